Source: an optimization exercise on an open RTL-to-GDS flow (aim: small area). Production flows keep margins and buffers that such runs may drop.
Only simulation tests tie the RTL to the original design; equivalence was not proved.
Runs are listed by start time; runs that overlapped did not see each other's results, and the first one shown may already differ from the original design.
Some runs may be left out. An edit can pass the tests and still lose a function that they never use.
No activity file was given, so power comes from the tool's default toggle rates.

`design.v`:
```
package dcache_pkg;
    localparam int NUM_LINES  = 16;
    localparam int LINE_BITS  = 128;
    localparam int LINE_BYTES = LINE_BITS / 8;
    localparam int ADDR_W     = 12;
    localparam int TAG_W      = 4;
    localparam int INDEX_W    = 4;
    localparam int OFFSET_W   = 4;
    typedef enum logic [1:0] {
        ST_IDLE      = 2'd0,
        ST_WRITEBACK = 2'd1,
        ST_REFILL    = 2'd2
    } state_t;
    localparam logic [1:0] SIZE_BYTE = 2'b00;
    localparam logic [1:0] SIZE_HALF = 2'b01;
    localparam logic [1:0] SIZE_WORD = 2'b10;
    function automatic logic [LINE_BYTES-1:0] byte_mask(input logic [1:0]          size,
                                                        input logic [OFFSET_W-1:0] offset);
        logic [LINE_BYTES-1:0] mask;
        case (size)
            SIZE_BYTE: mask = 16'h0001 << offset;
            SIZE_HALF: mask = 16'h0003 << {offset[3:1], 1'b0};
            default:   mask = 16'h000F << {offset[3:2], 2'b00};
        endcase
        byte_mask = mask;
    endfunction
endpackage
import dcache_pkg::*;
module dcache_line_array
(
    input  logic                  clk,
    input  logic                  reset,
    input  logic [INDEX_W-1:0]    i_index,
    input  logic                  i_be_we,
    input  logic [LINE_BYTES-1:0] i_be_mask,
    input  logic [LINE_BITS-1:0]  i_be_data,
    input  logic                  i_fill_we,
    input  logic [TAG_W-1:0]      i_fill_tag,
    input  logic [LINE_BITS-1:0]  i_fill_data,
    input  logic                  i_clr_dirty,
    output logic                  o_valid,
    output logic                  o_dirty,
    output logic [TAG_W-1:0]      o_tag,
    output logic [LINE_BITS-1:0]  o_data
);
    logic [NUM_LINES-1:0] r_valid;
    logic [NUM_LINES-1:0] r_dirty;
    logic [TAG_W-1:0]     r_tag  [NUM_LINES];
    logic [LINE_BITS-1:0] r_data [NUM_LINES];
    assign o_valid = r_valid[i_index];
    assign o_dirty = r_dirty[i_index];
    assign o_tag   = r_tag[i_index];
    assign o_data  = r_data[i_index];
    always_ff @(posedge clk) begin
        if (reset) begin
            r_valid <= '0;
            r_dirty <= '0;
        end else if (i_fill_we) begin
            r_valid[i_index] <= 1'b1;
            r_dirty[i_index] <= 1'b0;
        end else if (i_be_we) begin
            r_dirty[i_index] <= 1'b1;
        end else if (i_clr_dirty) begin
            r_dirty[i_index] <= 1'b0;
        end
    end
    always_ff @(posedge clk) begin
        if (i_fill_we) begin
            r_tag[i_index]  <= i_fill_tag;
            r_data[i_index] <= i_fill_data;
        end else if (i_be_we) begin
            for (int b = 0; b < LINE_BYTES; b++) begin
                if (i_be_mask[b]) begin
                    r_data[i_index][b*8 +: 8] <= i_be_data[b*8 +: 8];
                end
            end
        end
    end
endmodule
import dcache_pkg::*;
module dcache_controller
(
    input  logic                 clk,
    input  logic                 reset,
    input  logic                 dcache_read_req,
    input  logic                 dcache_write_req,
    input  logic [ADDR_W-1:0]    dcache_addr,
    input  logic [31:0]          dcache_write_data,
    input  logic [1:0]           mem_size,
    input  logic                 mem_unsigned,
    output logic [31:0]          dcache_read_data,
    output logic                 dcache_hit,
    output logic                 dcache_stall,
    output logic                 mem_req,
    output logic                 mem_we,
    output logic [ADDR_W-1:0]    mem_addr,
    output logic [LINE_BITS-1:0] mem_wdata,
    input  logic [LINE_BITS-1:0] mem_rdata,
    input  logic                 mem_ready
);
    dcache_pkg::state_t       r_state;
    logic                     r_mem_req;
    logic                     r_mem_we;
    logic [ADDR_W-1:0]        r_mem_addr;
    logic [ADDR_W-1:OFFSET_W] r_miss_line;
    logic                  w_idle;
    logic                  w_req;
    logic                  w_is_load;
    logic                  w_hit;
    logic [INDEX_W-1:0]    w_arr_index;
    logic                  w_line_valid;
    logic                  w_line_dirty;
    logic [TAG_W-1:0]      w_line_tag;
    logic [LINE_BITS-1:0]  w_line_data;
    logic                  w_be_we;
    logic [LINE_BYTES-1:0] w_be_mask;
    logic [LINE_BITS-1:0]  w_be_data;
    logic                  w_fill_we;
    logic                  w_clr_dirty;
    logic [31:0]           w_word;
    logic [15:0]           w_half;
    logic [7:0]            w_byte;
    logic [31:0]           w_load_ext;
    assign w_idle    = (r_state == ST_IDLE);
    assign w_req     = dcache_read_req | dcache_write_req;
    assign w_is_load = dcache_read_req & ~dcache_write_req;
    assign w_arr_index = w_idle ? dcache_addr[7:4] : r_miss_line[7:4];
    assign w_hit       = w_line_valid & (w_line_tag == dcache_addr[11:8]);
    assign w_be_we     = ~reset & w_idle & dcache_write_req & w_hit;
    assign w_be_mask   = dcache_pkg::byte_mask(mem_size, dcache_addr[3:0]);
    assign w_fill_we   = ~reset & (r_state == ST_REFILL) & mem_ready;
    assign w_clr_dirty = ~reset & (r_state == ST_WRITEBACK) & mem_ready;
    dcache_line_array u_line_array (
        .clk         (clk),
        .reset       (reset),
        .i_index     (w_arr_index),
        .i_be_we     (w_be_we),
        .i_be_mask   (w_be_mask),
        .i_be_data   (w_be_data),
        .i_fill_we   (w_fill_we),
        .i_fill_tag  (r_miss_line[11:8]),
        .i_fill_data (mem_rdata),
        .i_clr_dirty (w_clr_dirty),
        .o_valid     (w_line_valid),
        .o_dirty     (w_line_dirty),
        .o_tag       (w_line_tag),
        .o_data      (w_line_data)
    );
    assign w_word = w_line_data[{dcache_addr[3:2], 5'b0} +: 32];
    assign w_half = w_word[{dcache_addr[1], 4'b0} +: 16];
    assign w_byte = w_word[{dcache_addr[1:0], 3'b0} +: 8];
    always_comb begin
        w_load_ext = w_word;
        w_be_data  = {4{dcache_write_data}};
        case (mem_size)
            SIZE_BYTE: begin
                w_load_ext = mem_unsigned ? {24'b0, w_byte} : {{24{w_byte[7]}}, w_byte};
                w_be_data  = {16{dcache_write_data[7:0]}};
            end
            SIZE_HALF: begin
                w_load_ext = mem_unsigned ? {16'b0, w_half} : {{16{w_half[15]}}, w_half};
                w_be_data  = {8{dcache_write_data[15:0]}};
            end
            default: ;
        endcase
    end
    assign dcache_read_data = (~reset & w_idle & w_is_load & w_hit) ? w_load_ext : 32'b0;
    assign dcache_hit       = ~reset & w_req & w_hit;
    assign dcache_stall     = ~reset & ((w_idle & w_req & ~w_hit) | ~w_idle);
    always_ff @(posedge clk) begin
        if (reset) begin
            r_state     <= ST_IDLE;
            r_mem_req   <= 1'b0;
            r_mem_we    <= 1'b0;
            r_mem_addr  <= '0;
            r_miss_line <= '0;
        end else begin
            case (r_state)
                ST_IDLE: begin
                    if (w_req && !w_hit) begin
                        r_miss_line <= dcache_addr[11:4];
                        r_mem_req   <= 1'b1;
                        if (w_line_valid && w_line_dirty) begin
                            r_state    <= ST_WRITEBACK;
                            r_mem_we   <= 1'b1;
                            r_mem_addr <= {w_line_tag, dcache_addr[7:4], 4'b0};
                        end else begin
                            r_state    <= ST_REFILL;
                            r_mem_we   <= 1'b0;
                            r_mem_addr <= {dcache_addr[11:4], 4'b0};
                        end
                    end
                end
                ST_WRITEBACK: begin
                    if (mem_ready) begin
                        r_state    <= ST_REFILL;
                        r_mem_we   <= 1'b0;
                        r_mem_addr <= {r_miss_line, 4'b0};
                    end
                end
                ST_REFILL: begin
                    if (mem_ready) begin
                        r_state   <= ST_IDLE;
                        r_mem_req <= 1'b0;
                        r_mem_we  <= 1'b0;
                    end
                end
                default: begin
                    r_state   <= ST_IDLE;
                    r_mem_req <= 1'b0;
                    r_mem_we  <= 1'b0;
                end
            endcase
        end
    end
    assign mem_req   = r_mem_req;
    assign mem_we    = r_mem_we;
    assign mem_addr  = r_mem_addr;
    assign mem_wdata = w_line_data;
endmodule
```
`run.sh`:
```
#!/bin/bash
# synth_recipe.tcl (not shown) runs the flow's synth.tcl, then flattens the netlist and writes it again
# the make line also repeats each setting of config.mk as NAME=value (left out here)
make -C /OpenROAD-flow-scripts/flow DESIGN_CONFIG=/design/flow/config.mk WORK_HOME=/design/flow/orfs CLKGATE_MAP_FILE= SYNTH_SCRIPT=/design/flow/synth_recipe.tcl finish
```
`config.mk`:
```
export PLATFORM = sky130hd
export DESIGN_NAME = dcache_controller
export DESIGN_NICKNAME = dcache_controller
export VERILOG_FILES = /design/flow/design.v
export SDC_FILE = /design/flow/constraint.sdc
export NUM_CORES = 4
export LEC_CHECK = 0
export CAP_MARGIN = 20
export CORE_MARGIN = 2
export CORE_UTILIZATION = 30
export SLEW_MARGIN = 20
```
`constraint.sdc`:
```
create_clock -name core_clock -period 9.0 [get_ports {clk}]
set_input_delay 1.8000 -clock core_clock [delete_from_list [all_inputs] [get_ports {clk}]]
set_output_delay 1.8000 -clock core_clock [all_outputs]
set_load 0.01 [all_outputs]
```
==> results.txt, run 1 <==
routability-driven placement congestion ratio -> 0.922
dominant delay contributor by cell family on the critical path -> buffers and inverters
Syn Area/Cell -> 13.3 µm²
horizontal die dimension -> 558 µm
sequential cell area in the final layout -> 0.0645 mm²
Total Routed Length -> 322 mm
flip-flop and latch count after synthesis -> 2,164
Layout Area Growth over Synthesis -> 17.6%
cell chain of the critical path -> clkdlybuf4s50_1 > mux2_8 > inv_8 > buf_12 > buf_4 > nand2_1 > nand3_1 > nand3_1 > a31oi_1 > buf_4 > mux4_2 > nor2_1 > nor3_1 > o311a_1 > clkdlybuf4s50_1
Hold Worst Slack -> 0.475 ns
vias per cell -> 5.40
share of flip-flops with an asynchronous set or reset after synthesis -> 0
transition at the pin with the smallest max-transition slack -> 1.20 ns
number of buffer and inverter stages on the critical path -> 6
sinks on the clock net -> 2,164
static leakage power -> 36.3 nW
Detail Route Antenna Nets -> 0
count of nets after finishing -> 7,482
initial standard-cell utilization of the core -> 0.301
signal arrival time at the worst endpoint -> 7.01 ns
sum of overflow across all layers after global routing -> 0
CORE AREA -> 0.306 mm²
top achievable clock speed -> 113 MHz
later-pin clock latency in the skew report -> 0.93 ns
fraction of layout cells with a size suffix above 1 -> 0.122
power per unit of standard cell area -> 293 mW/mm²
crit path kind -> in2out
top flip-flop cell by instance count after synthesis -> edfxtp_1
TritonRoute pass-1 iters -> 6
maximum fanout along the worst path -> 78
std cell rows -> 203
count of mapped cells out of synthesis -> 6,945
Slew Limit Headroom -> 0.199
number of antenna violations at the first check in global routing -> 25
Worst path max stage delay -> 0.65 ns
maximum number of pins on one net before global-route repair -> 115
Worst Clk Skew -> 0.0859 ns
number of clock buffers inserted by TritonCTS -> 225
unrepaired setup endpoints after global routing -> no
WP data required -> 7.20 ns
post-synthesis instance area -> 0.0922 mm²
io pins -> 356
class of the worst hold path -> reg2reg
total routing resource utilization after global routing -> 0.199
post-DP HPWL -> 217 mm
footprint of the multi-input gates -> 0.0257 mm²
CTS HTree Levels -> 4
first-pass GRT wire length -> 443 mm
full die area -> 0.312 mm²
Final Hold Viols -> 0
clock transition at the register clock pins on the worst setup and hold paths after CTS -> 0.06 ns
endpoint class of the critical path -> output pin
worst vdd ir -> 0.210 mV
final number of setup-violating endpoints -> 0
Max Cap Viol -> 0
DRC violation count after routing -> 0
sequential element share of the synthesized area -> 0.699
number of setup buffers added after CTS -> 0
Synth cell types -> 72
leading cell type in the layout, fill and taps excluded -> edfxtp_1
vias in the first global route -> 58,982
final period demand of the worst path -> 8.81 ns
number of enable flip-flop cells after synthesis -> 2,112
commonest non-fill, non-tap cells in the layout -> edfxtp_1 (2,112), nand2_1 (1,498), nand3_1 (678)
yosys warns -> 2
post-DR wirelength/cell -> 27.8 µm
DR vias -> 62,514
final worst-path cycle share -> 0.979
Final Max Slew Viols -> 0
Fillers -> 29,422
Die Height -> 558 µm
result of the run -> no timing/DRC/antenna violations
First DRT Iteration DRCs -> 8,290
kind of launch point of the worst setup path -> input pin
Critical-path top delay cell -> clkdlybuf4s50_1
number of buffers inserted by port buffering -> 351
CTS tree -> done
total negative slack -> 0 ns
buffer depth of the longest clock path -> 4
cell chosen for the clock root -> clkbuf_16
[layer usage]
layer,share of wire,track usage,wire [µm]
met3,0.10,0.0451,32100
met4,0.070,0.124,22500
met5,0.000040,0,13
met2,0.45,0.304,144000
met1,0.38,0.257,124000
[power by group]
part	internal [W]	switching, W	total, W	leakage (nW)
combinational	0.00376	0.00736	0.0111	13.3
clock	0.00536	0.00394	0.00930	3.50
sequential	0.0113	0.000105	0.0114	19.4
total	0.0204	0.0114	0.0318	36.3
[cell type report]
cell class              count  share of cell area
inverters                  32             0.00133
flip-flops and latches   2164               0.595
clock inverters           123              0.0116
well taps                4100              0.0473
diodes                     13            0.000300
clock buffers             280              0.0550
repair buffers            611              0.0533
multi-input cells        4260               0.237
[registers in the layout, indices dropped and copies added, names as in the netlist, named ones only]
| register | flops |
|---|---|
| r_mem_addr | 8 |
| r_mem_req | 1 |
| r_mem_we | 1 |
| r_miss_line | 8 |
| r_state | 2 |
| u_line_array.r_data | 2048 |
| u_line_array.r_tag | 64 |
| u_line_array.r_valid | 16 |
[synthesized netlist by cell type, drive strengths merged, types with 89 or more instances]
| master | number | area, µm² |
|---|---|---|
| mux4 | 89 | 2000 |
| mux2i | 383 | 3840 |
| and3 | 99 | 619 |
| o21ai | 95 | 475 |
| nand3 | 680 | 3400 |
| a21oi | 139 | 696 |
| nand2 | 1513 | 5680 |
| edfxtp | 2112 | 63400 |
| buf | 209 | 1180 |
| mux2 | 151 | 1710 |
| a31oi | 172 | 1080 |
| clkbuf | 283 | 1060 |
| nor2 | 350 | 1320 |
[what timing repair did]
action,CTS,global route
setup endpoints to repair,2,17
gates resized for setup,2,3
pin swaps,0,0
hold buffers,0,0
[worst register-to-register path, stage by stage (launching register included)]
cell	delay (ns)
dfxtp_1	0.33
inv_1	0.12
ha_4	0.52
buf_4	0.43
mux2i_4	0.55
nand2_1	0.66
a41oi_1	0.39
o21ai_0	0.15
o2111a_1	0.19
xnor2_1	0.40
nand4_2	0.82
nor4_4	1.19
mux2_1	0.62
[stage by stage]
step           instance area [µm²]  instances   util  total power [W]  worst slack [ns]
2_1_floorplan                92200       6948      -           0.0172              2.43
3_3_place_gp                101000      11160  0.330           0.0224            -0.156
3_5_place_dp                101000      11164  0.331           0.0225            -0.107
4_1_cts                     108000      11567  0.354           0.0317             0.128
5_1_grt                     108000      11576  0.355           0.0328            0.0789
6_report                    108000      11583  0.355           0.0318             0.187
[final timing paths]
path	start	end	slack (ns)	cells after the start
setup / recovery	dcache_addr[5]	dcache_read_data[3]	0.19	15
hold / removal	u_line_array.r_valid[4]	u_line_array.r_valid[4]	0.47	2
setup reg to reg	r_state[0]	u_line_array.r_data[15][30]	2.23	12
hold reg to reg	u_line_array.r_valid[4]	u_line_array.r_valid[4]	0.47	2
[cell families after synthesis]
kind of cell,Yosys count,synth area share
compound gates,762,0.0559
xor+xnor,5,0.000475
fa+ha+maj,8,0.00109
buf+inv,524,0.0256
flops,2164,0.699
mux,623,0.0819
other cells,1,0.0000407
simple gates,2858,0.136
==> run 2, diff against run 1 <==
==> design.v (replaced) <==
package dcache_pkg;
    localparam int NUM_LINES  = 16;
    localparam int LINE_BITS  = 128;
    localparam int LINE_BYTES = LINE_BITS / 8;
    localparam int ADDR_W     = 12;
    localparam int TAG_W      = 4;
    localparam int INDEX_W    = 4;
    localparam int OFFSET_W   = 4;
    localparam logic [1:0] SIZE_BYTE = 2'b00;
    localparam logic [1:0] SIZE_HALF = 2'b01;
    localparam logic [1:0] SIZE_WORD = 2'b10;
endpackage
module dcache_aoi222 (
    input  logic a1, a2, b1, b2, c1, c2,
    output logic y
);
    assign y = ~((a1 & a2) | (b1 & b2) | (c1 & c2));
endmodule
module dcache_nand2 (
    input  logic a, b,
    output logic y
);
    assign y = ~(a & b);
endmodule
module dcache_nand4 (
    input  logic a, b, c, d,
    output logic y
);
    assign y = ~(a & b & c & d);
endmodule
module dcache_nand3b (
    input  logic a_n, b, c,
    output logic y
);
    assign y = ~(~a_n & b & c);
endmodule
module dcache_line_array (
    input  logic [15:0] i_sel,
    input  logic [15:0] i_d,
    output logic         o
);
    logic [4:0] w_grp_n;    
    logic       w_last_n;   
    logic       w_lo;       
    for (genvar g = 0; g < 5; g++) begin : g_aoi
        dcache_aoi222 u_aoi (
            .a1 (i_sel[3*g]),   .a2 (i_d[3*g]),
            .b1 (i_sel[3*g+1]), .b2 (i_d[3*g+1]),
            .c1 (i_sel[3*g+2]), .c2 (i_d[3*g+2]),
            .y  (w_grp_n[g])
        );
    end
    dcache_nand2  u_last (.a(i_sel[15]), .b(i_d[15]), .y(w_last_n));
    dcache_nand4  u_lo   (.a(w_grp_n[0]), .b(w_grp_n[1]), .c(w_grp_n[2]), .d(w_grp_n[3]), .y(w_lo));
    dcache_nand3b u_out  (.a_n(w_lo), .b(w_grp_n[4]), .c(w_last_n), .y(o));
endmodule
import dcache_pkg::*;
module dcache_controller
(
    input  logic                 clk,
    input  logic                 reset,
    input  logic                 dcache_read_req,
    input  logic                 dcache_write_req,
    input  logic [ADDR_W-1:0]    dcache_addr,
    input  logic [31:0]          dcache_write_data,
    input  logic [1:0]           mem_size,
    input  logic                 mem_unsigned,
    output logic [31:0]          dcache_read_data,
    output logic                 dcache_hit,
    output logic                 dcache_stall,
    output logic                 mem_req,
    output logic                 mem_we,
    output logic [ADDR_W-1:0]    mem_addr,
    output logic [LINE_BITS-1:0] mem_wdata,
    input  logic [LINE_BITS-1:0] mem_rdata,
    input  logic                 mem_ready
);
    localparam int RD_BITS = LINE_BITS + TAG_W + 2;    
    logic                     r_req;
    logic                     r_we;
    logic [ADDR_W-1:OFFSET_W] r_mem_line;
    logic [NUM_LINES-1:0]     r_valid;
    logic [NUM_LINES-1:0]     r_dirty;
    logic [TAG_W-1:0]         r_tag  [NUM_LINES];
    logic [LINE_BITS-1:0]     r_data [NUM_LINES];
    logic                  w_idle;
    logic                  w_req;
    logic                  w_hit;
    logic                  w_miss;
    logic [INDEX_W-1:0]    w_index;
    logic [NUM_LINES-1:0]  w_sel;
    logic [RD_BITS-1:0]    w_rd;
    logic                  w_line_valid;
    logic                  w_line_dirty;
    logic [TAG_W-1:0]      w_line_tag;
    logic [LINE_BITS-1:0]  w_line_data;
    logic                  w_be_we;
    logic [LINE_BYTES-1:0] w_be_mask;
    logic [31:0]           w_be_word;
    logic                  w_fill_we;
    logic                  w_clr_dirty;
    logic [LINE_BYTES-1:0] w_grp;
    logic [LINE_BITS-1:0]  w_wdata;
    logic [31:0]           w_word;
    logic [15:0]           w_half;
    logic [7:0]            w_byte;
    logic                  w_load_ok;
    logic [3:0]            w_wsel;
    assign w_idle  = ~r_req;
    assign w_req   = dcache_read_req | dcache_write_req;
    assign w_index = r_req ? r_mem_line[7:4] : dcache_addr[7:4];
    always_comb begin
        for (int i = 0; i < NUM_LINES; i++) w_sel[i] = (w_index == INDEX_W'(i));
    end
    for (genvar b = 0; b < RD_BITS; b++) begin : g_rd
        logic [NUM_LINES-1:0] w_col;
        for (genvar i = 0; i < NUM_LINES; i++) begin : g_col
            if (b < LINE_BITS)             assign w_col[i] = r_data[i][b];
            else if (b < LINE_BITS + TAG_W) assign w_col[i] = r_tag[i][b-LINE_BITS];
            else if (b == LINE_BITS + TAG_W) assign w_col[i] = r_valid[i];
            else                            assign w_col[i] = r_dirty[i];
        end
        dcache_line_array u_rd (.i_sel(w_sel), .i_d(w_col), .o(w_rd[b]));
    end
    assign w_line_data  = w_rd[LINE_BITS-1:0];
    assign w_line_tag   = w_rd[LINE_BITS +: TAG_W];
    assign w_line_valid = w_rd[LINE_BITS + TAG_W];
    assign w_line_dirty = w_rd[LINE_BITS + TAG_W + 1];
    assign w_hit   = w_line_valid & (w_line_tag == dcache_addr[11:8]);
    assign w_miss  = w_idle & w_req & ~w_hit;
    assign w_be_we     = ~reset & w_idle & dcache_write_req & w_hit;
    assign w_fill_we   = ~reset & r_req & ~r_we & mem_ready;
    assign w_clr_dirty = ~reset & r_we & mem_ready;
    always_comb begin
        case (mem_size)
            SIZE_BYTE: w_be_mask = 16'h0001 << dcache_addr[3:0];
            SIZE_HALF: w_be_mask = 16'h0003 << {dcache_addr[3:1], 1'b0};
            default:   w_be_mask = 16'h000F << {dcache_addr[3:2], 2'b00};
        endcase
    end
    assign w_wdata = r_req ? mem_rdata : {4{w_be_word}};
    assign w_grp   = {LINE_BYTES{w_fill_we}} | ({LINE_BYTES{w_be_we}} & w_be_mask);
    always_ff @(posedge clk) begin
        for (int i = 0; i < NUM_LINES; i++) begin
            if (reset) begin
                r_valid[i] <= 1'b0;
                r_dirty[i] <= 1'b0;
            end else if (w_sel[i]) begin
                if (w_fill_we) begin
                    r_valid[i] <= 1'b1;
                    r_dirty[i] <= 1'b0;
                end else if (w_be_we) begin
                    r_dirty[i] <= 1'b1;
                end else if (w_clr_dirty) begin
                    r_dirty[i] <= 1'b0;
                end
            end
        end
    end
    always_ff @(posedge clk) begin
        for (int i = 0; i < NUM_LINES; i++) begin
            if (w_sel[i] && w_fill_we) r_tag[i] <= r_mem_line[11:8];
            for (int b = 0; b < LINE_BYTES; b++) begin
                if (w_sel[i] && w_grp[b]) r_data[i][b*8 +: 8] <= w_wdata[b*8 +: 8];
            end
        end
    end
    assign w_load_ok = ~reset & w_idle & dcache_read_req & ~dcache_write_req & w_hit;
    always_comb begin
        for (int k = 0; k < 4; k++) w_wsel[k] = w_load_ok & (dcache_addr[3:2] == 2'(k));
        w_word = '0;
        for (int k = 0; k < 4; k++) w_word = w_word | ({32{w_wsel[k]}} & w_line_data[32*k +: 32]);
    end
    assign w_half = dcache_addr[1] ? w_word[31:16] : w_word[15:0];
    assign w_byte = dcache_addr[0] ? w_half[15:8]  : w_half[7:0];
    always_comb begin
        w_be_word = dcache_write_data;
        case (mem_size)
            SIZE_BYTE: w_be_word = {4{dcache_write_data[7:0]}};
            SIZE_HALF: w_be_word = {2{dcache_write_data[15:0]}};
            default: ;
        endcase
    end
    always_comb begin
        case (mem_size)
            SIZE_BYTE: dcache_read_data = {{24{w_byte[7] & ~mem_unsigned}}, w_byte};
            SIZE_HALF: dcache_read_data = {{16{w_half[15] & ~mem_unsigned}}, w_half};
            default:   dcache_read_data = w_word;
        endcase
    end
    assign dcache_hit       = ~reset & w_req & w_hit;
    assign dcache_stall     = ~reset & (r_req | (w_req & ~w_hit));
    always_ff @(posedge clk) begin
        if (reset) begin
            r_req <= 1'b0;
            r_we  <= 1'b0;
        end else if (w_idle) begin
            r_req <= w_miss;
            r_we  <= w_miss & w_line_valid & w_line_dirty;
        end else if (mem_ready) begin
            r_req <= r_we;
            r_we  <= 1'b0;
        end
    end
    always_ff @(posedge clk) begin
        if (w_idle) r_mem_line[7:4] <= dcache_addr[7:4];
        if (w_idle || (r_we && mem_ready))
            r_mem_line[11:8] <= (w_idle & w_line_valid & w_line_dirty) ? w_line_tag : dcache_addr[11:8];
    end
    assign mem_req   = r_req;
    assign mem_we    = r_we;
    assign mem_addr  = {r_mem_line, 4'b0};
    assign mem_wdata = w_line_data;
endmodule
--- a/config.mk
+++ b/config.mk
@@ -8,4 +8,9 @@
 export CAP_MARGIN = 20
 export CORE_MARGIN = 2
-export CORE_UTILIZATION = 30
+export CORE_UTILIZATION = 55
+export CTS_BUF_LIST = sky130_fd_sc_hd__clkbuf_16
+export CTS_CLUSTER_DIAMETER = 60
+export CTS_CLUSTER_SIZE = 30
+export PLACE_DENSITY = 0.7
 export SLEW_MARGIN = 20
+export SYNTH_HIERARCHICAL = 1
==> run 2 against run 1 <==
Effect of this change: sequential share of layout area grew 12 points; hold slack gained 0.0043 ns; final cell count shrank 42%; total power shrank 35%; first-iteration DRC count grew 24%; sequential power is essentially flat; highest routed layer unchanged; critical path type unchanged; non-clock buffer count shrank 110.
==> results.txt, run 2 <==
result of the run -> no timing/DRC/antenna violations
Worst Setup Slack, final -> 0.290 ns
Slew Limit Headroom -> 0.201
kind of launch point of the worst setup path -> input pin
First DRT Iteration DRCs -> 10,286
CTS tree -> done
signal arrival time at the worst endpoint -> 6.91 ns
unrepaired setup endpoints after global routing -> no
flip-flop and latch count after synthesis -> 2,154
final number of setup-violating endpoints -> 0
combinational fraction of design power -> 0.131
post-DR wirelength/cell -> 36.4 µm
transition at the pin with the smallest max-transition slack -> 1.20 ns
sinks on the clock net -> 2,154
final worst-path cycle share -> 0.968
Layout Cells excl Fill -> 6,736
top achievable clock speed -> 115 MHz
WP data required -> 7.20 ns
vias per cell -> 7.20
reg-to-reg startpoint -> r_req
sequential cell area in the final layout -> 0.0643 mm²
maximum fanout along the worst path -> 40
Die Height -> 382 µm
placed cell count -> 6,488
Fillers -> 9,595
cell area after placement -> 0.0855 mm²
number of enable flip-flop cells after synthesis -> 2,116
Synth area leader -> edfxtp_1
Synth cell types -> 53
number of antenna violations at the first check in global routing -> 10
class of the worst hold path -> reg2reg
later-pin clock latency in the skew report -> 0.81 ns
Final Max Slew Viols -> 0
top flip-flop cell by instance count after synthesis -> edfxtp_1
top-count cell post-synth -> edfxtp_1
final period demand of the worst path -> 8.71 ns
Largest Register -> r_data
post-synthesis instance area -> 0.0786 mm²
share of flip-flops with an asynchronous set or reset after synthesis -> 0
leading cell types by total area after synthesis -> edfxtp_1 (81%), a222oi_1 (8.5%), nor2_1 (1.4%)
Psw -> 0.00542 W
total negative slack -> 0 ns
clock network power share -> 0.324
Syn Area/Cell -> 18.8 µm²
number of buffers added to fix hold violations after cts -> 0
fraction of layout cells with a size suffix above 1 -> 0.102
Resize count post-CTS -> 0
post-DP HPWL -> 163 mm
pre-CTS setup slack -> 0.295 ns
vias in the first global route -> 45,404
sequential element share of the synthesized area -> 0.818
reg-to-reg endpoint -> r_data[3][85]
Total Routed Length -> 245 mm
clock transition at the register clock pins on the worst setup and hold paths after CTS -> 0.08 ns
full die area -> 0.146 mm²
std cell rows -> 138
DRC violation count after routing -> 0
r2r worst-path depth -> 12
number of flip-flops in the largest register -> 2,048
count of nets after finishing -> 4,912
Internal Power -> 0.0154 W
DR vias -> 48,506
Final Hold Viols -> 0
proportion of power drawn by flip-flops and latches -> 0.545
crit path to -> dcache_read_data[15]
CORE AREA -> 0.142 mm²
number of buffers inserted by port buffering -> 351
Layout Area Growth over Synthesis -> 14.7%
TritonRoute pass-1 iters -> 10
Hold Worst Slack -> 0.479 ns
number of setup buffers added after CTS -> 0
Non-Filler Cell Area, Final -> 0.0902 mm²
footprint of the multi-input gates -> 0.0139 mm²
CTS HTree Levels -> 4
yosys warns -> 9
largest registers ranked by flip-flop count -> r_data x2048, r_tag x64
worst vdd ir -> 0.179 mV
switching power as a share of total power -> 0.260
first-pass GRT wire length -> 341 mm
number of clock buffers inserted by TritonCTS -> 130
power per unit of standard cell area -> 231 mW/mm²
sum of overflow across all layers after global routing -> 0
critical path launch point -> dcache_addr[7]
io pins -> 356
count of mapped cells out of synthesis -> 4,184
crit path kind -> in2out
buffer depth of the longest clock path -> 3
total routing resource utilization after global routing -> 0.331
cell chosen for the clock root -> clkbuf_16
Reg2Reg Setup Slack -> 3.45 ns
Worst Clk Skew -> 0.0440 ns
static leakage power -> 28.0 nW
routability-driven placement congestion ratio -> 0.908
Max Cap Viol -> 0
leading cell type in the layout, fill and taps excluded -> edfxtp_1
commonest non-fill, non-tap cells in the layout -> edfxtp_1 (2,116), a222oi_1 (670), clkdlybuf4s50_1 (348)
maximum number of pins on one net before global-route repair -> 76
horizontal die dimension -> 382 µm
endpoint class of the critical path -> output pin
area fraction of the dominant cell type after synthesis -> 0.808
Synth top cells by count -> edfxtp_1 (2,116), a222oi_1 (670), nor2_1 (298)
Detail Route Antenna Nets -> 0
initial standard-cell utilization of the core -> 0.555
[run 2: logic make-up after synthesis]
logic type,synth area share
flip-flops,0.818
multiplexers,0.0131
other,0.0000477
AND/OR/NAND/NOR,0.0559
AO/OA/AOI/OAI,0.105
XOR/XNOR,0.000445
buffers and inverters,0.00760
[run 2: worst min path at each step]
stage	start	endpoint	slack, ns	depth (start not counted)
detailed placement	r_valid[3]	r_valid[3]	0.46	1
CTS	r_dirty[1]	r_dirty[1]	0.48	2
finish	r_dirty[1]	r_dirty[1]	0.48	2
global route	r_valid[15]	r_valid[15]	0.50	1
global placement	r_valid[3]	r_valid[3]	0.45	1
floorplan	r_valid[0]	r_valid[0]	0.44	1
[run 2: through the flow]
stage                     power (W)   util
after CTS                    0.0208  0.636
after floorplan              0.0127      -
final                        0.0208  0.637
after detailed placement     0.0142  0.603
after global routing         0.0212  0.636
after global placement       0.0142  0.603
[run 2: per-module statistics from Yosys (local to each module, per instance), a selection]
| module | area [µm²] | flops+latches | cells inside |
|---|---|---|---|
| dcache_controller | 69600 | 2154 | 3112 |
| dcache_aoi222 | 10.0 | 0 | 1 |
| dcache_nand3b | 7.51 | 0 | 1 |
| dcache_nand4 | 6.26 | 0 | 1 |
| dcache_nand2 | 3.75 | 0 | 1 |
[run 2: layout make-up]
| type | count | share of cell area |
|---|---|---|
| flip-flops and latches | 2154 | 0.713 |
| multi-input cells | 1888 | 0.154 |
| repair buffers | 501 | 0.0520 |
| clock buffers | 141 | 0.0391 |
| well taps | 1890 | 0.0262 |
| clock inverters | 95 | 0.0125 |
| inverters | 57 | 0.00326 |
| diodes | 10 | 0.000277 |
[run 2: power by group through the flow]
stage | Sequential, W | Combinational (W) | Clock, W
floorplan | 0.0116 | 0.00110 | 0
finish | 0.0114 | 0.00272 | 0.00675
detailed placement | 0.0116 | 0.00262 | 0
CTS | 0.0114 | 0.00263 | 0.00677
global route | 0.0114 | 0.00277 | 0.00710
global placement | 0.0116 | 0.00259 | 0
[run 2: worst max-delay path, stage by stage]
cell and delay, ns:
clkdlybuf4s50_1 0.55, o32ai_1 0.70, nand2_2 0.19, inv_6 0.35, buf_4 0.57, a222oi_1 0.23, nand4_1 0.13, nand3b_1 0.26
mux4_2 0.30, mux2i_1 0.08, o22a_1 0.33, a31oi_2 0.60, buf_4 0.22, clkdlybuf4s50_1 0.53
[run 2: per-layer routing]
metal,up-vias,part of all wire,global-route usage
li1,19428,-,-
met4,10,0.039,0.121
met5,-,0.00031,0
met3,457,0.16,0.118
met2,4178,0.45,0.490
met1,24433,0.35,0.455
==> run 3, diff against run 2 <==
==> flow/run.sh (new file) <==
#!/bin/bash
# Standard ORFS layout (standard.sh), with two changes:
#  - the port buffers are buf_2 instead of the delay cell buffer_ports picks by itself;
#  - CTS uses clkbuf_16 with larger sink clusters and no dummy loads.
# Each step's full output stays in orfs/logs/...; this script's own output goes to flow_run.log.
set -euo pipefail
exec > >(tee -a flow_run.log) 2>&1
export BUFFER_PORTS_ARGS="-buffer_cell sky130_fd_sc_hd__buf_2"
export CTS_ARGS="-sink_clustering_enable -repair_clock_nets -sink_clustering_size 30 -sink_clustering_max_diameter 60 -buf_list sky130_fd_sc_hd__clkbuf_16 -dont_use_dummy_load"
bash standard.sh synth > synth_make.log 2>&1
bash standard.sh finish > layout_make.log 2>&1
ls -l out/
==> standard.sh (new file) <==
#!/bin/bash
# synth_recipe.tcl (not shown) runs the flow's synth.tcl, then flattens the netlist and writes it again
# the make line also repeats each setting of config.mk as NAME=value (left out here)
make -C /OpenROAD-flow-scripts/flow DESIGN_CONFIG=/design/flow/config.mk WORK_HOME=/design/flow/orfs CLKGATE_MAP_FILE= SYNTH_SCRIPT=/design/flow/synth_recipe.tcl "${@:-finish}"
removed: run.sh
==> run 3 against run 2 <==
Effect of this change: highest routed layer unchanged; first-iteration DRC count up 1.7%; via count down 1.5%; synthesized cell count unchanged; synthesized area unchanged.
==> results.txt, run 3 <==
commonest non-fill, non-tap cells in the layout -> edfxtp_1 (2,116), a222oi_1 (670), buf_2 (350)
number of buffer and inverter stages on the critical path -> 3
area fraction of the dominant cell type after synthesis -> 0.808
leading cell type in the layout, fill and taps excluded -> edfxtp_1
transition at the pin with the smallest max-transition slack -> 1.18 ns
Largest Register -> r_data
std cell rows -> 138
first-pass GRT wire length -> 335 mm
Worst Clk Skew -> 0.106 ns
Resize count post-CTS -> 0
Total Routed Length -> 241 mm
switching power as a share of total power -> 0.252
cell chain of the critical path -> buf_2 > o32ai_1 > nand2_2 > inv_6 > a222oi_1 > nand4_1 > nand3b_1 > xnor2_1 > nand3_1 > or3_4 > a31oi_1 > buf_2
initial standard-cell utilization of the core -> 0.555
clock transition at the register clock pins on the worst setup and hold paths after CTS -> 0.08 ns
unrepaired setup endpoints after global routing -> no
Non-Filler Cell Area, Final -> 0.0865 mm²
vias per cell -> 7.27
Max Cap Viol -> 0
proportion of power drawn by flip-flops and latches -> 0.594
sequential element share of the synthesized area -> 0.818
buffer depth of the longest clock path -> 3
signal arrival time at the worst endpoint -> 6.28 ns
top flip-flop cell by instance count after synthesis -> edfxtp_1
utilization of the core after routing -> 0.611
share of flip-flops with an asynchronous set or reset after synthesis -> 0
maximum number of pins on one net before global-route repair -> 139
post-DP HPWL -> 158 mm
final number of setup-violating endpoints -> 0
Layout Area Growth over Synthesis -> 10.1%
Worst path max stage delay -> 0.89 ns
DR vias -> 47,763
number of enable flip-flop cells after synthesis -> 2,116
cell area after placement -> 0.0835 mm²
routability-driven placement congestion ratio -> 0.919
Synth top cells by count -> edfxtp_1 (2,116), a222oi_1 (670), nor2_1 (298)
CORE AREA -> 0.142 mm²
later-pin clock latency in the skew report -> 0.78 ns
static leakage power -> 27.1 nW
clock network power share -> 0.276
sum of overflow across all layers after global routing -> 0
full die area -> 0.146 mm²
endpoint class of the critical path -> output pin
TritonRoute pass-1 iters -> 9
Synth cell types -> 53
io pins -> 356
total routing resource utilization after global routing -> 0.325
number of setup buffers added after CTS -> 0
DRC violation count after routing -> 0
top achievable clock speed -> 124 MHz
worst vdd ir -> 0.168 mV
post-synthesis instance area -> 0.0786 mm²
dominant delay contributor by cell family on the critical path -> compound AO/OA/AOI/OAI gates
CTS tree -> done
number of antenna violations at the first check in global routing -> 17
CP most frequent cell -> buf_2
result of the run -> no timing/DRC/antenna violations
fraction of layout cells with a size suffix above 1 -> 0.146
Detail Route Antenna Nets -> 0
maximum fanout along the worst path -> 61
Internal Power -> 0.0143 W
Final Max Slew Viols -> 0
crit path kind -> in2out
horizontal die dimension -> 382 µm
number of buffers inserted by port buffering -> 351
count of nets after finishing -> 4,852
Fillers -> 10,062
final worst-path cycle share -> 0.897
post-DR wirelength/cell -> 36.7 µm
total negative slack -> 0 ns
largest registers ranked by flip-flop count -> r_data x2048, r_tag x64
number of buffers added to fix hold violations after cts -> 0
sinks on the clock net -> 2,154
class of the worst hold path -> reg2reg
cell chosen for the clock root -> clkbuf_16
Psw -> 0.00482 W
First DRT Iteration DRCs -> 10,456
vias in the first global route -> 44,511
kind of launch point of the worst setup path -> input pin
number of clock buffers inserted by TritonCTS -> 120
WP data required -> 7.20 ns
Final Hold Viols -> 0
yosys warns -> 9
number of flip-flops in the largest register -> 2,048
top-count cell post-synth -> edfxtp_1
count of mapped cells out of synthesis -> 4,184
final period demand of the worst path -> 8.08 ns
Synth area leader -> edfxtp_1
power per unit of standard cell area -> 221 mW/mm²
Critical-path top delay cell -> a31oi_1
combinational fraction of design power -> 0.130
Worst Setup Slack, final -> 0.923 ns
Syn Area/Cell -> 18.8 µm²
CTS HTree Levels -> 3
leading cell types by total area after synthesis -> edfxtp_1 (81%), a222oi_1 (8.5%), nor2_1 (1.4%)
Slew Limit Headroom -> 0.208
pre-CTS setup slack -> 1.10 ns
Die Height -> 382 µm
flip-flop and latch count after synthesis -> 2,154
[run 3: cell count changes in the layout (fill, tap and decap cells not counted), sizes merged]
cell           delta
clkinv           -32
clkbuf           -21
diode             -2
clkinvlp         -13
inv              -42
clkdlybuf4s50   -348
bufinv            -8
buf             +298
[run 3: cells by family (layout without fill, tap and decap cells)]
group	count (synthesis)	after routing	share of synthesized area
simple gates	905	905	0.0559
compound gates	913	913	0.105
xor+xnor	4	4	0.000445
flops	2154	2154	0.818
buf+inv	145	628	0.00760
mux	62	62	0.0131
other cells	1	12	0.0000477
[run 3: metrics by stage]
| step | hold WS [ns] | instances | power, W |
|---|---|---|---|
| after floorplan | 0.440 | 4187 | 0.0127 |
| after global placement | 0.447 | 6438 | 0.0139 |
| after detailed placement | 0.455 | 6439 | 0.0140 |
| after CTS | 0.473 | 6559 | 0.0190 |
| after global routing | 0.487 | 6565 | 0.0195 |
| final | 0.475 | 6568 | 0.0191 |
[run 3: worst register-to-register path, delay by kind of cell, from the launching register on]
| family | cells | cell delay, ns |
|---|---|---|
| AOI/OAI and AO/OA | 3 | 1.09 |
| xor gates and xnor gates | 1 | 0.14 |
| buffers and inverters | 1 | 0.69 |
| DFF | 1 | 0.84 |
| and+or+nand+nor | 7 | 2.68 |
[run 3: per-layer routing]
metal	wire, µm	vias to the layer above	share of wire	track usage
li1	-	19219	-	-
met1	85300	24092	0.35	0.460
met2	107000	4017	0.44	0.477
met3	39900	427	0.17	0.108
met4	8690	8	0.036	0.115
met5	54	-	0.00022	0
[run 3: power groups by stage]
stage / logic (W) / registers, W / clock network [W]
3_3_place_gp: 0.00236 / 0.0116 / 0
6_report: 0.00249 / 0.0114 / 0.00528
4_1_cts: 0.00241 / 0.0114 / 0.00527
3_5_place_dp: 0.00240 / 0.0116 / 0
2_1_floorplan: 0.00110 / 0.0116 / 0
5_1_grt: 0.00255 / 0.0114 / 0.00559
[run 3: cell type report]
| cell class | count | area (µm²) | share of cell area |
|---|---|---|---|
| well taps | 1890 | 2360 | 0.0273 |
| multi-input cells | 1888 | 13900 | 0.161 |
| repair buffers | 451 | 2650 | 0.0306 |
| flip-flops and latches | 2154 | 64300 | 0.743 |
| clock buffers | 120 | 3000 | 0.0347 |
| inverters | 57 | 294 | 0.00340 |
| diodes | 8 | 20.0 | 0.000231 |
[run 3: per-module statistics from Yosys (local to each module, per instance), excerpt]
module | cells | area (µm²)
dcache_nand4 | 1 | 6.26
dcache_nand2 | 1 | 3.75
dcache_aoi222 | 1 | 10.0
dcache_nand3b | 1 | 7.51
dcache_controller | 3112 | 69600
[run 3: worst paths after layout]
kind / startpoint / endpoint / slack (ns) / cells after the start
max: dcache_addr[6] / dcache_read_data[15] / 0.92 / 12
max reg2reg: r_req / r_data[15][83] / 3.15 / 12
min reg2reg: r_valid[11] / r_valid[11] / 0.47 / 1
min: r_valid[11] / r_valid[11] / 0.47 / 1
==> run 4, diff against run 3 <==
--- a/flow/run.sh
+++ b/flow/run.sh
@@ -6,6 +6,6 @@
 set -euo pipefail
 exec > >(tee -a flow_run.log) 2>&1
-export BUFFER_PORTS_ARGS="-buffer_cell sky130_fd_sc_hd__buf_2"
-export CTS_ARGS="-sink_clustering_enable -repair_clock_nets -sink_clustering_size 30 -sink_clustering_max_diameter 60 -buf_list sky130_fd_sc_hd__clkbuf_16 -dont_use_dummy_load"
+export BUFFER_PORTS_ARGS="-buffer_cell sky130_fd_sc_hd__buf_1"
+export CTS_ARGS="-sink_clustering_enable -repair_clock_nets -sink_clustering_size 20 -sink_clustering_max_diameter 80 -buf_list sky130_fd_sc_hd__clkbuf_8 -dont_use_dummy_load"
 bash standard.sh synth > synth_make.log 2>&1
 bash standard.sh finish > layout_make.log 2>&1
==> run 4 against run 3 <==
Effect of this change: largest power group unchanged; register-to-register slack lost 0.06 ns; die area unchanged; combinational power fell by 3%; non-clock buffer count is 6 lower; clock skew increased by 0.096 ns; sequential share of layout area up 1.6 points; clock-buffer cell count stayed put; worst setup slack got worse by 0.16 ns; synthesized cell count unchanged; total power fell by 7.2%; clock power down 25%; critical path depth is 3 higher; critical endpoint unchanged.
==> results.txt, run 4 <==
Max Cap Viol -> 0
maximum fanout along the worst path -> 70
result of the run -> no timing/DRC/antenna violations
number of flip-flops in the largest register -> 2,048
number of enable flip-flop cells after synthesis -> 2,116
busiest metal layer after global routing -> met2
DR vias -> 47,689
number of antenna violations at the first check in global routing -> 19
total negative slack -> 0 ns
number of buffers added to fix hold violations after cts -> 0
initial standard-cell utilization of the core -> 0.555
count of nets after finishing -> 4,846
top achievable clock speed -> 121 MHz
worst vdd ir -> 0.149 mV
Syn Area/Cell -> 18.8 µm²
met1 usage in global routing -> 0.449
area fraction of the dominant cell type after synthesis -> 0.808
final period demand of the worst path -> 8.23 ns
Synth top cells by count -> edfxtp_1 (2,116), a222oi_1 (670), nor2_1 (298)
number of buffer and inverter stages on the critical path -> 5
top-count cell post-synth -> edfxtp_1
Layout Area Growth over Synthesis -> 7.77%
post-DR wirelength/cell -> 36.8 µm
endpoint class of the critical path -> output pin
count of mapped cells out of synthesis -> 4,184
later-pin clock latency in the skew report -> 0.96 ns
Die Height -> 382 µm
routability-driven placement congestion ratio -> 0.896
clock transition at the register clock pins on the worst setup and hold paths after CTS -> 0.12 ns
leading cell type in the layout, fill and taps excluded -> edfxtp_1
static leakage power -> 25.4 nW
leading cell types by total area after synthesis -> edfxtp_1 (81%), a222oi_1 (8.5%), nor2_1 (1.4%)
maximum number of pins on one net before global-route repair -> 131
Synth cell types -> 53
top flip-flop cell by instance count after synthesis -> edfxtp_1
First DRT Iteration DRCs -> 10,389
utilization of the core after routing -> 0.598
full die area -> 0.146 mm²
kind of launch point of the worst setup path -> input pin
Final Hold Viols -> 0
reg-to-reg startpoint -> r_req
cell area after placement -> 0.0830 mm²
cell chain of the critical path -> buf_1 > nand2b_1 > o22ai_1 > nand2_2 > buf_4 > inv_6 > buf_12 > a222oi_1 > nand4_1 > nand3b_1 > mux4_2 > mux2i_1 > o22a_1 > a31oi_1 > buf_1
unrepaired setup endpoints after global routing -> no
dominant delay contributor by cell family on the critical path -> compound AO/OA/AOI/OAI gates
Internal Power -> 0.0131 W
proportion of power drawn by flip-flops and latches -> 0.640
Worst path max stage delay -> 0.89 ns
largest registers ranked by flip-flop count -> r_data x2048, r_tag x64
transition at the pin with the smallest max-transition slack -> 1.34 ns
io pins -> 356
Largest Register -> r_data
Detail Route Antenna Nets -> 0
Total Routed Length -> 241 mm
final number of setup-violating endpoints -> 0
share of flip-flops with an asynchronous set or reset after synthesis -> 0
WP data required -> 7.20 ns
std cell rows -> 138
horizontal die dimension -> 382 µm
post-synthesis instance area -> 0.0786 mm²
power per unit of standard cell area -> 209 mW/mm²
Critical-path top delay cell -> a31oi_1
Psw -> 0.00466 W
signal arrival time at the worst endpoint -> 6.43 ns
sequential element share of the synthesized area -> 0.818
clock network power share -> 0.224
combinational fraction of design power -> 0.136
sum of overflow across all layers after global routing -> 0
buffer depth of the longest clock path -> 3
TritonRoute pass-1 iters -> 10
Non-Filler Cell Area, Final -> 0.0848 mm²
vias in the first global route -> 44,612
total routing resource utilization after global routing -> 0.324
crit path kind -> in2out
CTS HTree Levels -> 3
yosys warns -> 9
vias per cell -> 7.27
Resize count post-CTS -> 0
critical path launch point -> dcache_addr[5]
met3 track demand over resource -> 0.113
Synth area leader -> edfxtp_1
met2 track demand over resource -> 0.480
Worst Clk Skew -> 0.202 ns
cell chosen for the clock root -> clkbuf_8
class of the worst hold path -> reg2reg
sinks on the clock net -> 2,154
DRC violation count after routing -> 0
number of clock buffers inserted by TritonCTS -> 120
Slew Limit Headroom -> 0.105
commonest non-fill, non-tap cells in the layout -> edfxtp_1 (2,116), a222oi_1 (670), buf_1 (348)
flip-flop and latch count after synthesis -> 2,154
CTS tree -> done
CORE AREA -> 0.142 mm²
post-DP HPWL -> 157 mm
launch point of the worst hold path -> r_valid[4]
CP most frequent cell -> buf_1
final worst-path cycle share -> 0.915
switching power as a share of total power -> 0.263
number of setup buffers added after CTS -> 0
first-pass GRT wire length -> 334 mm
Final Max Slew Viols -> 0
number of buffers inserted by port buffering -> 351
fraction of layout cells with a size suffix above 1 -> 0.0712
-- run 4: changes by cell type in the layout (fill, tap and decap cells not counted), moves of 9 or more --
cell       change
buf_2        -350
buf_1        +348
clkbuf_16    -120
clkbuf_8     +120
buf_4          -9
-- run 4: final cells by class --
| cell class | instances | area, µm² |
|---|---|---|
| tap | 1890 | 2360 |
| timing repair buffer | 445 | 2190 |
| fill | 10241 | 57000 |
| antenna | 10 | 25.0 |
| inverter | 57 | 294 |
| sequential | 2154 | 64300 |
| multi-input combinational | 1888 | 13900 |
| clock buffer | 120 | 1650 |
-- run 4: routing by layer --
layer / wire length [µm] / vias to the layer above
li1: - / 19118
met1: 84000 / 24222
met2: 108000 / 3908
met3: 40100 / 429
met4: 9280 / 12
met5: 82 / -
-- run 4: modules after synthesis, one instance, submodules excluded, excerpt --
module / cells inside / times used
dcache_aoi222: 1 / 670
dcache_controller: 3112 / 1
dcache_nand2: 1 / 134
dcache_nand3b: 1 / 134
dcache_nand4: 1 / 134
-- run 4: kinds of logic (layout without fill, tap and decap cells) --
family / after synthesis / count (layout) / share of synthesized area
flops: 2154 / 2154 / 0.818
compound gates: 913 / 913 / 0.105
simple gates: 905 / 905 / 0.0559
buf+inv: 145 / 622 / 0.00760
mux: 62 / 62 / 0.0131
xor+xnor: 4 / 4 / 0.000445
other cells: 1 / 14 / 0.0000477
-- run 4: worst paths after layout --
| path | end | slack, ns | depth (start not counted) |
|---|---|---|---|
| max reg2reg | r_data[10][113] | 3.09 | 14 |
| max | dcache_read_data[15] | 0.77 | 15 |
| min reg2reg | r_valid[4] | 0.48 | 1 |
| min | r_valid[4] | 0.48 | 1 |
-- run 4: metrics by stage --
| step | power (W) | hold WS (ns) | instances | worst slack [ns] |
|---|---|---|---|---|
| final | 0.0177 | 0.483 | 6564 | 0.766 |
| after global routing | 0.0181 | 0.499 | 6561 | 0.683 |
| after CTS | 0.0177 | 0.481 | 6554 | 1.07 |
| after detailed placement | 0.0139 | 0.453 | 6434 | 1.07 |
| after global placement | 0.0139 | 0.447 | 6433 | 1.15 |
| after floorplan | 0.0127 | 0.440 | 4187 | 0.601 |
-- run 4: power groups by stage --
stage,clock (W),sequential [W],combinational (W)
3_5_place_dp,0,0.0116,0.00233
3_3_place_gp,0,0.0116,0.00229
2_1_floorplan,0,0.0116,0.00110
5_1_grt,0.00430,0.0114,0.00247
6_report,0.00397,0.0114,0.00241
4_1_cts,0.00397,0.0114,0.00233
==> run 5, diff against run 4 <==
--- a/flow/run.sh
+++ b/flow/run.sh
@@ -7,5 +7,5 @@
 exec > >(tee -a flow_run.log) 2>&1
 export BUFFER_PORTS_ARGS="-buffer_cell sky130_fd_sc_hd__buf_1"
-export CTS_ARGS="-sink_clustering_enable -repair_clock_nets -sink_clustering_size 20 -sink_clustering_max_diameter 80 -buf_list sky130_fd_sc_hd__clkbuf_8 -dont_use_dummy_load"
+export CTS_ARGS="-sink_clustering_enable -repair_clock_nets -sink_clustering_size 26 -sink_clustering_max_diameter 100 -buf_list sky130_fd_sc_hd__clkbuf_16 -dont_use_dummy_load"
 bash standard.sh synth > synth_make.log 2>&1
 bash standard.sh finish > layout_make.log 2>&1
==> config.mk (replaced) <==
export PLATFORM = sky130hd
export DESIGN_NAME = dcache_controller
export DESIGN_NICKNAME = dcache_controller
export VERILOG_FILES = /design/flow/design.v
export SDC_FILE = /design/flow/constraint.sdc
export NUM_CORES = 4
export LEC_CHECK = 0
export CAP_MARGIN = 5
export CORE_MARGIN = 2
export CORE_UTILIZATION = 55
export PLACE_DENSITY = 0.7
export SLEW_MARGIN = 5
export SYNTH_HIERARCHICAL = 1
==> run 5 against run 4 <==
Effect of this change: still clean; worst setup slack lost 0.15 ns; final area grew 0.70%; clock-buffer cell count fell by 27; combinational power about the same; final cell count fell by 0.40%; register-to-register slack improved by 0.03 ns; sequential cell count stayed put; via count is 0.26% lower; routed wire length down 0.31%; non-clock buffer count down 1; sequential share of layout area is 0.52 points lower; largest cell class unchanged; largest power group unchanged.
==> results.txt, run 5 <==
Layout Area Growth over Synthesis -> 8.52%
count of nets after finishing -> 4,818
mux contribution to synthesized area -> 0.0131
fraction of layout cells with a size suffix above 1 -> 0.0606
number of buffers added to fix hold violations after cts -> 0
Synth area leader -> edfxtp_1
footprint of the multi-input gates -> 0.0138 mm²
Internal Power -> 0.0137 W
CTS HTree Levels -> 3
total routing resource utilization after global routing -> 0.324
proportion of power drawn by flip-flops and latches -> 0.615
sequential element share of the synthesized area -> 0.818
Fillers -> 10,150
clock network power share -> 0.255
xor/xnor share of the synthesized area -> 0.000445
result of the run -> no timing/DRC/antenna violations
number of buffers inserted by port buffering -> 351
commonest non-fill, non-tap cells in the layout -> edfxtp_1 (2,116), a222oi_1 (670), buf_1 (348)
WP data required -> 7.20 ns
Final Hold Viols -> 0
vias in the first global route -> 44,187
wire length on met3 -> 38.8 mm
CORE AREA -> 0.142 mm²
kind of launch point of the worst setup path -> input pin
total negative slack -> 0 ns
flip-flop and latch count after synthesis -> 2,154
cell chosen for the clock root -> clkbuf_16
utilization of the core after routing -> 0.602
Detail Route Antenna Nets -> 0
first-pass GRT wire length -> 334 mm
count of mapped cells out of synthesis -> 4,184
sinks on the clock net -> 2,154
class of the worst hold path -> reg2reg
Largest Register -> r_data
Layout Cells excl Fill -> 6,538
area fraction in compound gates after synthesis -> 0.105
later-pin clock latency in the skew report -> 0.78 ns
Resize count post-CTS -> 0
crit path kind -> in2out
Synth top cells by count -> edfxtp_1 (2,116), a222oi_1 (670), nor2_1 (298)
static leakage power -> 25.7 nW
transition at the pin with the smallest max-transition slack -> 1.38 ns
final number of setup-violating endpoints -> 0
worst vdd ir -> 0.148 mV
clock transition at the register clock pins on the worst setup and hold paths after CTS -> 0.09 ns
number of antenna violations at the first check in global routing -> 18
leading cell type in the layout, fill and taps excluded -> edfxtp_1
sequential cell area in the final layout -> 0.0643 mm²
DRC violation count after routing -> 0
Psw -> 0.00472 W
top-count cell post-synth -> edfxtp_1
signal arrival time at the worst endpoint -> 6.59 ns
leading cell types by total area after synthesis -> edfxtp_1 (81%), a222oi_1 (8.5%), nor2_1 (1.4%)
number of clock buffers inserted by TritonCTS -> 93
top flip-flop cell by instance count after synthesis -> edfxtp_1
post-DP HPWL -> 157 mm
switching power as a share of total power -> 0.256
vias per cell -> 7.28
yosys warns -> 9
Max Cap Viol -> 0
number of flip-flops in the largest register -> 2,048
maximum fanout along the worst path -> 70
TritonRoute pass-1 iters -> 10
DR vias -> 47,564
CTS tree -> done
Total Routed Length -> 240 mm
final period demand of the worst path -> 8.39 ns
Worst Setup Slack, final -> 0.612 ns
Total Power -> 0.0185 W
top achievable clock speed -> 119 MHz
Slew Limit Headroom -> 0.0789
post-DR wirelength/cell -> 36.8 µm
post-synthesis instance area -> 0.0786 mm²
sum of overflow across all layers after global routing -> 0
full die area -> 0.146 mm²
Syn Area/Cell -> 18.8 µm²
placed cell count -> 6,433
final worst-path cycle share -> 0.932
Final Max Slew Viols -> 0
share of synthesized cell area in full adder, half adder and majority cells -> 0
largest registers ranked by flip-flop count -> r_data x2048, r_tag x64
simple logic cell fraction of the synthesized area -> 0.0559
std cell rows -> 138
number of setup buffers added after CTS -> 0
pre-CTS setup slack -> 1.07 ns
M1 wire length -> 84.5 mm
buffer depth of the longest clock path -> 3
combinational fraction of design power -> 0.130
Die Height -> 382 µm
maximum number of pins on one net before global-route repair -> 131
initial standard-cell utilization of the core -> 0.555
unrepaired setup endpoints after global routing -> no
horizontal die dimension -> 382 µm
Worst Clk Skew -> 0.0690 ns
routability-driven placement congestion ratio -> 0.896
io pins -> 356
endpoint class of the critical path -> output pin
main combinational cell family by area after synthesis -> compound AO/OA/AOI/OAI gates
share of flip-flops with an asynchronous set or reset after synthesis -> 0
Synth cell types -> 53
power per unit of standard cell area -> 216 mW/mm²
area fraction of the dominant cell type after synthesis -> 0.808
routed wire length on met2 -> 108 mm
First DRT Iteration DRCs -> 10,815
number of enable flip-flop cells after synthesis -> 2,116
top routing layer in use -> met5
[run 5: kinds of logic after synthesis]
family                 after synthesis
XOR/XNOR                             4
AO/OA/AOI/OAI                      913
other                                1
buffers and inverters              145
multiplexers                        62
flip-flops                        2154
AND/OR/NAND/NOR                    905
[run 5: cell type report]
type	count	share of cell area
diodes	12	0.000352
clock buffers	93	0.0273
inverters	57	0.00345
multi-input cells	1888	0.162
flip-flops and latches	2154	0.753
well taps	1890	0.0277
repair buffers	444	0.0256
[run 5: path summary, 6_finish.rpt]
| check | cells past startpoint | from | slack (ns) | endpoint |
|---|---|---|---|---|
| min | 1 | r_valid[1] | 0.48 | r_valid[1] |
| max reg2reg | 14 | r_req | 3.12 | r_data[14][87] |
| min reg2reg | 1 | r_valid[1] | 0.48 | r_valid[1] |
| max | 15 | dcache_addr[5] | 0.61 | dcache_read_data[15] |
[run 5: critical path, stage by stage]
cell	delay [ns]
buf_1	0.15
nand2b_1	0.09
o22ai_1	0.45
nand2_2	0.08
buf_4	0.31
inv_6	0.62
buf_12	0.40
a222oi_1	0.12
nand4_1	0.15
nand3b_1	0.29
mux4_2	0.43
mux2i_1	0.11
o22a_1	0.34
a31oi_1	0.98
buf_1	0.23
[run 5: per-module statistics from Yosys (local to each module, per instance), excerpt]
module / cells / area, µm² / flip-flops and latches
dcache_nand4: 1 / 6.26 / 0
dcache_nand2: 1 / 3.75 / 0
dcache_nand3b: 1 / 7.51 / 0
dcache_controller: 3112 / 69600 / 2154
dcache_aoi222: 1 / 10.0 / 0
[run 5: stage by stage]
| step | cell area (µm²) | hold slack (ns) |
|---|---|---|
| floorplan | 78700 | 0.440 |
| global placement | 83000 | 0.447 |
| detailed placement | 83000 | 0.453 |
| CTS | 85300 | 0.476 |
| global route | 85300 | 0.496 |
| finish | 85300 | 0.476 |
[run 5: per-layer routing]
layer,GRT usage,vias up
met5,0,-
met4,0.120,8
met3,0.108,405
met2,0.479,3929
met1,0.452,24111
li1,-,19111
[run 5: power by group through the flow]
stage / combinational, W / clock (W) / sequential [W]
after floorplan: 0.00110 / 0 / 0.0116
after global placement: 0.00229 / 0 / 0.0116
after detailed placement: 0.00232 / 0 / 0.0116
after CTS: 0.00233 / 0.00469 / 0.0114
after global routing: 0.00246 / 0.00502 / 0.0114
final: 0.00240 / 0.00470 / 0.0114
==> run 6, diff against run 5 <==
--- a/flow/run.sh
+++ b/flow/run.sh
@@ -7,5 +7,5 @@
 exec > >(tee -a flow_run.log) 2>&1
 export BUFFER_PORTS_ARGS="-buffer_cell sky130_fd_sc_hd__buf_1"
-export CTS_ARGS="-sink_clustering_enable -repair_clock_nets -sink_clustering_size 26 -sink_clustering_max_diameter 100 -buf_list sky130_fd_sc_hd__clkbuf_16 -dont_use_dummy_load"
+export CTS_ARGS="-sink_clustering_enable -repair_clock_nets -sink_clustering_size 16 -sink_clustering_max_diameter 80 -buf_list sky130_fd_sc_hd__clkbuf_8 -dont_use_dummy_load"
 bash standard.sh synth > synth_make.log 2>&1
 bash standard.sh finish > layout_make.log 2>&1
--- a/config.mk
+++ b/config.mk
@@ -6,8 +6,11 @@
 export NUM_CORES = 4
 export LEC_CHECK = 0
-export CAP_MARGIN = 5
+export CAP_MARGIN = 20
 export CORE_MARGIN = 2
 export CORE_UTILIZATION = 55
+export CTS_BUF_LIST = sky130_fd_sc_hd__clkbuf_16
+export CTS_CLUSTER_DIAMETER = 60
+export CTS_CLUSTER_SIZE = 30
 export PLACE_DENSITY = 0.7
-export SLEW_MARGIN = 5
+export SLEW_MARGIN = 20
 export SYNTH_HIERARCHICAL = 1
==> run 6 against run 5 <==
Effect of this change: register-to-register slack got worse by 0.03 ns; still clean; final area shrank 0.14%; core utilization shrank 0.084 points; highest routed layer unchanged; sequential share of layout area grew 0.11 points; sequential cell count is the same; critical endpoint unchanged; die area stayed put.
==> results.txt, run 6 <==
result of the run -> no timing/DRC/antenna violations
vias in the first global route -> 44,836
Worst path max stage delay -> 0.95 ns
crit path kind -> reg2out
leading cell types by total area after synthesis -> edfxtp_1 (81%), a222oi_1 (8.5%), nor2_1 (1.4%)
total routing resource utilization after global routing -> 0.326
flip-flop and latch count after synthesis -> 2,154
Total Routed Length -> 242 mm
proportion of power drawn by flip-flops and latches -> 0.625
Synth area leader -> edfxtp_1
vias per cell -> 7.22
Largest Register -> r_data
signal arrival time at the worst endpoint -> 6.52 ns
number of buffers inserted by port buffering -> 351
final period demand of the worst path -> 8.32 ns
DRC violation count after routing -> 0
switching power as a share of total power -> 0.262
class of the worst hold path -> reg2reg
Synth top cells by count -> edfxtp_1 (2,116), a222oi_1 (670), nor2_1 (298)
top-count cell post-synth -> edfxtp_1
Synth cell types -> 53
share of flip-flops with an asynchronous set or reset after synthesis -> 0
number of setup buffers added after CTS -> 0
Total Power -> 0.0182 W
number of clock buffers inserted by TritonCTS -> 154
post-DP HPWL -> 157 mm
Die Height -> 382 µm
endpoint class of the critical path -> output pin
Max Cap Viol -> 0
Slew Limit Headroom -> 0.0790
horizontal die dimension -> 382 µm
buffer depth of the longest clock path -> 3
largest registers ranked by flip-flop count -> r_data x2048, r_tag x64
first-pass GRT wire length -> 336 mm
maximum fanout along the worst path -> 70
clock transition at the register clock pins on the worst setup and hold paths after CTS -> 0.11 ns
TritonRoute pass-1 iters -> 8
Fillers -> 10,177
number of flip-flops in the largest register -> 2,048
post-DR wirelength/cell -> 36.6 µm
static leakage power -> 25.7 nW
sinks on the clock net -> 2,154
top achievable clock speed -> 120 MHz
number of antenna violations at the first check in global routing -> 14
maximum number of pins on one net before global-route repair -> 131
First DRT Iteration DRCs -> 10,507
routability-driven placement congestion ratio -> 0.896
count of mapped cells out of synthesis -> 4,184
Psw -> 0.00476 W
CTS tree -> done
kind of launch point of the worst setup path -> flip-flop
io pins -> 356
commonest non-fill, non-tap cells in the layout -> edfxtp_1 (2,116), a222oi_1 (670), buf_1 (348)
Critical-path top delay cell -> dfxtp_4
final number of setup-violating endpoints -> 0
Final Max Slew Viols -> 0
final worst-path cycle share -> 0.924
power per unit of standard cell area -> 213 mW/mm²
leading cell type in the layout, fill and taps excluded -> edfxtp_1
cell chosen for the clock root -> clkbuf_8
area fraction of the dominant cell type after synthesis -> 0.808
total negative slack -> 0 ns
number of buffers added to fix hold violations after cts -> 0
met3 track demand over resource -> 0.120
Detail Route Antenna Nets -> 0
sequential element share of the synthesized area -> 0.818
initial standard-cell utilization of the core -> 0.555
Final Hold Viols -> 0
CTS HTree Levels -> 4
yosys warns -> 9
WP data required -> 7.20 ns
DR vias -> 47,635
Internal Power -> 0.0134 W
full die area -> 0.146 mm²
transition at the pin with the smallest max-transition slack -> 1.38 ns
count of nets after finishing -> 4,880
fraction of layout cells with a size suffix above 1 -> 0.0777
later-pin clock latency in the skew report -> 0.94 ns
cell chain of the critical path -> nand2_1 > o22ai_1 > nand2_2 > buf_4 > inv_6 > buf_12 > a222oi_1 > nand4_1 > nand3b_1 > mux4_2 > mux2i_1 > o22a_1 > a31oi_1 > buf_1
number of enable flip-flop cells after synthesis -> 2,116
Worst Clk Skew -> 0.0964 ns
Resize count post-CTS -> 0
Layout Area Growth over Synthesis -> 8.37%
sum of overflow across all layers after global routing -> 0
CORE AREA -> 0.142 mm²
post-synthesis instance area -> 0.0786 mm²
footprint of the multi-input gates -> 0.0139 mm²
worst vdd ir -> 0.159 mV
std cell rows -> 138
met1 usage in global routing -> 0.450
unrepaired setup endpoints after global routing -> no
clock network power share -> 0.243
Syn Area/Cell -> 18.8 µm²
top flip-flop cell by instance count after synthesis -> edfxtp_1
combinational fraction of design power -> 0.132
met2 track demand over resource -> 0.478
busiest metal layer after global routing -> met2
sequential cell area in the final layout -> 0.0643 mm²
-- run 6: cell counts after synthesis --
Identical to the previous run, type by type.
-- run 6: area by class of cell --
| class | instances | area share |
|---|---|---|
| multi-input combinational | 1888 | 0.163 |
| sequential | 2154 | 0.755 |
| antenna | 12 | 0.000352 |
| inverter | 57 | 0.00345 |
| timing repair buffer | 445 | 0.0257 |
| clock buffer | 154 | 0.0249 |
| tap | 1890 | 0.0277 |
-- run 6: worst max-delay path: cells and delay by family, from the launching register on --
| kind | cells | cell delay (ns) |
|---|---|---|
| AOI/OAI and AO/OA | 4 | 1.84 |
| DFF | 1 | 0.95 |
| muxes | 2 | 0.53 |
| and+or+nand+nor | 4 | 0.65 |
| buffers and inverters | 4 | 1.54 |
-- run 6: final timing paths --
path | start | endpoint | slack [ns] | depth (start not counted)
max | r_req | dcache_read_data[15] | 0.68 | 14
min | r_valid[15] | r_valid[15] | 0.48 | 1
max reg2reg | r_req | r_data[14][52] | 3.09 | 14
min reg2reg | r_valid[15] | r_valid[15] | 0.48 | 1
-- run 6: cells by family after synthesis --
kind of cell           share of synthesized area
AO/OA/AOI/OAI                              0.105
other                                  0.0000477
multiplexers                              0.0131
flip-flops                                 0.818
AND/OR/NAND/NOR                           0.0559
buffers and inverters                    0.00760
XOR/XNOR                                0.000445
-- run 6: layer usage --
metal  wire [µm]  up-vias
met5          69        -
met4        9070       10
met3       40500      444
met2      108000     3967
met1       83800    24010
li1            -    19204
-- run 6: power groups by stage --
stage          Sequential [W]  Clock, W  Combinational [W]
2_1_floorplan          0.0116         0            0.00110
3_3_place_gp           0.0116         0            0.00229
3_5_place_dp           0.0116         0            0.00233
4_1_cts                0.0114   0.00442            0.00233
5_1_grt                0.0114   0.00476            0.00247
6_report               0.0114   0.00442            0.00241
-- run 6: through the flow --
step | std cells | instance area [µm²] | setup slack, ns | utilization | hold WS (ns)
2_1_floorplan | 4187 | 78700 | 0.601 | - | 0.440
3_3_place_gp | 6433 | 83000 | 1.15 | 0.585 | 0.447
3_5_place_dp | 6434 | 83000 | 1.07 | 0.586 | 0.453
4_1_cts | 6588 | 85100 | 1.06 | 0.600 | 0.476
5_1_grt | 6594 | 85200 | 0.624 | 0.601 | 0.494
6_report | 6600 | 85200 | 0.684 | 0.601 | 0.476
-- run 6: per-module statistics from Yosys, one instance, submodules excluded, a selection --
module | cells inside | cell area (µm²)
dcache_aoi222 | 1 | 10.0
dcache_nand2 | 1 | 3.75
dcache_nand3b | 1 | 7.51
dcache_controller | 3112 | 69600
dcache_nand4 | 1 | 6.26
==> run 7, diff against run 6 <==
==> flow/run.sh (replaced) <==
#!/bin/bash
# Standard ORFS layout (standard.sh, standard synthesis unchanged), with two changes:
#  - the port buffers are buf_1 instead of the delay cell buffer_ports picks by itself;
#  - CTS uses clkbuf_8 leaf buffers with sink clusters of at most 16 and no dummy loads.
# Each ORFS step's full output stays in orfs/logs/...; make's output goes to synth_make.log and
# layout_make.log, and this script's own output to flow_run.log.
set -euo pipefail
exec > >(tee -a flow_run.log) 2>&1
export BUFFER_PORTS_ARGS="-buffer_cell sky130_fd_sc_hd__buf_1"
export CTS_ARGS="-sink_clustering_enable -repair_clock_nets -sink_clustering_size 16 -sink_clustering_max_diameter 80 -buf_list sky130_fd_sc_hd__clkbuf_8 -dont_use_dummy_load"
bash standard.sh synth > synth_make.log 2>&1
bash standard.sh finish > layout_make.log 2>&1
ls -l out/
--- a/config.mk
+++ b/config.mk
@@ -9,7 +9,4 @@
 export CORE_MARGIN = 2
 export CORE_UTILIZATION = 55
-export CTS_BUF_LIST = sky130_fd_sc_hd__clkbuf_16
-export CTS_CLUSTER_DIAMETER = 60
-export CTS_CLUSTER_SIZE = 30
 export PLACE_DENSITY = 0.7
 export SLEW_MARGIN = 20
==> run 7 against run 6 <==
Effect of this change: largest cell class unchanged; combinational power is essentially flat; maximum frequency is the same; synthesized cell count is the same; critical path type unchanged; still clean on timing, DRC and antenna; sequential share of layout area is the same; routed wire length is the same; hold slack is the same; highest routed layer unchanged; final cell count is the same; sequential power is essentially flat.
==> results.txt, run 7 <==
routability-driven placement congestion ratio -> 0.896
cell chosen for the clock root -> clkbuf_8
std cell rows -> 138
largest registers ranked by flip-flop count -> r_data x2048, r_tag x64
maximum number of pins on one net before global-route repair -> 131
Final Hold Viols -> 0
CTS tree -> done
post-DR wirelength/cell -> 36.6 µm
worst vdd ir -> 0.159 mV
share of flip-flops with an asynchronous set or reset after synthesis -> 0
static leakage power -> 25.7 nW
number of buffer and inverter stages on the critical path -> 4
sum of overflow across all layers after global routing -> 0
power per unit of standard cell area -> 213 mW/mm²
Largest Register -> r_data
result of the run -> no timing/DRC/antenna violations
count of nets after finishing -> 4,880
total negative slack -> 0 ns
WP data required -> 7.20 ns
io pins -> 356
total routing resource utilization after global routing -> 0.326
number of antenna violations at the first check in global routing -> 14
CTS HTree Levels -> 4
Layout Area Growth over Synthesis -> 8.37%
utilization of the core after routing -> 0.601
number of enable flip-flop cells after synthesis -> 2,116
number of setup buffers added after CTS -> 0
cell chain of the critical path -> nand2_1 > o22ai_1 > nand2_2 > buf_4 > inv_6 > buf_12 > a222oi_1 > nand4_1 > nand3b_1 > mux4_2 > mux2i_1 > o22a_1 > a31oi_1 > buf_1
final period demand of the worst path -> 8.32 ns
final worst-path cycle share -> 0.924
Internal Power -> 0.0134 W
first-pass GRT wire length -> 336 mm
clock network power share -> 0.243
transition at the pin with the smallest max-transition slack -> 1.38 ns
fraction of layout cells with a size suffix above 1 -> 0.0777
Detail Route Antenna Nets -> 0
flip-flop and latch count after synthesis -> 2,154
Total Routed Length -> 242 mm
DR vias -> 47,635
number of buffers inserted by port buffering -> 351
Synth cell types -> 53
endpoint class of the critical path -> output pin
signal arrival time at the worst endpoint -> 6.52 ns
Worst Clk Skew -> 0.0964 ns
TritonRoute pass-1 iters -> 8
switching power as a share of total power -> 0.262
leading cell type in the layout, fill and taps excluded -> edfxtp_1
initial standard-cell utilization of the core -> 0.555
Critical-path top delay cell -> dfxtp_4
top-count cell post-synth -> edfxtp_1
Syn Area/Cell -> 18.8 µm²
unrepaired setup endpoints after global routing -> no
final number of setup-violating endpoints -> 0
Synth top cells by count -> edfxtp_1 (2,116), a222oi_1 (670), nor2_1 (298)
Reg2Reg Setup Slack -> 3.09 ns
Psw -> 0.00476 W
clock transition at the register clock pins on the worst setup and hold paths after CTS -> 0.11 ns
Fillers -> 10,177
top achievable clock speed -> 120 MHz
Die Height -> 382 µm
commonest non-fill, non-tap cells in the layout -> edfxtp_1 (2,116), a222oi_1 (670), buf_1 (348)
full die area -> 0.146 mm²
Total Power -> 0.0182 W
crit path kind -> reg2out
leading cell types by total area after synthesis -> edfxtp_1 (81%), a222oi_1 (8.5%), nor2_1 (1.4%)
number of buffers added to fix hold violations after cts -> 0
number of clock buffers inserted by TritonCTS -> 154
horizontal die dimension -> 382 µm
buffer depth of the longest clock path -> 3
Worst path max stage delay -> 0.95 ns
top flip-flop cell by instance count after synthesis -> edfxtp_1
class of the worst hold path -> reg2reg
CORE AREA -> 0.142 mm²
Synth area leader -> edfxtp_1
post-DP HPWL -> 157 mm
post-synthesis instance area -> 0.0786 mm²
sequential element share of the synthesized area -> 0.818
Resize count post-CTS -> 0
Max Cap Viol -> 0
sinks on the clock net -> 2,154
First DRT Iteration DRCs -> 10,507
Slew Limit Headroom -> 0.0790
vias per cell -> 7.22
sequential cell area in the final layout -> 0.0643 mm²
dominant delay contributor by cell family on the critical path -> compound AO/OA/AOI/OAI gates
area fraction of the dominant cell type after synthesis -> 0.808
later-pin clock latency in the skew report -> 0.94 ns
yosys warns -> 9
DRC violation count after routing -> 0
count of mapped cells out of synthesis -> 4,184
Final Max Slew Viols -> 0
vias in the first global route -> 44,836
combinational fraction of design power -> 0.132
kind of launch point of the worst setup path -> flip-flop
maximum fanout along the worst path -> 70
proportion of power drawn by flip-flops and latches -> 0.625
footprint of the multi-input gates -> 0.0139 mm²
number of flip-flops in the largest register -> 2,048
[run 7: cell counts after synthesis]
No cell type changed its count.
[run 7: path summary, 6_finish.rpt]
| check | endpoint | start | cells past startpoint |
|---|---|---|---|
| max | dcache_read_data[15] | r_req | 14 |
| min | r_valid[15] | r_valid[15] | 1 |
| max reg2reg | r_data[14][52] | r_req | 14 |
| min reg2reg | r_valid[15] | r_valid[15] | 1 |
[run 7: worst reg2reg max path, delay by kind of cell, from the launching register on]
family                    cells  cell delay, ns
buffers and inverters         3            1.02
AOI/OAI and AO/OA             3            0.88
xor gates and xnor gates      1            0.18
DFF                           1            0.95
and+or+nand+nor               7            2.49
[run 7: kinds of logic (layout without fill, tap and decap cells)]
logic type	Yosys count	after routing	synth area share
flip-flops	2154	2154	0.818
AO/OA/AOI/OAI	913	913	0.105
AND/OR/NAND/NOR	905	905	0.0559
buffers and inverters	145	656	0.00760
multiplexers	62	62	0.0131
XOR/XNOR	4	4	0.000445
other	1	16	0.0000477
[run 7: final cells by class]
type / instances / share of cell area
clock buffer: 154 / 0.0249
tap: 1890 / 0.0277
multi-input combinational: 1888 / 0.163
timing repair buffer: 445 / 0.0257
antenna: 12 / 0.000352
inverter: 57 / 0.00345
sequential: 2154 / 0.755
[run 7: metal layers]
metal  vias up  GRT usage  share of wire
li1      19204          -              -
met4        10      0.119          0.038
met3       444      0.120           0.17
met5         -          0        0.00029
met2      3967      0.478           0.45
met1     24010      0.450           0.35
[run 7: per-module statistics from Yosys (local to each module, per instance), a selection]
| module | copies in the design | area, µm² | flip-flops and latches | cells inside |
|---|---|---|---|---|
| dcache_controller | 1 | 69600 | 2154 | 3112 |
| dcache_aoi222 | 670 | 10.0 | 0 | 1 |
| dcache_nand3b | 134 | 7.51 | 0 | 1 |
| dcache_nand4 | 134 | 6.26 | 0 | 1 |
| dcache_nand2 | 134 | 3.75 | 0 | 1 |
[run 7: metrics by stage]
step	instance area (µm²)	setup slack, ns	std cells	hold slack [ns]
after global placement	83000	1.15	6433	0.447
after global routing	85200	0.624	6594	0.494
final	85200	0.684	6600	0.476
after detailed placement	83000	1.07	6434	0.453
after floorplan	78700	0.601	4187	0.440
after CTS	85100	1.06	6588	0.476
[run 7: power by group through the flow]
stage                     sequential (W)  combinational (W)  clock, W
after floorplan                   0.0116            0.00110         0
after global placement            0.0116            0.00229         0
after detailed placement          0.0116            0.00233         0
after CTS                         0.0114            0.00233   0.00442
after global routing              0.0114            0.00247   0.00476
final                             0.0114            0.00241   0.00442
==> run 8, diff against run 7 <==
--- a/config.mk
+++ b/config.mk
@@ -8,6 +8,6 @@
 export CAP_MARGIN = 20
 export CORE_MARGIN = 2
-export CORE_UTILIZATION = 55
-export PLACE_DENSITY = 0.7
+export CORE_UTILIZATION = 65
+export PLACE_DENSITY = 0.8
 export SLEW_MARGIN = 20
 export SYNTH_HIERARCHICAL = 1
==> run 8 against run 7 <==
Effect of this change: still clean on timing, DRC and antenna; total power decreased by 0.24%; worst setup slack lost 0.017 ns; hold slack better by 0.0064 ns; clock power decreased by 1%; synthesized area did not move; maximum frequency shrank 0.21%; core utilization up 11 points; final area down 0.44%; sequential power hardly changed; register-to-register slack got worse by 0.38 ns; routed wire length decreased by 1.9%; largest cell class unchanged; highest routed layer unchanged.
==> results.txt, run 8 <==
Fillers -> 7,166
Die Height -> 352 µm
clock transition at the register clock pins on the worst setup and hold paths after CTS -> 0.10 ns
TritonRoute pass-1 iters -> 8
maximum fanout along the worst path -> 80
endpoint class of the critical path -> output pin
Total Routed Length -> 237 mm
critical path launch point -> dcache_addr[7]
crit path kind -> in2out
reg-to-reg startpoint -> r_req
Synth cell types -> 53
vias in the first global route -> 45,885
First DRT Iteration DRCs -> 11,820
r2r worst-path depth -> 13
number of buffers added to fix hold violations after cts -> 0
Psw -> 0.00473 W
signal arrival time at the worst endpoint -> 6.53 ns
number of antenna violations at the first check in global routing -> 19
Worst Setup Slack, final -> 0.666 ns
post-synthesis instance area -> 0.0786 mm²
number of enable flip-flop cells after synthesis -> 2,116
DR vias -> 48,692
Critical-path top delay cell -> a22oi_2
number of flip-flops in the largest register -> 2,048
sinks on the clock net -> 2,154
Hold Worst Slack -> 0.482 ns
share of flip-flops with an asynchronous set or reset after synthesis -> 0
commonest non-fill, non-tap cells in the layout -> edfxtp_1 (2,116), a222oi_1 (670), buf_1 (348)
first-pass GRT wire length -> 329 mm
switching power as a share of total power -> 0.261
Max Cap Viol -> 0
final worst-path cycle share -> 0.926
count of nets after finishing -> 4,891
full die area -> 0.124 mm²
Reg2Reg Setup Slack -> 2.71 ns
final number of setup-violating endpoints -> 0
later-pin clock latency in the skew report -> 0.91 ns
sum of overflow across all layers after global routing -> 0
Detail Route Antenna Nets -> 0
cell depth of the worst hold path -> 1
Synth area leader -> edfxtp_1
top achievable clock speed -> 120 MHz
proportion of power drawn by flip-flops and latches -> 0.626
DRC violation count after routing -> 0
CORE AREA -> 0.120 mm²
buffer depth of the longest clock path -> 3
total routing resource utilization after global routing -> 0.381
area fraction of the dominant cell type after synthesis -> 0.808
routability-driven placement congestion ratio -> 0.908
power per unit of standard cell area -> 214 mW/mm²
std cell rows -> 127
fraction of layout cells with a size suffix above 1 -> 0.0790
Final Hold Viols -> 0
crit path to -> dcache_read_data[23]
kind of launch point of the worst setup path -> input pin
pre-CTS setup slack -> 0.898 ns
CTS HTree Levels -> 4
combinational fraction of design power -> 0.134
reg-to-reg endpoint -> r_data[13][75]
count of mapped cells out of synthesis -> 4,184
WP data required -> 7.20 ns
static leakage power -> 25.7 nW
Synth top cells by count -> edfxtp_1 (2,116), a222oi_1 (670), nor2_1 (298)
maximum number of pins on one net before global-route repair -> 122
initial standard-cell utilization of the core -> 0.656
result of the run -> no timing/DRC/antenna violations
number of clock buffers inserted by TritonCTS -> 152
post-DR wirelength/cell -> 37.4 µm
Worst Clk Skew -> 0.0961 ns
sequential element share of the synthesized area -> 0.818
clock network power share -> 0.240
class of the worst hold path -> reg2reg
Final Max Slew Viols -> 0
post-DP HPWL -> 155 mm
leading cell type in the layout, fill and taps excluded -> edfxtp_1
Total Power -> 0.0181 W
top-count cell post-synth -> edfxtp_1
vias per cell -> 7.69
yosys warns -> 9
Worst path max stage delay -> 0.68 ns
Internal Power -> 0.0134 W
final period demand of the worst path -> 8.33 ns
unrepaired setup endpoints after global routing -> no
Resize count post-CTS -> 0
Layout Cells excl Fill -> 6,334
worst vdd ir -> 0.162 mV
top flip-flop cell by instance count after synthesis -> edfxtp_1
cell chosen for the clock root -> clkbuf_8
Slew Limit Headroom -> 0.167
cell chain of the critical path -> buf_1 > o32ai_1 > nand2_2 > buf_4 > inv_6 > buf_12 > a222oi_1 > nand4_1 > nand3b_1 > mux2i_1 > a31oi_1 > a22oi_2 > buf_4 > a21oi_1 > buf_1
total negative slack -> 0 ns
horizontal die dimension -> 352 µm
io pins -> 356
leading cell types by total area after synthesis -> edfxtp_1 (81%), a222oi_1 (8.5%), nor2_1 (1.4%)
Syn Area/Cell -> 18.8 µm²
number of buffers inserted by port buffering -> 351
CTS tree -> done
flip-flop and latch count after synthesis -> 2,154
largest registers ranked by flip-flop count -> r_data x2048, r_tag x64
number of setup buffers added after CTS -> 0
Largest Register -> r_data
Layout Area Growth over Synthesis -> 7.89%
placed cell count -> 6,167
transition at the pin with the smallest max-transition slack -> 1.25 ns
run 8: cell counts after synthesis:
Identical to the previous run, type by type.
run 8: worst min-delay path by stage:
stage | endpoint | slack [ns] | startpoint
6_report | r_valid[7] | 0.48 | r_valid[7]
5_1_grt | r_valid[7] | 0.49 | r_valid[7]
4_1_cts | r_valid[7] | 0.48 | r_valid[7]
3_5_place_dp | r_valid[7] | 0.46 | r_valid[7]
3_3_place_gp | r_valid[11] | 0.45 | r_valid[11]
2_1_floorplan | r_valid[0] | 0.44 | r_valid[0]
run 8: power by group through the flow:
stage               clock [W]  sequential (W)  combinational [W]
CTS                   0.00433          0.0114            0.00229
finish                0.00436          0.0114            0.00243
global route          0.00464          0.0114            0.00245
global placement            0          0.0116            0.00223
detailed placement          0          0.0116            0.00228
floorplan                   0          0.0116            0.00110
run 8: worst max-delay path: cells and delay by family:
family,cells,cell delay [ns]
compound gates,5,1.69
simple gates,3,0.60
buf+inv,6,1.81
mux,1,0.46
run 8: logic make-up after synthesis:
| family | synth area share |
|---|---|
| flops | 0.818 |
| compound gates | 0.105 |
| simple gates | 0.0559 |
| buf+inv | 0.00760 |
| mux | 0.0131 |
| xor+xnor | 0.000445 |
| other cells | 0.0000477 |
run 8: per-module statistics from Yosys, one instance, submodules excluded, excerpt:
| module | flops+latches | times used | cells | cell area (µm²) |
|---|---|---|---|---|
| dcache_controller | 2154 | 1 | 3112 | 69600 |
| dcache_nand3b | 0 | 134 | 1 | 7.51 |
| dcache_nand4 | 0 | 134 | 1 | 6.26 |
| dcache_nand2 | 0 | 134 | 1 | 3.75 |
| dcache_aoi222 | 0 | 670 | 1 | 10.0 |
run 8: final cells by class:
cell class / count / area, µm² / area share
diodes: 13 / 32.5 / 0.000383
well taps: 1612 / 2020 / 0.0238
clock buffers: 152 / 2090 / 0.0247
inverters: 57 / 294 / 0.00347
multi-input cells: 1888 / 13900 / 0.164
flip-flops and latches: 2154 / 64300 / 0.758
repair buffers: 458 / 2200 / 0.0260
run 8: metrics by stage:
step | util | cell area (µm²)
after global routing | 0.707 | 84800
after detailed placement | 0.689 | 82600
final | 0.707 | 84900
after CTS | 0.706 | 84700
after global placement | 0.689 | 82600
after floorplan | - | 78700
run 8: metal layers:
metal,up-vias,part of all wire,global-route usage
met2,4811,0.44,0.551
met3,718,0.19,0.170
met1,23919,0.31,0.495
met4,20,0.055,0.188
li1,19224,-,-
met5,-,0.0017,0.0137
==> run 9, diff against run 8 <==
==> flow/run.sh (replaced) <==
#!/bin/bash
# Standard ORFS layout (standard.sh, standard synthesis unchanged), with two changes:
#  - the port buffers are buf_1 instead of the delay cell buffer_ports picks by itself;
#  - CTS uses clkbuf_8 leaf buffers with sink clusters of at most 18 and no dummy loads.
# Each ORFS step's full output stays in orfs/logs/...; make's output goes to synth_make.log and
# layout_make.log, and this script's own output to flow_run.log.
set -euo pipefail
exec > >(tee -a flow_run.log) 2>&1
export BUFFER_PORTS_ARGS="-buffer_cell sky130_fd_sc_hd__buf_1"
export CTS_ARGS="-sink_clustering_enable -repair_clock_nets -sink_clustering_size 18 -sink_clustering_max_diameter 80 -buf_list sky130_fd_sc_hd__clkbuf_8 -dont_use_dummy_load"
bash standard.sh synth > synth_make.log 2>&1
bash standard.sh finish > layout_make.log 2>&1
ls -l out/
--- a/config.mk
+++ b/config.mk
@@ -8,6 +8,6 @@
 export CAP_MARGIN = 20
 export CORE_MARGIN = 2
-export CORE_UTILIZATION = 65
-export PLACE_DENSITY = 0.8
+export CORE_UTILIZATION = 55
+export PLACE_DENSITY = 0.7
 export SLEW_MARGIN = 20
 export SYNTH_HIERARCHICAL = 1
==> run 9 against run 8 <==
Effect of this change: critical endpoint is now dcache_read_data[15]; via count is 2.0% lower; hold slack worse by 0.0041 ns; total power down 0.76%; core utilization fell by 11 points.
==> results.txt, run 9 <==
result of the run -> no timing/DRC/antenna violations
Syn Area/Cell -> 18.8 µm²
initial standard-cell utilization of the core -> 0.555
Fillers -> 10,213
WP data required -> 7.20 ns
kind of launch point of the worst setup path -> flip-flop
Non-Filler Cell Area, Final -> 0.0850 mm²
static leakage power -> 25.5 nW
maximum number of pins on one net before global-route repair -> 131
power per unit of standard cell area -> 212 mW/mm²
class of the worst hold path -> reg2reg
Slew Limit Headroom -> 0.0878
maximum fanout along the worst path -> 70
sinks on the clock net -> 2,154
Final Max Slew Viols -> 0
flip-flop and latch count after synthesis -> 2,154
CTS tree -> done
Synth area leader -> edfxtp_1
final period demand of the worst path -> 8.33 ns
Detail Route Antenna Nets -> 0
full die area -> 0.146 mm²
number of flip-flops in the largest register -> 2,048
crit path kind -> reg2out
leading cell type in the layout, fill and taps excluded -> edfxtp_1
top achievable clock speed -> 120 MHz
total routing resource utilization after global routing -> 0.326
count of nets after finishing -> 4,865
Hold Worst Slack -> 0.478 ns
post-synthesis instance area -> 0.0786 mm²
vias per cell -> 7.24
Layout Area Growth over Synthesis -> 8.11%
number of antenna violations at the first check in global routing -> 14
commonest non-fill, non-tap cells in the layout -> edfxtp_1 (2,116), a222oi_1 (670), buf_1 (348)
top flip-flop cell by instance count after synthesis -> edfxtp_1
number of enable flip-flop cells after synthesis -> 2,116
DR vias -> 47,704
later-pin clock latency in the skew report -> 0.94 ns
transition at the pin with the smallest max-transition slack -> 1.37 ns
buffer depth of the longest clock path -> 3
clock transition at the register clock pins on the worst setup and hold paths after CTS -> 0.12 ns
sequential cell area in the final layout -> 0.0643 mm²
vias in the first global route -> 44,699
largest registers ranked by flip-flop count -> r_data x2048, r_tag x64
share of flip-flops with an asynchronous set or reset after synthesis -> 0
final worst-path cycle share -> 0.925
sequential element share of the synthesized area -> 0.818
CORE AREA -> 0.142 mm²
signal arrival time at the worst endpoint -> 6.53 ns
leading cell types by total area after synthesis -> edfxtp_1 (81%), a222oi_1 (8.5%), nor2_1 (1.4%)
Critical-path top delay cell -> dfxtp_4
post-DR wirelength/cell -> 36.6 µm
dominant delay contributor by cell family on the critical path -> compound AO/OA/AOI/OAI gates
fraction of layout cells with a size suffix above 1 -> 0.0747
Die Height -> 382 µm
worst vdd ir -> 0.160 mV
First DRT Iteration DRCs -> 10,355
Total Routed Length -> 241 mm
final number of setup-violating endpoints -> 0
Max Cap Viol -> 0
Final Hold Viols -> 0
unrepaired setup endpoints after global routing -> no
footprint of the multi-input gates -> 0.0139 mm²
area fraction of the dominant cell type after synthesis -> 0.808
Worst path max stage delay -> 0.94 ns
horizontal die dimension -> 382 µm
post-DP HPWL -> 157 mm
number of buffers inserted by port buffering -> 351
number of clock buffers inserted by TritonCTS -> 139
Resize count post-CTS -> 0
routability-driven placement congestion ratio -> 0.896
cell chain of the critical path -> nand2_1 > o22ai_1 > nand2_2 > buf_4 > inv_6 > buf_12 > a222oi_1 > nand4_1 > nand3b_1 > mux4_2 > mux2i_1 > o22a_1 > a31oi_1 > buf_1
Synth cell types -> 53
top-count cell post-synth -> edfxtp_1
Synth top cells by count -> edfxtp_1 (2,116), a222oi_1 (670), nor2_1 (298)
sum of overflow across all layers after global routing -> 0
number of buffers added to fix hold violations after cts -> 0
DRC violation count after routing -> 0
cell chosen for the clock root -> clkbuf_8
total negative slack -> 0 ns
CTS HTree Levels -> 4
io pins -> 356
TritonRoute pass-1 iters -> 10
endpoint class of the critical path -> output pin
yosys warns -> 9
cell area after placement -> 0.0830 mm²
Largest Register -> r_data
first-pass GRT wire length -> 335 mm
Worst Clk Skew -> 0.0756 ns
number of setup buffers added after CTS -> 0
std cell rows -> 138
number of buffer and inverter stages on the critical path -> 4
count of mapped cells out of synthesis -> 4,184
run 9: cell counts after synthesis:
No cell type changed its count.
run 9: metrics by stage:
stage | std cells | power, W | setup slack (ns) | util
finish | 6586 | 0.0180 | 0.672 | 0.600
global route | 6579 | 0.0184 | 0.579 | 0.600
global placement | 6433 | 0.0139 | 1.15 | 0.585
detailed placement | 6434 | 0.0139 | 1.07 | 0.586
floorplan | 4187 | 0.0127 | 0.601 | -
CTS | 6573 | 0.0179 | 1.04 | 0.599
run 9: logic make-up (layout without fill, tap and decap cells):
| kind of cell | after synthesis | count (layout) | share of synthesized area |
|---|---|---|---|
| AOI/OAI and AO/OA | 913 | 913 | 0.105 |
| xor gates and xnor gates | 4 | 4 | 0.000445 |
| buffers and inverters | 145 | 641 | 0.00760 |
| DFF | 2154 | 2154 | 0.818 |
| muxes | 62 | 62 | 0.0131 |
| other | 1 | 17 | 0.0000477 |
| and+or+nand+nor | 905 | 905 | 0.0559 |
run 9: report_power, final:
| group | internal, W | total, W | switching (W) |
|---|---|---|---|
| registers | 0.0113 | 0.0114 | 0.0000376 |
| clock network | 0.00140 | 0.00424 | 0.00284 |
| logic | 0.000569 | 0.00240 | 0.00183 |
| total | 0.0133 | 0.0180 | 0.00472 |
run 9: path summary, 6_finish.rpt:
check                                 start                    to  cells past startpoint  slack, ns
worst min-delay path            r_valid[15]           r_valid[15]                      1       0.48
worst min register to register  r_valid[15]           r_valid[15]                      1       0.48
worst max register to register        r_req        r_data[15][81]                     14       3.08
worst max-delay path                  r_req  dcache_read_data[15]                     14       0.67
run 9: area by class of cell:
class,count,share of cell area
antenna,13,0.000383
clock buffer,139,0.0225
inverter,57,0.00346
multi-input combinational,1888,0.164
sequential,2154,0.756
tap,1890,0.0278
timing repair buffer,445,0.0258
run 9: worst reg2reg max path, cell delays in order (launching register included):
cell and delay [ns]:
dfxtp_4 0.94, nand2_1 0.19, o22ai_1 0.49, nand2_2 0.08, buf_4 0.31, inv_6 0.63
a222oi_1 0.18, nand4_1 0.16, nand3b_1 0.15, xnor2_1 0.14, nand3_1 0.29, nor3_1 0.65
a21oi_1 0.19, buf_4 0.25, nor2_1 0.87
run 9: layer usage:
layer / track usage / vias up / share of wire
met5: 0 / - / 0.00013
met4: 0.121 / 4 / 0.041
met3: 0.110 / 470 / 0.16
met2: 0.481 / 3942 / 0.45
met1: 0.454 / 24121 / 0.35
li1: - / 19167 / -
run 9: Yosys stat by module (local to each module, per instance), a selection:
| module | copies in the design | cells | area, µm² | flip-flops and latches |
|---|---|---|---|---|
| dcache_aoi222 | 670 | 1 | 10.0 | 0 |
| dcache_nand2 | 134 | 1 | 3.75 | 0 |
| dcache_nand4 | 134 | 1 | 6.26 | 0 |
| dcache_nand3b | 134 | 1 | 7.51 | 0 |
| dcache_controller | 1 | 3112 | 69600 | 2154 |

afterwards: timing with drivers on the ports:
The results above use ideal ports. As a check the final layouts listed here were re-extracted and re-timed, cells and wires unchanged. Step 1 (the two cells are an assumption about what drives the block):
set clk [get_ports {clk}]
set_driving_cell -lib_cell sky130_fd_sc_hd__clkbuf_16 $clk
set_driving_cell -lib_cell sky130_fd_sc_hd__buf_2 [delete_from_list [all_inputs] $clk]
Step 2, shift: input delay + t, output delay - t, t = (earliest + latest rising clock arrival at the registers) / 2. This alone moves slack from input paths to output paths. Three values: no drivers, after step 1, after step 2; two values: the first two.
run	t, ns	setup slack, ns	worst setup path at the end
run 1	0.980	0.187 / 0.162 / 0.162	input to output
run 2	0.869	0.290 / 0.250 / 0.250	input to output
run 3	0.817	0.923 / 0.856 / 0.856	input to output
run 4	0.932	0.766 / 0.647 / 0.647	input to output
run 5	0.824	0.612 / 0.498 / 0.498	input to output
run 6	0.971	0.684 / 0.609 / 0.634	input to output
run 7	0.971	0.684 / 0.609 / 0.634	input to output
run 8	0.947	0.666 / 0.604 / 0.604	input to output
run 9	0.979	0.672 / 0.598 / 0.648	input to output
After both steps every run listed still meets setup and hold. The setup slack of run 4, which loses most, moves by -0.119 ns with the drivers and by -0.119 ns with both steps.
